This design comes from an exercise in tuning for small area on the open sky130 flow, not from production work.
Only simulation tests tie the RTL to the original design; equivalence was not proved.
Runs are listed by start time; runs that overlapped did not see each other's results, and the first one shown may already differ from the original design.
Some runs may be left out. An edit can pass the tests and still lose a function that they never use.
Power is estimated from default activity; no workload was simulated.

===== flow/design.v =====
package hni_dbf_pkg;
    localparam int CHI_DATA_W = 64;
    localparam int CHI_BE_W   = 8;
    localparam int AXI_DATA_W = 32;
    localparam int AXI_STRB_W = 4;
    localparam int LINE_BEATS = 4;
    localparam int AXID_W     = 4;
    localparam int TXNID_W    = 8;
    localparam int NODEID_W   = 7;
    localparam int AXLEN_W    = 8;
    localparam int OPCODE_W   = 4;
    localparam int MAX_IDX_W  = 3;      
    localparam logic [1:0]          RESP_SLVERR = 2'b10;
    localparam logic [OPCODE_W-1:0] OP_COMPDATA = 4'h4;
    typedef logic [LINE_BEATS-1:0] beat_mask_t;
    typedef struct packed {
        logic [NODEID_W-1:0]   tgtid;
        logic [NODEID_W-1:0]   srcid;
        logic [NODEID_W-1:0]   homenid;
        logic [TXNID_W-1:0]    txnid;
        logic [OPCODE_W-1:0]   opcode;
        logic [1:0]            resperr;
        logic [2:0]            resp;
        logic [TXNID_W-1:0]    dbid;
        logic [1:0]            ccid;
        logic [1:0]            dataid;
        logic [CHI_BE_W-1:0]   be;
        logic [CHI_DATA_W-1:0] data;
    } dat_flit_t;
    typedef struct packed {
        logic                 en;
        logic [MAX_IDX_W-1:0] idx;
        logic [AXID_W-1:0]    axid;
        logic                 wr;
        logic [1:0]           chunk;    
        logic [AXLEN_W-1:0]   axlen;
    } alloc_t;
    typedef struct packed {
        logic                en;
        logic [NODEID_W-1:0] tgtid;
        logic [TXNID_W-1:0]  txnid;
        logic [OPCODE_W-1:0] opcode;
        logic [2:0]          resp;
        logic [1:0]          resperr;
        logic [TXNID_W-1:0]  dbid;
        logic [1:0]          dataid;
    } txdat_cmd_t;
    typedef struct packed {
        logic                 valid;
        logic [MAX_IDX_W-1:0] idx;
        beat_mask_t           mask;
    } rbeat_t;
    typedef union packed {
        logic [1:0][CHI_DATA_W-1:0]            chi;
        logic [LINE_BEATS-1:0][AXI_DATA_W-1:0] axi;
    } line_t;
    typedef union packed {
        logic [1:0][CHI_BE_W-1:0]              chi;
        logic [LINE_BEATS-1:0][AXI_STRB_W-1:0] axi;
    } line_be_t;
endpackage
`timescale 1ns/1ps
module dbf_entry_ctrl #(
    parameter int num_entries = 4
) (
    input  logic                              clk,
    input  logic                              rst,
    input  hni_dbf_pkg::alloc_t               alloc,
    input  logic                              retire_valid,
    input  logic [$clog2(num_entries)-1:0]    retire_idx,
    input  logic                              rdat_en,
    input  logic [$clog2(num_entries)-1:0]    rdat_idx,
    input  logic [hni_dbf_pkg::AXID_W-1:0]    rid,
    input  logic [1:0]                        rresp,
    input  logic                              rlast,
    input  logic                              rvalid,
    output logic                              rready,
    output hni_dbf_pkg::rbeat_t               rbeat,
    output logic [num_entries-1:0]            wr_entries,
    output logic [num_entries-1:0][1:0]       entry_ccid,
    output logic [num_entries-1:0][1:0]       entry_rresp,
    output hni_dbf_pkg::beat_mask_t           start_mask,
    output hni_dbf_pkg::beat_mask_t           last_mask
);
    localparam int idx_w = $clog2(num_entries);
    localparam int sum_w = hni_dbf_pkg::AXLEN_W + 1;
    logic [num_entries-1:0][hni_dbf_pkg::AXID_W-1:0] axid_q;
    logic [num_entries-1:0] armed_q;
    logic [num_entries-1:0][hni_dbf_pkg::LINE_BEATS-1:0] rd_cd_q;
    logic [num_entries-1:0] hit;
    logic [hni_dbf_pkg::AXLEN_W:0]       last_sum;
    logic [1:0]             last_beat;
    always_comb begin
        last_sum   = {{(sum_w-2){1'b0}}, alloc.chunk} + {1'b0, alloc.axlen};
        last_beat  = (last_sum > (hni_dbf_pkg::LINE_BEATS-1)) ? 2'd3 : last_sum[1:0];
        start_mask = {{(hni_dbf_pkg::LINE_BEATS-1){1'b0}}, 1'b1} << alloc.chunk;
        last_mask  = {{(hni_dbf_pkg::LINE_BEATS-1){1'b0}}, 1'b1} << last_beat;
    end
    assign rready = |armed_q;
    always_comb begin
        for (int i = 0; i < num_entries; i++) begin
            hit[i] = rvalid && rready && armed_q[i] && (rid == axid_q[i]);
        end
    end
    always_comb begin
        rbeat = '0;
        for (int i = 0; i < num_entries; i++) begin
            if (hit[i]) begin
                rbeat.valid = 1'b1;
                rbeat.idx   = hni_dbf_pkg::MAX_IDX_W'(i);
                rbeat.mask  = rd_cd_q[i];
            end
        end
    end
    always_ff @(posedge clk) begin
        for (int i = 0; i < num_entries; i++) begin
            if (alloc.en && alloc.idx[idx_w-1:0] == idx_w'(i)) begin
                axid_q[i]     <= alloc.axid;
                entry_ccid[i] <= alloc.chunk;
            end else if (retire_valid && retire_idx == idx_w'(i)) begin
                axid_q[i]     <= '0;
                entry_ccid[i] <= '0;
            end
        end
    end
    always_ff @(posedge clk or posedge rst) begin
        if (rst) begin
            wr_entries  <= '0;
            armed_q     <= '0;
            rd_cd_q     <= '0;
            entry_rresp <= '0;
        end else begin
            for (int i = 0; i < num_entries; i++) begin
                if (alloc.en && alloc.idx[idx_w-1:0] == idx_w'(i)) begin
                    wr_entries[i]  <= alloc.wr;
                    entry_rresp[i] <= '0;
                    rd_cd_q[i]     <= alloc.wr ? '0 : start_mask;
                end else if (retire_valid && retire_idx == idx_w'(i)) begin
                    wr_entries[i]  <= 1'b0;
                    entry_rresp[i] <= '0;
                    rd_cd_q[i]     <= '0;
                end else if (hit[i]) begin
                    entry_rresp[i] <= rresp;
                    if (rlast) begin
                        rd_cd_q[i] <= '0;
                    end else begin
                        rd_cd_q[i] <= rd_cd_q[i] << 1;    
                    end
                end
                if (rdat_en && rdat_idx == idx_w'(i)) begin
                    armed_q[i] <= 1'b1;
                end else if ((hit[i] && rlast) || (retire_valid && retire_idx == idx_w'(i))) begin
                    armed_q[i] <= 1'b0;
                end
            end
        end
    end
endmodule
`timescale 1ns/1ps
module dbf_line_store #(
    parameter int num_entries = 4
) (
    input  logic                                  clk,
    input  logic                                  rst,
    input  logic                                  rxdat_valid,
    input  hni_dbf_pkg::dat_flit_t                rxdat_flit,
    input  logic [num_entries-1:0]                wr_entries,
    input  hni_dbf_pkg::rbeat_t                   rbeat,
    input  logic [hni_dbf_pkg::AXI_DATA_W-1:0]    rdata,
    input  logic                                  retire_valid,
    input  logic [$clog2(num_entries)-1:0]        retire_idx,
    output logic [num_entries-1:0][hni_dbf_pkg::LINE_BEATS*hni_dbf_pkg::AXI_DATA_W-1:0] lines,
    output logic [num_entries-1:0][hni_dbf_pkg::LINE_BEATS*hni_dbf_pkg::AXI_STRB_W-1:0] line_be
);
    localparam int idx_w = $clog2(num_entries);
    logic [idx_w-1:0] flit_idx;
    logic             flit_half;
    assign flit_idx  = rxdat_flit.txnid[idx_w-1:0];
    assign flit_half = rxdat_flit.dataid[1];
    always_ff @(posedge clk or posedge rst) begin
        if (rst) begin
            lines   <= '0;
            line_be <= '0;
        end else begin
            for (int i = 0; i < num_entries; i++) begin
                if (retire_valid && retire_idx == idx_w'(i)) begin
                    lines[i]   <= '0;
                    line_be[i] <= '0;
                end else if (rxdat_valid && wr_entries[i] && flit_idx == idx_w'(i)) begin
                    lines[i][flit_half*hni_dbf_pkg::CHI_DATA_W +: hni_dbf_pkg::CHI_DATA_W]   <= rxdat_flit.data;
                    line_be[i][flit_half*hni_dbf_pkg::CHI_BE_W +: hni_dbf_pkg::CHI_BE_W] <= line_be[i][flit_half*hni_dbf_pkg::CHI_BE_W +: hni_dbf_pkg::CHI_BE_W] | rxdat_flit.be;
                end else if (rbeat.valid && rbeat.idx[idx_w-1:0] == idx_w'(i)) begin
                    for (int k = 0; k < hni_dbf_pkg::LINE_BEATS; k++) begin
                        if (rbeat.mask[k]) begin
                            lines[i][k*hni_dbf_pkg::AXI_DATA_W +: hni_dbf_pkg::AXI_DATA_W] <= lines[i][k*hni_dbf_pkg::AXI_DATA_W +: hni_dbf_pkg::AXI_DATA_W] | rdata;
                        end
                    end
                end
            end
        end
    end
endmodule
`timescale 1ns/1ps
module dbf_axi_w_sender #(
    parameter int num_entries = 4
) (
    input  logic                                  clk,
    input  logic                                  rst,
    input  hni_dbf_pkg::alloc_t                   alloc,
    input  hni_dbf_pkg::beat_mask_t               start_mask,
    input  hni_dbf_pkg::beat_mask_t               last_mask,
    input  logic                                  wdat_en,
    input  logic [$clog2(num_entries)-1:0]        wdat_idx,
    input  logic [num_entries-1:0][hni_dbf_pkg::LINE_BEATS*hni_dbf_pkg::AXI_DATA_W-1:0] lines,
    input  logic [num_entries-1:0][hni_dbf_pkg::LINE_BEATS*hni_dbf_pkg::AXI_STRB_W-1:0] line_be,
    input  logic                                  wready,
    output logic [hni_dbf_pkg::AXI_DATA_W-1:0]    wdata,
    output logic [hni_dbf_pkg::AXI_STRB_W-1:0]    wstrb,
    output logic                                  wlast,
    output logic                                  wvalid,
    output logic                                  w_done
);
    localparam int idx_w = $clog2(num_entries);
    logic [num_entries-1:0] armed_q;
    logic [num_entries-1:0][hni_dbf_pkg::LINE_BEATS-1:0] cd_q;
    logic [num_entries-1:0][hni_dbf_pkg::LINE_BEATS-1:0] wl_q;
    logic [idx_w-1:0]       sel;
    hni_dbf_pkg::beat_mask_t             cur_cd;
    hni_dbf_pkg::beat_mask_t             cur_wl;
    always_comb begin
        sel = '0;
        for (int i = 0; i < num_entries; i++) begin
            if (armed_q[i]) begin
                sel = idx_w'(i);
            end
        end
    end
    assign cur_cd = cd_q[sel];
    assign cur_wl = wl_q[sel];
    assign wvalid = |armed_q;
    assign wlast  = wvalid && (cur_cd == cur_wl);
    assign w_done = wvalid && wready && wlast;
    always_comb begin
        wdata = '0;
        wstrb = '0;
        for (int k = 0; k < hni_dbf_pkg::LINE_BEATS; k++) begin
            if (cur_cd[k]) begin
                wdata = lines[sel][k*hni_dbf_pkg::AXI_DATA_W +: hni_dbf_pkg::AXI_DATA_W];
                wstrb = line_be[sel][k*hni_dbf_pkg::AXI_STRB_W +: hni_dbf_pkg::AXI_STRB_W];
            end
        end
    end
    always_ff @(posedge clk or posedge rst) begin
        if (rst) begin
            armed_q <= '0;
            cd_q    <= '0;
            wl_q    <= '0;
        end else begin
            for (int i = 0; i < num_entries; i++) begin
                if (alloc.en && alloc.wr && alloc.idx[idx_w-1:0] == idx_w'(i)) begin
                    cd_q[i] <= start_mask;
                    wl_q[i] <= last_mask;
                end else if (wvalid && wready && sel == idx_w'(i)) begin
                    if (wlast) begin
                        cd_q[i] <= '0;
                        wl_q[i] <= '0;
                    end else begin
                        cd_q[i] <= cd_q[i] << 1;
                    end
                end
                if (wdat_en && wdat_idx == idx_w'(i)) begin
                    armed_q[i] <= 1'b1;
                end else if (w_done && sel == idx_w'(i)) begin
                    armed_q[i] <= 1'b0;    
                end
            end
        end
    end
endmodule
`timescale 1ns/1ps
module dbf_txdat_packer #(
    parameter int                               num_entries = 4,
    parameter logic [hni_dbf_pkg::NODEID_W-1:0] node_id     = 7'h12
) (
    input  hni_dbf_pkg::txdat_cmd_t    txdat_cmd,
    input  logic [num_entries-1:0][hni_dbf_pkg::LINE_BEATS*hni_dbf_pkg::AXI_DATA_W-1:0] lines,
    input  logic [num_entries-1:0][1:0] entry_ccid,
    input  logic [num_entries-1:0][1:0] entry_rresp,
    output logic                       txdat_valid,
    output hni_dbf_pkg::dat_flit_t     txdat_flit
);
    localparam int idx_w = $clog2(num_entries);
    logic [idx_w-1:0] idx;
    logic             half;
    assign idx  = txdat_cmd.dbid[idx_w-1:0];
    assign half = txdat_cmd.dataid[1];
    assign txdat_valid = txdat_cmd.en;
    always_comb begin
        txdat_flit.tgtid   = txdat_cmd.tgtid;
        txdat_flit.srcid   = node_id;
        txdat_flit.homenid = (txdat_cmd.opcode == hni_dbf_pkg::OP_COMPDATA) ? node_id : '0;
        txdat_flit.txnid   = txdat_cmd.txnid;
        txdat_flit.opcode  = txdat_cmd.opcode;
        txdat_flit.resperr = (entry_rresp[idx] == hni_dbf_pkg::RESP_SLVERR) ? hni_dbf_pkg::RESP_SLVERR
                                                               : txdat_cmd.resperr;
        txdat_flit.resp    = txdat_cmd.resp;
        txdat_flit.dbid    = txdat_cmd.dbid;
        txdat_flit.ccid    = entry_ccid[idx];
        txdat_flit.dataid  = txdat_cmd.dataid;
        txdat_flit.be      = '1;
        txdat_flit.data    = lines[idx][half*hni_dbf_pkg::CHI_DATA_W +: hni_dbf_pkg::CHI_DATA_W];
    end
endmodule
`timescale 1ns/1ps
module hni_data_buffer #(
    parameter int                               num_entries = 8,
    parameter logic [hni_dbf_pkg::NODEID_W-1:0] node_id     = 7'h12
) (
    input  logic                                  clk,
    input  logic                                  rst,
    input  hni_dbf_pkg::alloc_t                   alloc,
    input  logic                                  rxdat_valid,
    input  hni_dbf_pkg::dat_flit_t                rxdat_flit,
    input  logic                                  retire_valid,
    input  logic [$clog2(num_entries)-1:0]        retire_idx,
    input  logic                                  wdat_en,
    input  logic [$clog2(num_entries)-1:0]        wdat_idx,
    input  logic                                  rdat_en,
    input  logic [$clog2(num_entries)-1:0]        rdat_idx,
    input  hni_dbf_pkg::txdat_cmd_t               txdat_cmd,
    input  logic [hni_dbf_pkg::AXID_W-1:0]        rid,
    input  logic [hni_dbf_pkg::AXI_DATA_W-1:0]    rdata,
    input  logic [1:0]                            rresp,
    input  logic                                  rlast,
    input  logic                                  rvalid,
    output logic                                  rready,
    output logic [hni_dbf_pkg::AXI_DATA_W-1:0]    wdata,
    output logic [hni_dbf_pkg::AXI_STRB_W-1:0]    wstrb,
    output logic                                  wlast,
    output logic                                  wvalid,
    input  logic                                  wready,
    output logic                                  w_done,
    output hni_dbf_pkg::rbeat_t                   rbeat,
    output logic                                  txdat_valid,
    output hni_dbf_pkg::dat_flit_t                txdat_flit
);
    logic [num_entries-1:0] wr_entries;
    logic [num_entries-1:0][1:0] entry_ccid;
    logic [num_entries-1:0][1:0] entry_rresp;
    hni_dbf_pkg::beat_mask_t             start_mask;
    hni_dbf_pkg::beat_mask_t             last_mask;
    logic [num_entries-1:0][hni_dbf_pkg::LINE_BEATS*hni_dbf_pkg::AXI_DATA_W-1:0] lines;
    logic [num_entries-1:0][hni_dbf_pkg::LINE_BEATS*hni_dbf_pkg::AXI_STRB_W-1:0] line_be;
    dbf_entry_ctrl #(.num_entries(num_entries)) u_entry_ctrl (
        .clk          (clk),
        .rst          (rst),
        .alloc        (alloc),
        .retire_valid (retire_valid),
        .retire_idx   (retire_idx),
        .rdat_en      (rdat_en),
        .rdat_idx     (rdat_idx),
        .rid          (rid),
        .rresp        (rresp),
        .rlast        (rlast),
        .rvalid       (rvalid),
        .rready       (rready),
        .rbeat        (rbeat),
        .wr_entries   (wr_entries),
        .entry_ccid   (entry_ccid),
        .entry_rresp  (entry_rresp),
        .start_mask   (start_mask),
        .last_mask    (last_mask)
    );
    dbf_line_store #(.num_entries(num_entries)) u_line_store (
        .clk          (clk),
        .rst          (rst),
        .rxdat_valid  (rxdat_valid),
        .rxdat_flit   (rxdat_flit),
        .wr_entries   (wr_entries),
        .rbeat        (rbeat),
        .rdata        (rdata),
        .retire_valid (retire_valid),
        .retire_idx   (retire_idx),
        .lines        (lines),
        .line_be      (line_be)
    );
    dbf_axi_w_sender #(.num_entries(num_entries)) u_w_sender (
        .clk        (clk),
        .rst        (rst),
        .alloc      (alloc),
        .start_mask (start_mask),
        .last_mask  (last_mask),
        .wdat_en    (wdat_en),
        .wdat_idx   (wdat_idx),
        .lines      (lines),
        .line_be    (line_be),
        .wready     (wready),
        .wdata      (wdata),
        .wstrb      (wstrb),
        .wlast      (wlast),
        .wvalid     (wvalid),
        .w_done     (w_done)
    );
    dbf_txdat_packer #(
        .num_entries (num_entries),
        .node_id     (node_id)
    ) u_packer (
        .txdat_cmd   (txdat_cmd),
        .lines       (lines),
        .entry_ccid  (entry_ccid),
        .entry_rresp (entry_rresp),
        .txdat_valid (txdat_valid),
        .txdat_flit  (txdat_flit)
    );
endmodule

===== flow/run.sh =====
#!/bin/bash
# synth_recipe.tcl (not shown) runs the flow's synth.tcl, then flattens the netlist and writes it again
# the make line also repeats each setting of config.mk as NAME=value (left out here)
make -C /OpenROAD-flow-scripts/flow DESIGN_CONFIG=/design/flow/config.mk WORK_HOME=/design/flow/orfs CLKGATE_MAP_FILE= SYNTH_SCRIPT=/design/flow/synth_recipe.tcl finish

===== flow/config.mk =====
export PLATFORM = sky130hd
export DESIGN_NAME = hni_data_buffer
export DESIGN_NICKNAME = hni_data_buffer
export VERILOG_FILES = /design/flow/design.v
export SDC_FILE = /design/flow/constraint.sdc
export NUM_CORES = 4
export LEC_CHECK = 0
export CAP_MARGIN = 20
export CORE_MARGIN = 2
export CORE_UTILIZATION = 30
export SLEW_MARGIN = 20

===== flow/constraint.sdc =====
create_clock -name core_clock -period 7.5 [get_ports {clk}]
set_input_delay 1.5000 -clock core_clock [delete_from_list [all_inputs] [get_ports {clk}]]
set_output_delay 1.5000 -clock core_clock [all_outputs]
set_load 0.01 [all_outputs]

==> run summary, run 1 <==
The max-capacitance violation count came out at 0. The delay of the slowest cell on the worst path is 1050 ps. The critical register-to-register path startpoint is u_w_sender.armed_q[5]$_DFFE_PP0P_. The highest fanout seen on the critical path is 50. The endpoint identified for the worst register-to-register timing path is u_w_sender.cd_q[5]$_DFFE_PP0P_. The type of the worst setup path is flip-flop to primary output.

Hold timing on the final database bottoms out at a slack of 492.7 ps. The portion of the post-synthesis area used by sequential elements is 0.4165. For the worst flop-to-flop path, the logic depth is 12. The first-iteration detailed-routing DRC count came out at 10834. The synthesis-to-layout area growth came out at 13.55%. The insertion delay to the later sink of the worst-skew pair came out at 820 ps. The first global-routing pass estimated 534200 um of wire. Yosys mapped a number of flops with a built-in enable equal to 48. The total number of nets in the final design came out at 8682. The minimum clock period is 7431 ps. The worst setup slack for register-to-register paths came out at 2960 ps. The share of flip-flops with an asynchronous set or reset after synthesis came out at 0.9641. The overall via count from detail_route is 77155. The pin count of the biggest net entering global routing is 153.

The critical path startpoint category is a flip-flop. The area of the mapped netlist is 80850 um2. The fraction of final layout cells sized beyond drive strength 1 came out at 0.1120. The per-cell via count in the routed design is 6.355.

The global routing met1 resource utilization is 0.3271. The register clock-pin slew on the reported worst setup and hold paths came out at 70 ps. The headroom to the max-slew limit is 0.1180. Summed over all cells, the static leakage comes to 37.18 nW.

The placement row count is 190. The worst setup path is captured at a primary output. For this design, the sink count on the clock tree is 1336.

The critical path arrival is 5930 ps. In this run the standard cell core region covers 267900 um2. For this run, the leading register cell type out of synthesis is dfrtp_1.

The maximum clock skew at final layout is 22.75 ps. The flow ran to the end and the layout has no timing, DRC or antenna violations. The count of placed standard cells including taps came out at 11856. The cell count of the worst hold path came out at 2. The post-route clock period utilization is 0.9908. The number of placed I/O pins came out at 403.

CTS placed an instance of clkbuf_16 at the clock tree root. Hold repair after CTS inserted 0 buffers. Setup repair after global routing left no endpoint under its margin. The total overflow left after global routing is 0.

TritonCTS built the clock tree. The initial core utilization is 0.3018. For this run, design rule violations remaining after detail routing come to 0. In this run the most used layer during global routing was met2.

The count of distinct cell types in the synthesized netlist came out at 82. The power density of the placed cells is 298.1 nW/um2. The met2 usage in global routing came out at 0.3881. The pre-antenna-repair detailed-routing pass consisted of 7 iterations. The total global routing track utilization is 0.2631.

The setup total negative slack is 0 ps. The routed length per placed instance came out at 30.52 um. The maximum vdd ir drop came out at 0.5186 mV. The gate count after technology mapping came out at 8809. The number of warnings issued by yosys came out at 4. The average instance in the mapped netlist occupies 9.179 um2.

The slowest stage of the critical path belongs to the cell a21oi_1. Buffers placed on the I/O ports in this run total 286. The via count of the first global-routing pass came out at 74873.

The count of final hold-check violations came to 0. The number of buffers inserted during clock tree synthesis is 140. For the pin with the worst max-slew slack, the measured transition is 1323 ps. The clock tree buffer depth is 3. From bottom edge to top edge, the die measures 523.1 um. The aggregate routed wire length is 370600 um.

The worst hold path belongs to the class flip-flop to flip-flop. The number of antenna violations at the first check in global routing is 62. Traced cell by cell, the critical path runs through nor2b_1, a21oi_4, buf_4, nand2_1, and3_1, a311oi_1, a31oi_1, o22ai_1, o21ai_1, a21oi_1, clkdlybuf4s50_1. The global placement routability congestion is 0.9476. The met3 demand-to-capacity share in global routing is 0.08963. After clock tree synthesis, the setup repair step added 0 buffers. The worst hold path terminates at u_entry_ctrl.wr_entries[0]$_DFFE_PP0P_. The HPWL after detailed placement came out at 221100 um.

The non-filler instance count after layout is 12141. The startpoint identified for the worst hold timing path is u_entry_ctrl.wr_entries[0]$_DFFE_PP0P_. The post-cts resize count is 0. Broken down by cell family, the worst path's largest delay share belongs to compound AO/OA/AOI/OAI gates. The width of the die came out at 523.1 um.

The maximum frequency from static timing analysis came out at 0.1346 GHz. Synthesis inferred 1336 register bits. Data on the critical path is required at its endpoint by 6000 ps.

The combined buffer and inverter count along the critical path came out at 2. The level count of the clock H-tree came out at 4. The area of the die is 273700 um2. The count of antenna-violating nets left after detailed routing came out at 0. The max-slew violation count came out at 0. The total setup violations reported at the end of the flow came out at 0.
==> synthesized netlist by cell type, types with 9 or more instances <==
cell       number  area [um2]
nand2_1      1549        5814
o2bb2ai_1      65       569.3
buf_1          81       304.0
nor2b_1        20       125.1
xnor2_1        17       148.9
o21ai_1       171       855.8
a211oi_1      258        1937
o211ai_1       11       82.58
o31ai_1        13       97.59
nand2b_1       23       143.9
xor2_1         15       131.4
and3_1        116       725.7
nor2_1        394        1479
or2_2           9       56.30
o21ai_0       286        1431
o22ai_1       392        2452
a31oi_1       229        1433
inv_1          35       131.4
a311oi_1      272        2382
nand3_1       505        2527
a22oi_1        32       240.2
nor3_1        121       605.6
dfrtp_1      1288       32230
buf_2          85       425.4
or3_1          14       87.58
a21oi_1       601        3008
buf_4          71       533.0
mux2i_1       717        7177
o221a_2        32       360.4
edfxtp_1       48        1441
mux4_2        325        7320
and2_1         72       450.4
clkbuf_1      821        3082
==> power by group <==
| group | internal [mW] | total, mW | switching, mW |
|---|---|---|---|
| Sequential | 8.17 | 9.02 | 0.851 |
| Clock | 4.30 | 7.52 | 3.22 |
| Combinational | 3.60 | 10.8 | 7.22 |
| Total | 16.1 | 27.4 | 11.3 |
==> layout make-up <==
class,count,area [um2]
antenna,32,80.08
sequential,1336,33670
clock buffer,193,4093
fill,26826,176100
timing repair buffer,536,5497
tap,3552,4444
clock inverter,59,688.2
multi-input combinational,6393,43180
inverter,40,156.4
==> registers in the layout, summed over array words and instances (netlist names) <==
name                      count
u_w_sender.wl_q              32
u_entry_ctrl.entry_rresp     16
u_entry_ctrl.wr_entries       8
u_entry_ctrl.entry_ccid      16
u_entry_ctrl.armed_q          8
u_entry_ctrl.axid_q          32
u_entry_ctrl.rd_cd_q         32
u_line_store.line_be        128
u_w_sender.cd_q              32
u_w_sender.armed_q            8
u_line_store.lines         1024
==> metal layers <==
layer / vias to the layer above / share of wire
met5: - / 0.00089
met4: 52 / 0.073
met3: 1491 / 0.13
met2: 5917 / 0.43
met1: 37980 / 0.36
li1: 31715 / -
==> through the flow <==
step	power [mW]	setup WS (ps)	area (um2)	utilization
global placement	19.28	788.1	86940	0.3245
global route	28.11	27.18	91780	0.3426
finish	27.37	68.89	91810	0.3427
floorplan	14.41	-11810	80930	-
CTS	26.91	361.2	91750	0.3424
detailed placement	19.43	852.9	86970	0.3246
==> layout by cell type, fill, tap and decap left out, types with 117 or more instances in the layout <==
cell / Yosys / final
nor2_1: 394 / 376
mux4_2: 325 / 325
nand2_1: 1549 / 1534
buf_4: 71 / 189
a211oi_1: 258 / 257
o21ai_1: 171 / 170
a21oi_1: 601 / 600
a311oi_1: 272 / 272
nand3_1: 505 / 505
clkbuf_16: 0 / 148
o21ai_0: 286 / 286
a31oi_1: 229 / 229
dfrtp_1: 1288 / 1288
clkdlybuf4s50_1: 0 / 274
nor3_1: 121 / 117
o22ai_1: 392 / 392
mux2i_1: 717 / 717
==> worst max-delay path by stage <==
| stage | startpoint | endpoint | slack [ps] | depth (start not counted) |
|---|---|---|---|---|
| after floorplan | rst | u_entry_ctrl.armed_q[0]$_DFFE_PP0P_ | -11810 | 1 |
| after global placement | rid[0] | rbeat[3] | 790 | 10 |
| after detailed placement | rid[0] | rbeat[3] | 850 | 10 |
| after CTS | u_w_sender.armed_q[5]$_DFFE_PP0P_ | wdata[21] | 360 | 12 |
| after global routing | u_w_sender.armed_q[5]$_DFFE_PP0P_ | wdata[20] | 30 | 11 |
| final | u_w_sender.armed_q[5]$_DFFE_PP0P_ | wdata[2] | 70 | 11 |
==> worst register-to-register path, delay by kind of cell (launching register included) <==
kind            cells  cell delay [ps]
simple gates        4              980
buf+inv             4             1330
flops               1              730
compound gates      4             1360
==> logic make-up (layout without fill, tap and decap cells) <==
logic type | Yosys count | count (layout) | share of synthesized area
adder cells (fa/ha/maj) | 3 | 3 | 0.0005571
buffers and inverters | 1098 | 828 | 0.05559
multiplexers | 1046 | 1046 | 0.1798
AO/OA/AOI/OAI | 2417 | 2417 | 0.1897
other | 2 | 52 | 0.00009288
XOR/XNOR | 32 | 32 | 0.003466
AND/OR/NAND/NOR | 2875 | 2875 | 0.1543
flip-flops | 1336 | 1336 | 0.4165
==> run 2, diff against run 1 <==
==> flow/design.v (replaced) <==
package hni_dbf_pkg;
    localparam int CHI_DATA_W = 64;
    localparam int CHI_BE_W   = 8;
    localparam int AXI_DATA_W = 32;
    localparam int AXI_STRB_W = 4;
    localparam int LINE_BEATS = 4;
    localparam int AXID_W     = 4;
    localparam int TXNID_W    = 8;
    localparam int NODEID_W   = 7;
    localparam int AXLEN_W    = 8;
    localparam int OPCODE_W   = 4;
    localparam int MAX_IDX_W  = 3;      
    localparam logic [1:0]          RESP_SLVERR = 2'b10;
    localparam logic [OPCODE_W-1:0] OP_COMPDATA = 4'h4;
    typedef logic [LINE_BEATS-1:0] beat_mask_t;
    typedef struct packed {
        logic [NODEID_W-1:0]   tgtid;
        logic [NODEID_W-1:0]   srcid;
        logic [NODEID_W-1:0]   homenid;
        logic [TXNID_W-1:0]    txnid;
        logic [OPCODE_W-1:0]   opcode;
        logic [1:0]            resperr;
        logic [2:0]            resp;
        logic [TXNID_W-1:0]    dbid;
        logic [1:0]            ccid;
        logic [1:0]            dataid;
        logic [CHI_BE_W-1:0]   be;
        logic [CHI_DATA_W-1:0] data;
    } dat_flit_t;
    typedef struct packed {
        logic                 en;
        logic [MAX_IDX_W-1:0] idx;
        logic [AXID_W-1:0]    axid;
        logic                 wr;
        logic [1:0]           chunk;    
        logic [AXLEN_W-1:0]   axlen;
    } alloc_t;
    typedef struct packed {
        logic                en;
        logic [NODEID_W-1:0] tgtid;
        logic [TXNID_W-1:0]  txnid;
        logic [OPCODE_W-1:0] opcode;
        logic [2:0]          resp;
        logic [1:0]          resperr;
        logic [TXNID_W-1:0]  dbid;
        logic [1:0]          dataid;
    } txdat_cmd_t;
    typedef struct packed {
        logic                 valid;
        logic [MAX_IDX_W-1:0] idx;
        beat_mask_t           mask;
    } rbeat_t;
    typedef union packed {
        logic [1:0][CHI_DATA_W-1:0]            chi;
        logic [LINE_BEATS-1:0][AXI_DATA_W-1:0] axi;
    } line_t;
    typedef union packed {
        logic [1:0][CHI_BE_W-1:0]              chi;
        logic [LINE_BEATS-1:0][AXI_STRB_W-1:0] axi;
    } line_be_t;
endpackage
`timescale 1ns/1ps
module hni_data_buffer #(
    parameter int                               num_entries = 8,
    parameter logic [hni_dbf_pkg::NODEID_W-1:0] node_id     = 7'h12
) (
    input  logic                                  clk,
    input  logic                                  rst,
    input  hni_dbf_pkg::alloc_t                   alloc,
    input  logic                                  rxdat_valid,
    input  hni_dbf_pkg::dat_flit_t                rxdat_flit,
    input  logic                                  retire_valid,
    input  logic [$clog2(num_entries)-1:0]        retire_idx,
    input  logic                                  wdat_en,
    input  logic [$clog2(num_entries)-1:0]        wdat_idx,
    input  logic                                  rdat_en,
    input  logic [$clog2(num_entries)-1:0]        rdat_idx,
    input  hni_dbf_pkg::txdat_cmd_t               txdat_cmd,
    input  logic [hni_dbf_pkg::AXID_W-1:0]        rid,
    input  logic [hni_dbf_pkg::AXI_DATA_W-1:0]    rdata,
    input  logic [1:0]                            rresp,
    input  logic                                  rlast,
    input  logic                                  rvalid,
    output logic                                  rready,
    output logic [hni_dbf_pkg::AXI_DATA_W-1:0]    wdata,
    output logic [hni_dbf_pkg::AXI_STRB_W-1:0]    wstrb,
    output logic                                  wlast,
    output logic                                  wvalid,
    input  logic                                  wready,
    output logic                                  w_done,
    output hni_dbf_pkg::rbeat_t                   rbeat,
    output logic                                  txdat_valid,
    output hni_dbf_pkg::dat_flit_t                txdat_flit
);
    localparam int NE = num_entries;
    localparam int IW = $clog2(num_entries);
    localparam int DW = hni_dbf_pkg::AXI_DATA_W;
    localparam int SW = hni_dbf_pkg::AXI_STRB_W;
    localparam int NB = hni_dbf_pkg::LINE_BEATS;
    logic [NE-1:0]         wr_q;        
    logic [NE-1:0][1:0]    ccid_q;      
    logic [NE-1:0][3:0]    axid_q;      
    logic [NE-1:0]         rarm_q;      
    logic [NE-1:0][1:0]    rpos_q;      
    logic [NE-1:0]         slverr_q;    
    logic [NE-1:0]         warm_q;      
    logic [NE-1:0][1:0]    wpos_q;      
    logic [NE-1:0][1:0]    wlb_q;       
    logic [NE-1:0][NB-1:0] vld_q;       
    logic [NE-1:0][NB-1:0][DW-1:0] dat_q;
    logic [NE-1:0][NB-1:0][SW-1:0] be_q;
    logic [1:0] last_beat;
    always_comb begin
        logic [hni_dbf_pkg::AXLEN_W:0] s;
        s = {7'd0, alloc.chunk} + {1'b0, alloc.axlen};
        last_beat = (s > 9'd3) ? 2'd3 : s[1:0];
    end
    logic [NE-1:0] alloc_i, retire_i, flit_i, rdat_i, wdat_i;
    logic [IW-1:0] flit_idx;
    logic          flit_half;
    assign flit_idx  = rxdat_flit.txnid[IW-1:0];
    assign flit_half = rxdat_flit.dataid[1];
    always_comb begin
        for (int i = 0; i < NE; i++) begin
            alloc_i[i]  = alloc.en && alloc.idx[IW-1:0] == IW'(i);
            retire_i[i] = retire_valid && retire_idx == IW'(i);
            flit_i[i]   = rxdat_valid && wr_q[i] && flit_idx == IW'(i);
            rdat_i[i]   = rdat_en && rdat_idx == IW'(i);
            wdat_i[i]   = wdat_en && wdat_idx == IW'(i);
        end
    end
    logic [NE-1:0] hit;
    assign rready = |rarm_q;
    always_comb begin
        for (int i = 0; i < NE; i++)
            hit[i] = rvalid && rarm_q[i] && (rid == axid_q[i]);
    end
    always_comb begin
        rbeat = '0;
        for (int i = 0; i < NE; i++) begin
            if (hit[i]) begin
                rbeat.valid = 1'b1;
                rbeat.idx   = hni_dbf_pkg::MAX_IDX_W'(i);
                rbeat.mask  = 4'b0001 << rpos_q[i];
            end
        end
    end
    logic [NE-1:0] wsel;    
    always_comb begin
        for (int i = 0; i < NE; i++) begin
            wsel[i] = warm_q[i];
            for (int j = i + 1; j < NE; j++)
                if (warm_q[j]) wsel[i] = 1'b0;
        end
    end
    logic wacc;
    assign wvalid = |warm_q;
    always_comb begin
        wlast = 1'b0;
        for (int i = 0; i < NE; i++)
            if (wsel[i] && wpos_q[i] == wlb_q[i]) wlast = 1'b1;
    end
    assign wacc   = wvalid && wready;
    assign w_done = wacc && wlast;
    always_ff @(posedge clk) begin
        for (int i = 0; i < NE; i++) begin
            if (alloc_i[i]) begin
                ccid_q[i] <= alloc.chunk;
            end else if (retire_i[i]) begin
                ccid_q[i] <= 2'd0;
            end
            if (alloc_i[i]) begin
                axid_q[i] <= alloc.axid;
                wlb_q[i]  <= last_beat;
            end
            if (alloc_i[i]) begin
                rpos_q[i] <= alloc.chunk;
                wpos_q[i] <= alloc.chunk;
            end else begin
                if (hit[i]) rpos_q[i] <= rpos_q[i] + 2'd1;
                if (wacc && wsel[i]) wpos_q[i] <= wpos_q[i] + 2'd1;
            end
        end
    end
    always_ff @(posedge clk or posedge rst) begin
        if (rst) begin
            wr_q     <= '0;
            rarm_q   <= '0;
            slverr_q <= '0;
            warm_q   <= '0;
            vld_q    <= '0;
        end else begin
            for (int i = 0; i < NE; i++) begin
                if (alloc_i[i]) begin
                    wr_q[i] <= alloc.wr;
                end else if (retire_i[i]) begin
                    wr_q[i] <= 1'b0;
                end
                if (alloc_i[i] || retire_i[i]) begin
                    slverr_q[i] <= 1'b0;
                end else if (hit[i]) begin
                    slverr_q[i] <= (rresp == hni_dbf_pkg::RESP_SLVERR);
                end
                if (rdat_i[i]) begin
                    rarm_q[i] <= 1'b1;
                end else if (hit[i] && rlast) begin
                    rarm_q[i] <= 1'b0;
                end
                if (wdat_i[i]) begin
                    warm_q[i] <= 1'b1;
                end else if (w_done && wsel[i]) begin
                    warm_q[i] <= 1'b0;
                end
                for (int k = 0; k < NB; k++) begin
                    if (retire_i[i]) begin
                        vld_q[i][k] <= 1'b0;
                    end else if ((flit_i[i] && flit_half == k[1]) ||
                                 (hit[i] && rpos_q[i] == k[1:0])) begin
                        vld_q[i][k] <= 1'b1;
                    end
                end
            end
        end
    end
    logic [NE-1:0][NB-1:0] we_f, we_r, we_h;
    always_comb begin
        for (int i = 0; i < NE; i++) begin
            for (int k = 0; k < NB; k++) begin
                we_f[i][k] = flit_i[i] && flit_half == k[1];
                we_r[i][k] = hit[i] && rpos_q[i] == k[1:0];
                we_h[i][k] = !(we_f[i][k] || we_r[i][k]);
            end
        end
    end
    always_ff @(posedge clk) begin
        for (int i = 0; i < NE; i++) begin
            for (int k = 0; k < NB; k++) begin
                dat_q[i][k] <= ({DW{we_f[i][k]}} & rxdat_flit.data[k[0]*DW +: DW])
                             | ({DW{we_r[i][k]}} & rdata)
                             | ({DW{we_h[i][k]}} & dat_q[i][k]);
                be_q[i][k]  <= ({SW{we_f[i][k]}} & rxdat_flit.be[k[0]*SW +: SW])
                             | ({SW{we_f[i][k] && vld_q[i][k]}} & be_q[i][k])
                             | ({SW{we_h[i][k]}} & be_q[i][k]);
            end
        end
    end
    always_comb begin
        wdata = '0;
        wstrb = '0;
        for (int i = 0; i < NE; i++) begin
            for (int k = 0; k < NB; k++) begin
                if (wsel[i] && wpos_q[i] == k[1:0] && vld_q[i][k]) begin
                    wdata = wdata | dat_q[i][k];
                    wstrb = wstrb | be_q[i][k];
                end
            end
        end
    end
    logic [IW-1:0] tx_idx;
    logic          tx_half;
    assign tx_idx  = txdat_cmd.dbid[IW-1:0];
    assign tx_half = txdat_cmd.dataid[1];
    assign txdat_valid = txdat_cmd.en;
    logic [2*DW-1:0] tx_data;
    logic [1:0]      tx_ccid;
    logic            tx_slverr;
    always_comb begin
        tx_data   = '0;
        tx_ccid   = '0;
        tx_slverr = 1'b0;
        for (int i = 0; i < NE; i++) begin
            if (tx_idx == IW'(i)) begin
                tx_ccid   = ccid_q[i];
                tx_slverr = slverr_q[i];
            end
            for (int k = 0; k < NB; k++) begin
                if (tx_idx == IW'(i) && tx_half == k[1] && vld_q[i][k])
                    tx_data[k[0]*DW +: DW] = tx_data[k[0]*DW +: DW] | dat_q[i][k];
            end
        end
    end
    always_comb begin
        txdat_flit.tgtid   = txdat_cmd.tgtid;
        txdat_flit.srcid   = node_id;
        txdat_flit.homenid = (txdat_cmd.opcode == hni_dbf_pkg::OP_COMPDATA) ? node_id : '0;
        txdat_flit.txnid   = txdat_cmd.txnid;
        txdat_flit.opcode  = txdat_cmd.opcode;
        txdat_flit.resperr = tx_slverr ? hni_dbf_pkg::RESP_SLVERR : txdat_cmd.resperr;
        txdat_flit.resp    = txdat_cmd.resp;
        txdat_flit.dbid    = txdat_cmd.dbid;
        txdat_flit.ccid    = tx_ccid;
        txdat_flit.dataid  = txdat_cmd.dataid;
        txdat_flit.be      = '1;
        txdat_flit.data    = tx_data;
    end
endmodule
==> run 2 against run 1 <==
Against the previous run:
- still clean on timing, DRC and antenna
- sequential power up 15%
- count of clock-buffer cells in the layout up 19
- register-to-register slack better by 630 ps
- clock power up 2.8%
==> run summary, run 2 <==
The worst flop-to-flop path endpoint is be_q[54]$_DFF_P_ (was u_w_sender.cd_q[5]$_DFFE_PP0P_). The max-slew violation count is 0 (unchanged). The maximum clock skew at final layout is 50.40 ps (was 22.75 ps). Most frequent cells in the layout: nand2_1, a22oi_1, dfxtp_1 (was nand2_1, dfrtp_1, mux2i_1). Top flop regs: dat_q (1024), be_q (128) (was u_line_store.lines (1024), u_line_store.line_be (128)).

The type of destination of the critical path is a primary output (unchanged). The adder-cell share of the synthesized area came out at 0.01315 (was 0.0005571). The global placement routability congestion is 1.030 (was 0.9476).

The final setup slack of the worst path came out at 325.4 ps (was 68.89 ps). The number of buffers inserted to repair setup after CTS came to 0 (unchanged). The fraction of final layout cells sized beyond drive strength 1 was 0.09006 (was 0.1120). The cell leakage power came out at 31.26 nW (was 37.18 nW).

The number of synthesized flops with an enable pin is 96 (was 48). The highest fanout seen on the critical path is 14 (was 50). The critical register-to-register path startpoint is axid_q[12]$_DFFE_PP_ (was u_w_sender.armed_q[5]$_DFFE_PP0P_).

The post-synthesis sequential element count came out at 1312 (was 1336). The TritonCTS clock tree is built (unchanged). The count of placed standard cells including taps is 10305 (was 11856). Synth area leaders: dfxtp_1, a22oi_1, nand2_1, edfxtp_1, a22o_1 (was dfrtp_1, mux4_2, mux2i_1, nand2_1, clkbuf_1). The headroom to the max-slew limit came to 0.08333 (was 0.1180). The area of the mapped netlist is 64300 um2 (was 80850 um2). The termination of the worst setup path is txdat_flit[43] (was wdata[2]). The fraction of synthesized cell area taken by the top area cell type is 0.3587 (was 0.3986). The count of antenna-violating nets left after detailed routing came out at 0 (unchanged).

The total power came out at 21.15 mW (was 27.37 mW). The count of distinct cell types in the synthesized netlist came out at 76 (was 82). The launch point of the critical path is txdat_cmd[3] (was u_w_sender.armed_q[5]$_DFFE_PP0P_). The count of final hold-check violations came out at 0 (unchanged). Outcome: complete, no violations (unchanged). The most frequent cell after synthesis is nand2_1 (unchanged). The minimum clock period is 7175 ps (was 7431 ps). The initial core utilization came out at 0.3026 (was 0.3018). The path type of the worst min-delay path is flip-flop to flip-flop (unchanged). The global-route wire length before repair came to 565900 um (was 534200 um).

The floorplan core area is 212500 um2 (was 267900 um2). The transition time at the pin with the least slew margin came out at 1375 ps (was 1323 ps). The total setup violations reported at the end of the flow is 0 (unchanged).

The post-route clock period utilization is 0.9566 (was 0.9908). The number of warnings issued by yosys came out at 1 (was 4). The placement row count was 169 (was 190). List of most frequent post-synthesis cells: nand2_1, a22oi_1, dfxtp_1, clkbuf_1, a22o_1 (was nand2_1, dfrtp_1, clkbuf_1, mux2i_1, a21oi_1).

The worst setup slack for register-to-register paths is 3590 ps (was 2960 ps). The number of placed I/O pins is 403 (unchanged). The library cell with the largest summed area after synthesis is dfxtp_1 (was dfrtp_1).

The mux contribution to synthesized area came out at 0.003697 (was 0.1798). The type of the worst setup path is input pin to primary output (was flip-flop to primary output). The number of buffers inserted during clock tree synthesis is 144 (was 140). The per-cell via count in the routed design came out at 7.014 (was 6.355). The max-capacitance violation count is 0 (unchanged). The depth of the worst register-to-register path is 8 (was 12). The fraction of the mapped netlist area in compound gates came out at 0.2979 (was 0.1897). The most frequently used flop master after synthesis is dfxtp_1 (was dfrtp_1). The power density of the placed cells is 281.0 nW/um2 (was 298.1 nW/um2). The overall via count from detail_route came out at 74610 (was 77155). The commonest non-fill, non-tap cell in the layout is nand2_1 (unchanged).

The area of the die is 218000 um2 (was 273700 um2). The final-layout worst hold slack is 456.2 ps (was 492.7 ps). RSZ-0062 raised after global routing: false (unchanged).

The number of flip-flops under the largest register name is 1024 (unchanged). The routed length per placed instance came to 39.66 um (was 30.52 um). The clock tree buffer depth came to 3 (unchanged). The startpoint of the most critical hold path is dat_q[855]$_DFF_P_ (was u_entry_ctrl.wr_entries[0]$_DFFE_PP0P_). The HPWL after detailed placement is 250900 um (was 221100 um).

The total number of nets in the final design was 7933 (was 8682). The total iterations of the first detailed-routing run was 14 (was 7). The maximum frequency from static timing analysis is 0.1394 GHz (was 0.1346 GHz). The post-synthesis average cell area came out at 8.231 um2 (was 9.179 um2). The TritonCTS sink count came out at 1312 (was 1336). The total of fill cells in the finished design is 21678 (was 26826). The pin count of the biggest net entering global routing is 79 (was 153).

The post-cts resize count came out at 0 (unchanged). The non-filler instance count after layout came out at 10638 (was 12141). The setup total negative slack is 0 ps (unchanged). The level count of the clock H-tree is 4 (unchanged).

The gate count after technology mapping was 7812 (was 8809). The root buffer cell is clkbuf_16 (unchanged). The cell count of the worst hold path was 2 (unchanged).

The worst setup slack before clock tree synthesis came out at 785.9 ps (was 852.9 ps). The total global routing track utilization is 0.3705 (was 0.2631). The final core area utilization is 0.3543 (was 0.3427). The synthesis-to-layout area growth is 17.10% (was 13.55%).

The number of hold buffers added after CTS came to 0 (unchanged). The leftover overflow at the end of global routing is 0 (unchanged). The insertion delay to the later sink of the worst-skew pair is 900 ps (was 820 ps). The area of all placed cells without fillers is 75290 um2 (was 91810 um2). The width of the die came out at 467.0 um (was 523.1 um). The portion of the post-synthesis area used by sequential elements is 0.4284 (was 0.4165). The critical path arrival came out at 5670 ps (was 5930 ps).

The via count of the first global-routing pass came out at 67926 (was 74873). The share of the synthesized netlist area taken by xor and xnor gates came to 0.005313 (was 0.003466). The required time at the worst-slack endpoint came out at 6000 ps (about the same).

The register clock-pin slew on the reported worst setup and hold paths came out at 60 ps (was 70 ps). The aggregate routed wire length is 421900 um (was 370600 um). The first-iteration detailed-routing DRC count was 16649 (was 10834). The critical path startpoint category is an input pin (was flip-flop). The combinational family with the most area after synthesis is compound AO/OA/AOI/OAI gates (unchanged). The maximum vdd ir drop came out at 0.2085 mV (was 0.5186 mV). The vertical die dimension is 467.0 um (was 523.1 um). The post-detailed-placement cell area is 70070 um2 (was 86970 um2). The number of input and output port buffers inserted is 286 (unchanged). The most flop-heavy register was dat_q (was u_line_store.lines). The synthesized-area fraction occupied by and/or/nand/nor cells is 0.1886 (was 0.1543). The number of DRC violations after detailed routing is 0 (unchanged). The number of antenna violations at the first check in global routing is 68 (was 62). The share of flip-flops with an asynchronous set or reset after synthesis is 0.04878 (was 0.9641).
## run 2: changes by cell type in the layout (fill, tap and decap cells not counted), moves of 379 or more
cell     delta
a22oi_1  +1688
nand3_1   -427
dfrtp_1  -1224
nand2_1   +770
a21oi_1   -519
mux2i_1   -709
o22ai_1   -379
dfxtp_1  +1152
## run 2: how the worst min path moves through the flow
| stage | end | slack (ps) |
|---|---|---|
| floorplan | dat_q[259]$_DFF_P_ | 430 |
| global placement | dat_q[1016]$_DFF_P_ | 440 |
| detailed placement | dat_q[705]$_DFF_P_ | 450 |
| CTS | dat_q[705]$_DFF_P_ | 460 |
| global route | dat_q[98]$_DFF_P_ | 470 |
| finish | dat_q[855]$_DFF_P_ | 460 |
## run 2: cell type report
cell class | count | area [um2] | share of cell area
Antenna cell | 67 | 167.7 | 0.002227
Inverter | 86 | 322.8 | 0.004288
Clock buffer | 212 | 4180 | 0.05552
Sequential cell | 1312 | 27550 | 0.3659
Clock inverter | 50 | 800.8 | 0.01064
Timing Repair Buffer | 567 | 5263 | 0.06990
Multi-Input combinational cell | 5523 | 33480 | 0.4447
Tap cell | 2821 | 3530 | 0.04688
## run 2: worst max-delay path: stages
cell and delay (ps):
clkdlybuf4s50_1 920, and3b_1 480, and3b_2 1050, buf_4 440
a22oi_1 140, nand4_1 150, nand4b_1 310, clkdlybuf4s50_1 620
## run 2: cells by family after synthesis
group,after synthesis
and+or+nand+nor,2883
AOI/OAI and AO/OA,2498
DFF,1312
buffers and inverters,995
adders and majority gates,67
xor gates and xnor gates,39
muxes,16
other,2
## run 2: power by group
group | leakage (nW) | total, mW | internal, mW | switching [mW]
combinational | 17.6 | 3.03 | 1.11 | 1.92
clock | 2.42 | 7.73 | 4.39 | 3.34
sequential | 11.2 | 10.4 | 8.74 | 1.65
## run 2: layer usage
metal / global-route usage / up-vias / wire length (um)
li1: - / 28137 / -
met1: 0.4404 / 35299 / 143500
met2: 0.4837 / 8483 / 156800
met3: 0.2122 / 2629 / 78830
met4: 0.2767 / 62 / 41700
met5: 0.02174 / - / 1071
==> run 3, diff against run 2 <==
--- a/flow/design.v
+++ b/flow/design.v
@@ -99,12 +99,8 @@
     localparam int NB = hni_dbf_pkg::LINE_BEATS;
-    logic [NE-1:0]         wr_q;        
-    logic [NE-1:0][1:0]    ccid_q;      
-    logic [NE-1:0][3:0]    axid_q;      
-    logic [NE-1:0]         rarm_q;      
-    logic [NE-1:0][1:0]    rpos_q;      
-    logic [NE-1:0]         slverr_q;    
-    logic [NE-1:0]         warm_q;      
-    logic [NE-1:0][1:0]    wpos_q;      
-    logic [NE-1:0][1:0]    wlb_q;       
-    logic [NE-1:0][NB-1:0] vld_q;       
+    logic [NE-1:0]      wr_q;        
+    logic [NE-1:0]      arm_q;       
+    logic [NE-1:0][1:0] flg_q;
+    logic [NE-1:0][1:0] ccid_q;      
+    logic [NE-1:0][1:0] pos_q;
+    logic [NE-1:0][3:0] idq_q;
     logic [NE-1:0][NB-1:0][DW-1:0] dat_q;
@@ -112,2 +108,3 @@
     logic [1:0] last_beat;
+    logic [3:0] alloc_id;
     always_comb begin
@@ -116,2 +113,3 @@
         last_beat = (s > 9'd3) ? 2'd3 : s[1:0];
+        alloc_id  = alloc.wr ? {2'b00, last_beat} : alloc.axid;
     end
@@ -131,8 +129,22 @@
     end
-    logic [NE-1:0] hit;
-    assign rready = |rarm_q;
-    always_comb begin
-        for (int i = 0; i < NE; i++)
-            hit[i] = rvalid && rarm_q[i] && (rid == axid_q[i]);
-    end
+    logic [NE-1:0][NB-1:0] vld;
+    always_comb begin
+        for (int i = 0; i < NE; i++) begin
+            for (int k = 0; k < NB; k++) begin
+                if (wr_q[i])
+                    vld[i][k] = flg_q[i][k/2];
+                else
+                    vld[i][k] = flg_q[i][0] && (k[1:0] >= ccid_q[i]) &&
+                                (k[1:0] < pos_q[i] || pos_q[i] == 2'd0);
+            end
+        end
+    end
+    logic [NE-1:0] rarm, hit;
+    always_comb begin
+        for (int i = 0; i < NE; i++) begin
+            rarm[i] = arm_q[i] && !wr_q[i];
+            hit[i]  = rvalid && rarm[i] && (rid == idq_q[i]);
+        end
+    end
+    assign rready = |rarm;
     always_comb begin
@@ -143,12 +155,15 @@
                 rbeat.idx   = hni_dbf_pkg::MAX_IDX_W'(i);
-                rbeat.mask  = 4'b0001 << rpos_q[i];
-            end
-        end
-    end
+                rbeat.mask  = 4'b0001 << pos_q[i];
+            end
+        end
+    end
+    logic [NE-1:0] warm;
     logic [NE-1:0] wsel;    
     always_comb begin
-        for (int i = 0; i < NE; i++) begin
-            wsel[i] = warm_q[i];
+        for (int i = 0; i < NE; i++)
+            warm[i] = arm_q[i] && wr_q[i];
+        for (int i = 0; i < NE; i++) begin
+            wsel[i] = warm[i];
             for (int j = i + 1; j < NE; j++)
-                if (warm_q[j]) wsel[i] = 1'b0;
+                if (warm[j]) wsel[i] = 1'b0;
         end
@@ -156,3 +171,3 @@
     logic wacc;
-    assign wvalid = |warm_q;
+    assign wvalid = |warm;
     always_comb begin
@@ -160,3 +175,3 @@
         for (int i = 0; i < NE; i++)
-            if (wsel[i] && wpos_q[i] == wlb_q[i]) wlast = 1'b1;
+            if (wsel[i] && pos_q[i] == idq_q[i][1:0]) wlast = 1'b1;
     end
@@ -172,11 +187,8 @@
             if (alloc_i[i]) begin
-                axid_q[i] <= alloc.axid;
-                wlb_q[i]  <= last_beat;
+                idq_q[i] <= alloc_id;
             end
             if (alloc_i[i]) begin
-                rpos_q[i] <= alloc.chunk;
-                wpos_q[i] <= alloc.chunk;
-            end else begin
-                if (hit[i]) rpos_q[i] <= rpos_q[i] + 2'd1;
-                if (wacc && wsel[i]) wpos_q[i] <= wpos_q[i] + 2'd1;
+                pos_q[i] <= alloc.chunk;
+            end else if (hit[i] || (wacc && wsel[i])) begin
+                pos_q[i] <= pos_q[i] + 2'd1;
             end
@@ -186,7 +198,5 @@
         if (rst) begin
-            wr_q     <= '0;
-            rarm_q   <= '0;
-            slverr_q <= '0;
-            warm_q   <= '0;
-            vld_q    <= '0;
+            wr_q  <= '0;
+            arm_q <= '0;
+            flg_q <= '0;
         end else begin
@@ -198,24 +208,13 @@
                 end
-                if (alloc_i[i] || retire_i[i]) begin
-                    slverr_q[i] <= 1'b0;
+                if (rdat_i[i] || wdat_i[i]) begin
+                    arm_q[i] <= 1'b1;
+                end else if ((hit[i] && rlast) || (w_done && wsel[i])) begin
+                    arm_q[i] <= 1'b0;
+                end
+                if (retire_i[i]) begin
+                    flg_q[i] <= 2'b00;
+                end else if (flit_i[i]) begin
+                    flg_q[i][flit_half] <= 1'b1;
                 end else if (hit[i]) begin
-                    slverr_q[i] <= (rresp == hni_dbf_pkg::RESP_SLVERR);
-                end
-                if (rdat_i[i]) begin
-                    rarm_q[i] <= 1'b1;
-                end else if (hit[i] && rlast) begin
-                    rarm_q[i] <= 1'b0;
-                end
-                if (wdat_i[i]) begin
-                    warm_q[i] <= 1'b1;
-                end else if (w_done && wsel[i]) begin
-                    warm_q[i] <= 1'b0;
-                end
-                for (int k = 0; k < NB; k++) begin
-                    if (retire_i[i]) begin
-                        vld_q[i][k] <= 1'b0;
-                    end else if ((flit_i[i] && flit_half == k[1]) ||
-                                 (hit[i] && rpos_q[i] == k[1:0])) begin
-                        vld_q[i][k] <= 1'b1;
-                    end
+                    flg_q[i] <= {rresp == hni_dbf_pkg::RESP_SLVERR, 1'b1};
                 end
@@ -229,3 +228,3 @@
                 we_f[i][k] = flit_i[i] && flit_half == k[1];
-                we_r[i][k] = hit[i] && rpos_q[i] == k[1:0];
+                we_r[i][k] = hit[i] && pos_q[i] == k[1:0];
                 we_h[i][k] = !(we_f[i][k] || we_r[i][k]);
@@ -241,3 +240,3 @@
                 be_q[i][k]  <= ({SW{we_f[i][k]}} & rxdat_flit.be[k[0]*SW +: SW])
-                             | ({SW{we_f[i][k] && vld_q[i][k]}} & be_q[i][k])
+                             | ({SW{we_f[i][k] && flg_q[i][k/2]}} & be_q[i][k])
                              | ({SW{we_h[i][k]}} & be_q[i][k]);
@@ -251,3 +250,3 @@
             for (int k = 0; k < NB; k++) begin
-                if (wsel[i] && wpos_q[i] == k[1:0] && vld_q[i][k]) begin
+                if (wsel[i] && pos_q[i] == k[1:0] && flg_q[i][k/2]) begin
                     wdata = wdata | dat_q[i][k];
@@ -273,6 +272,6 @@
                 tx_ccid   = ccid_q[i];
-                tx_slverr = slverr_q[i];
-            end
-            for (int k = 0; k < NB; k++) begin
-                if (tx_idx == IW'(i) && tx_half == k[1] && vld_q[i][k])
+                tx_slverr = flg_q[i][1] && !wr_q[i];
+            end
+            for (int k = 0; k < NB; k++) begin
+                if (tx_idx == IW'(i) && tx_half == k[1] && vld[i][k])
                     tx_data[k[0]*DW +: DW] = tx_data[k[0]*DW +: DW] | dat_q[i][k];
==> flow/flow/run.sh (new file) <==
#!/bin/bash
# The standard layout (standard.sh) with these changes:
#  - synthesis is the standard flow's synthesis script unchanged except that ABC maps the
#    combinational logic with flow/abc_area.script (an area-oriented mapping);
#    flip-flop mapping, flattening and renaming are untouched, so the registers
#    are the standard synthesis's;
#  - flow/remap.py then rewrites nand2(a22oi(a,b,c,d), nand2(e,f)) as
#    inv(a222oi(a,b,c,d,e,f)) in the synthesised netlist (same function, less
#    area; combinational cells only);
#  - the ports get the smallest buffer (sky130_fd_sc_hd__buf_1);
#  - clock tree synthesis adds no dummy loads.
# Each tool's output goes to a log file in this folder (and ORFS's own logs).
set -euo pipefail
work=$PWD
res=$work/orfs/results/$FLOW_PLATFORM/hni_data_buffer/base
sed "s#log_cmd abc {\*}\$abc_args#log_cmd abc {*}[lreplace \$abc_args 1 1 $work/flow/abc_area.script]#" \
    "$FLOW_HOME/scripts/synth.tcl" > "$work/synth_area.tcl"
grep -q "abc_area.script" "$work/synth_area.tcl"
sed "s#\$::env(SCRIPTS_DIR)/synth.tcl#$work/synth_area.tcl#" synth_recipe.tcl > "$work/synth_recipe_area.tcl"
grep -q "synth_area.tcl" "$work/synth_recipe_area.tcl"
export BUFFER_PORTS_ARGS="-buffer_cell sky130_fd_sc_hd__buf_1"
export CTS_ARGS="-sink_clustering_enable -repair_clock_nets -dont_use_dummy_load -buf_list {sky130_fd_sc_hd__clkbuf_8 sky130_fd_sc_hd__clkbuf_16}"
bash standard.sh SYNTH_SCRIPT="$work/synth_recipe_area.tcl" "$res/1_2_yosys.v" > standard_synth.log 2>&1
cp "$res/1_2_yosys.v" "$work/1_2_yosys.pre_remap.v"
python3 flow/remap.py "$work/1_2_yosys.pre_remap.v" "$res/1_2_yosys.v" > remap.log 2>&1
bash standard.sh SYNTH_SCRIPT="$work/synth_recipe_area.tcl" finish > standard.log 2>&1
==> flow/flow/abc_area.script (new file) <==
&get -n
&st
&syn2
&dch -f
&nf -a -R 1000
&st
&syn2
&dch -f
&nf -a -R 1000
&put
buffer -c
topo
stime -c
upsize -c
dnsize -c
==> flow/flow/remap.py (new file) <==
#!/usr/bin/env python3
"""Rewrite nand2(a22oi(a,b,c,d), nand2(e,f)) -> inv(a222oi(a,b,c,d,e,f)) in a flat
Yosys netlist when the two inner gates drive only that nand2. Same function."""
import re, sys
src = open(sys.argv[1]).read()
cell_re = re.compile(r'^(\s*)(sky130_fd_sc_hd__\w+)\s+(\S+)\s*\((.*?)\);\n', re.S | re.M)
cells = []
for m in cell_re.finditer(src):
    pins = dict((p, n.strip()) for p, n in re.findall(r'\.(\w+)\(([^()]*)\)', m.group(4)))
    cells.append(dict(start=m.start(), end=m.end(), typ=m.group(2), name=m.group(3), pins=pins))
OUT = ('X', 'Y', 'Q', 'Q_N', 'HI', 'LO', 'COUT', 'SUM')
drv, fan = {}, {}
for i, c in enumerate(cells):
    for p, n in c['pins'].items():
        if p in OUT: drv[n] = i
        else: fan[n] = fan.get(n, 0) + 1
# nets that are module ports / assigned also count as loads
for n in re.findall(r'assign\s+\S+\s*=\s*([^;]+);', src):
    n = n.strip(); fan[n] = fan.get(n, 0) + 1
for n in re.findall(r'^\s*output\s+(?:\[[^\]]*\]\s*)?(\S+);', src, re.M):
    fan[n] = fan.get(n, 0) + 100
dead, new = set(), {}
k = 0
for i, c in enumerate(cells):
    if c['typ'] != 'sky130_fd_sc_hd__nand2_1' or i in dead: continue
    a, b = c['pins']['A'], c['pins']['B']
    ia, ib = drv.get(a), drv.get(b)
    if ia is None or ib is None: continue
    ta, tb = cells[ia]['typ'], cells[ib]['typ']
    if ta == 'sky130_fd_sc_hd__nand2_1' and tb == 'sky130_fd_sc_hd__a22oi_1':
        ia, ib, a, b = ib, ia, b, a
        ta, tb = tb, ta
    if not (ta == 'sky130_fd_sc_hd__a22oi_1' and tb == 'sky130_fd_sc_hd__nand2_1'): continue
    if fan.get(a) != 1 or fan.get(b) != 1 or ia in dead or ib in dead: continue
    g, h = cells[ia]['pins'], cells[ib]['pins']
    e = lambda n: n + ' ' if n.startswith('\\') else n
    g = {p: e(n) for p, n in g.items()}; h = {p: e(n) for p, n in h.items()}
    mid = f'_remap_{k}_'; k += 1
    txt = (f"  sky130_fd_sc_hd__a222oi_1 remap_aoi_{k} (.A1({g['A1']}), .A2({g['A2']}), .B1({g['B1']}), .B2({g['B2']}), .C1({h['A']}), .C2({h['B']}), .Y({mid}));\n"
           f"  sky130_fd_sc_hd__inv_1 remap_inv_{k} (.A({mid}), .Y({e(c['pins']['Y'])}));\n")
    dead.update([ia, ib]); new[i] = (txt, mid)
out, pos = [], 0
wires = []
for i, c in enumerate(cells):
    out.append(src[pos:c['start']]); pos = c['end']
    if i in dead: continue
    if i in new:
        out.append(new[i][0]); wires.append(new[i][1])
    else:
        out.append(src[c['start']:c['end']])
out.append(src[pos:])
res = ''.join(out)
# declare the new wires after the module header
decl = ''.join(f'  wire {w};\n' for w in wires)
res = re.sub(r'(module\s+\w+\s*\([^;]*\);\n)', lambda m: m.group(1) + decl, res, count=1)
open(sys.argv[2], 'w').write(res)
print(f'remapped {len(new)}', file=sys.stderr)
==> flow/standard.sh (new file) <==
#!/bin/bash
# synth_recipe.tcl (not shown) runs the flow's synth.tcl, then flattens the netlist and writes it again
# the make line also repeats each setting of config.mk as NAME=value (left out here)
make -C /OpenROAD-flow-scripts/flow DESIGN_CONFIG=/design/flow/config.mk WORK_HOME=/design/flow/orfs CLKGATE_MAP_FILE= SYNTH_SCRIPT=/design/flow/synth_recipe.tcl "${@:-finish}"
--- a/flow/config.mk
+++ b/flow/config.mk
@@ -8,4 +8,8 @@
 export CAP_MARGIN = 20
+export CELL_PAD_IN_SITES_DETAIL_PLACEMENT = 1
+export CELL_PAD_IN_SITES_GLOBAL_PLACEMENT = 1
 export CORE_MARGIN = 2
 export CORE_UTILIZATION = 30
+export CTS_BUF_LIST = sky130_fd_sc_hd__clkbuf_8 sky130_fd_sc_hd__clkbuf_16
+export PLACE_DENSITY = 0.45
 export SLEW_MARGIN = 20
removed: flow/run.sh
==> run 3 against run 2 <==
Against the previous run:
- power down 0.33%
- clock power is 14% lower
- highest routed layer unchanged
- combinational power rose by 15%
- setup slack improved by 540 ps
- sequential power increased by 6%
- clock skew grew 26 ps
- sequential cell count down 64
- register-to-register slack worse by 130 ps
- first-iteration DRC count increased by 19%
- cell area is 11% lower
==> run summary, run 3 <==
Outcome: complete, no violations (unchanged). The level count of the clock H-tree came out at 4 (unchanged). The routed length per placed instance came out at 51.02 um (was 39.66 um). The path type of the worst min-delay path was flip-flop to flip-flop (unchanged).

The cell with the biggest individual delay on the critical path is and3_4 (was and3b_2). Top flop regs: dat_q (1024), be_q (128), idq_q (32) (was dat_q (1024), be_q (128)). The headroom to the max-slew limit came out at 0.1656 (was 0.08333). The type of the worst setup path is flip-flop to primary output (was input pin to primary output). The number of placed I/O pins is 403 (unchanged). The non-filler instance count after layout came out at 8976 (was 10638). The commonest non-fill, non-tap cell in the layout is a222oi_1 (was nand2_1). The power density of the placed cells is 314.3 nW/um2 (was 281.0 nW/um2). The number of buffers inserted to repair setup after CTS came out at 0 (unchanged).

Crit path cell chain: nand2_2, nand2_2, a21oi_4, nand2_2, a21oi_2, nand2_2, nor2_1, and3_4, buf_4, a222oi_1, nand4_1, or2_1, buf_1 (was clkdlybuf4s50_1, and3b_1, and3b_2, buf_4, a22oi_1, nand4_1, nand4b_1, clkdlybuf4s50_1). The HPWL after detailed placement is 264200 um (was 250900 um). The max-capacitance violation count came out at 0 (unchanged). The pin count of the biggest net entering global routing came to 54 (was 79). The critical path arrival came to 5130 ps (was 5670 ps). RSZ-0062 raised after global routing: false (unchanged). The most repeated library cell on the critical path was nand2_2 (was clkdlybuf4s50_1). The root buffer cell is clkbuf_16 (unchanged). The type of destination of the critical path was a primary output (unchanged). The transition time at the pin with the least slew margin is 1249 ps (was 1375 ps). The number of warnings issued by yosys came to 1 (unchanged). The initial core utilization is 0.3012 (was 0.3026).

The minimum clock period is 6632 ps (was 7175 ps). The number of input and output port buffers inserted is 286 (unchanged). The placement row count is 163 (was 169). The global-route wire length before repair came to 595400 um (was 565900 um). The area of the mapped netlist is 59280 um2 (was 64300 um2). The dominant delay contributor by cell family on the critical path was simple AND/OR/NAND/NOR gates (unchanged).

The width of the die is 448.5 um (was 467.0 um). The number of hold buffers added after CTS came out at 0 (unchanged). The fraction of final layout cells sized beyond drive strength 1 is 0.09829 (was 0.09006).

The clock tree buffer depth came out at 3 (unchanged). The vertical die dimension is 448.5 um (was 467.0 um). The required time at the worst-slack endpoint is 6000 ps (about the same). The highest fanout seen on the critical path came out at 24 (was 14). The most flop-heavy register is dat_q (unchanged). The critical path startpoint category is a flip-flop (was input pin). The gate count after technology mapping came out at 6481 (was 7812). The setup total negative slack is 0 ps (unchanged). The leftover overflow at the end of global routing came out at 0 (unchanged). The number of antenna violations at the first check in global routing came out at 45 (was 68). The per-cell via count in the routed design is 7.515 (was 7.014). The total iterations of the first detailed-routing run came to 13 (was 14). The count of placed standard cells including taps came out at 8791 (was 10305). The maximum vdd ir drop is 0.2647 mV (was 0.2085 mV). The number of DRC violations after detailed routing was 0 (unchanged). The max-slew violation count came to 0 (unchanged).

The via count of the first global-routing pass was 62845 (was 67926). The area of the die came out at 201200 um2 (was 218000 um2). The post-route clock period utilization came out at 0.8843 (was 0.9566). The overall via count from detail_route is 67457 (was 74610). The floorplan core area is 196800 um2 (was 212500 um2). The final setup slack of the worst path came out at 867.7 ps (was 325.4 ps). The count of final hold-check violations is 0 (unchanged). The number of buffers inserted during clock tree synthesis is 156 (was 144).

The register clock-pin slew on the reported worst setup and hold paths is 50 ps (was 60 ps). The delay of the slowest cell on the worst path came out at 1040 ps (was 1050 ps). The post-synthesis average cell area came out at 9.147 um2 (was 8.231 um2). The maximum frequency from static timing analysis is 0.1508 GHz (was 0.1394 GHz). The synthesis-to-layout area growth is 13.16% (was 17.10%). The TritonCTS clock tree is built (unchanged). The post-detailed-placement cell area came out at 63080 um2 (was 70070 um2). The global placement routability congestion was 0.9183 (was 1.030). The maximum clock skew at final layout came out at 76.42 ps (was 50.40 ps). The total global routing track utilization is 0.4309 (was 0.3705).

The insertion delay to the later sink of the worst-skew pair came out at 850 ps (was 900 ps). The total number of nets in the final design was 6578 (was 7933). The cell leakage power is 30.77 nW (was 31.26 nW). The worst setup slack before clock tree synthesis came out at 1218 ps (was 785.9 ps). The area of all placed cells without fillers came to 67080 um2 (was 75290 um2). The number of flip-flops under the largest register name is 1024 (unchanged). The count of antenna-violating nets left after detailed routing is 0 (unchanged). Most frequent cells in the layout: a222oi_1, dfxtp_1, inv_1 (was nand2_1, a22oi_1, dfxtp_1). The combined buffer and inverter count along the critical path came to 2 (was 3).

The total setup violations reported at the end of the flow is 0 (unchanged). The post-cts resize count is 0 (unchanged). The first-iteration detailed-routing DRC count is 19838 (was 16649). The aggregate routed wire length came out at 458000 um (was 421900 um). The TritonCTS sink count came out at 1248 (was 1312).
[run 3: changes by cell type in the layout (fill, tap and decap cells not counted), moves of 39 or more]
cell	previous run	this run
diode_2	67	28
a22oi_1	1720	213
clkdlybuf4s50_1	267	0
inv_1	85	1056
a222oi_1	6	1410
a21o_1	41	0
nand2_1	2304	403
a22o_1	311	173
buf_1	0	286
[run 3: final timing paths]
check,startpoint,depth (start not counted),to,slack (ps)
min reg2reg,be_q[57]$_DFF_P_,1,be_q[57]$_DFF_P_,470
max,wr_q[7]$_DFFE_PP0P_,13,wdata[6],870
min in group asynchronous,rst,3,flg_q[0]$_DFF_PP0_,760
max reg2reg,wr_q[2]$_DFFE_PP0P_,6,dat_q[284]$_DFF_P_,3460
min,be_q[57]$_DFF_P_,1,be_q[57]$_DFF_P_,470
max in group asynchronous,rst,3,wr_q[6]$_DFFE_PP0P_,6280
[run 3: cell type report]
cell class / count / area [um2]
fillers: 22177 / 129700
multi-input cells: 3292 / 26720
flip-flops and latches: 1248 / 25780
inverters: 1057 / 3968
clock buffers: 156 / 3904
repair buffers: 555 / 3338
well taps: 2640 / 3303
diodes: 28 / 70.07
[run 3: stage by stage]
stage          hold slack, ps    util  power (mW)
2_1_floorplan           438.3       -       12.42
3_3_place_gp            455.8  0.3202       14.14
3_5_place_dp            454.1  0.3205       14.28
4_1_cts                 474.8  0.3404       20.86
5_1_grt                 486.0  0.3406       21.79
6_report                473.4  0.3409       21.08
[run 3: worst reg2reg max path, stage by stage (launching register included)]
cell	delay, ps
dfrtp_1	720
nand3_1	460
nor2_4	910
buf_4	590
buf_4	840
a222oi_1	340
inv_1	110
[run 3: routing by layer]
metal	GRT usage	share of wire	wire, um
met1	0.5613	0.38	174500
met3	0.1287	0.13	61730
met4	0.2787	0.075	34210
met5	0	0.00023	105
met2	0.6149	0.41	187500
[run 3: where the power goes]
| part | switching (mW) | internal [mW] | total, mW |
|---|---|---|---|
| Sequential | 2.20 | 8.75 | 11.0 |
| Clock | 3.03 | 3.62 | 6.65 |
| Combinational | 2.02 | 1.46 | 3.48 |
| Total | 7.25 | 13.8 | 21.1 |
==> run 4, diff against run 3 <==
--- a/flow/flow/run.sh
+++ b/flow/flow/run.sh
@@ -10,3 +10,3 @@
 #  - the ports get the smallest buffer (sky130_fd_sc_hd__buf_1);
-#  - clock tree synthesis adds no dummy loads.
+#  - clock tree synthesis adds no dummy loads (sink clusters of at most 14 within 50 um).
 # Each tool's output goes to a log file in this folder (and ORFS's own logs).
@@ -21,3 +21,3 @@
 export BUFFER_PORTS_ARGS="-buffer_cell sky130_fd_sc_hd__buf_1"
-export CTS_ARGS="-sink_clustering_enable -repair_clock_nets -dont_use_dummy_load -buf_list {sky130_fd_sc_hd__clkbuf_8 sky130_fd_sc_hd__clkbuf_16}"
+export CTS_ARGS="-sink_clustering_enable -repair_clock_nets -dont_use_dummy_load -sink_clustering_size 14 -sink_clustering_max_diameter 50 -buf_list {sky130_fd_sc_hd__clkbuf_8}"
 bash standard.sh SYNTH_SCRIPT="$work/synth_recipe_area.tcl" "$res/1_2_yosys.v" > standard_synth.log 2>&1
--- a/flow/config.mk
+++ b/flow/config.mk
@@ -12,3 +12,5 @@
 export CORE_UTILIZATION = 30
-export CTS_BUF_LIST = sky130_fd_sc_hd__clkbuf_8 sky130_fd_sc_hd__clkbuf_16
+export CTS_BUF_LIST = sky130_fd_sc_hd__clkbuf_8
+export CTS_CLUSTER_DIAMETER = 50
+export CTS_CLUSTER_SIZE = 14
 export PLACE_DENSITY = 0.45
==> run 4 against run 3 <==
Against the previous run:
- still clean
- utilization down 0.73 points
- clock skew up 26 ps
- sequential cell count did not move
- setup slack got worse by 130 ps
- power down 8.1%
- combinational power about the same
- synthesized cell count unchanged
- via count decreased by 0.22%
- cell count rose by 0.27%
- cell area shrank 2.1%
==> run summary, run 4 <==
Outcome: complete, no violations (unchanged). The non-filler instance count after layout is 9000 (was 8976). The launch point of the critical path is wr_q[7]$_DFFE_PP0P_ (unchanged). The level count of the clock H-tree is 4 (unchanged). The post-detailed-placement cell area came out at 63080 um2 (unchanged).

The number of buffers inserted during clock tree synthesis is 181 (was 156). The maximum clock skew at final layout is 102.7 ps (was 76.42 ps). The routed length per placed instance is 50.82 um (was 51.02 um). The clock tree buffer depth was 3 (unchanged). The critical path startpoint category is a flip-flop (unchanged). The max-capacitance violation count was 0 (unchanged). The root buffer cell was clkbuf_8 (was clkbuf_16).

The commonest non-fill, non-tap cell in the layout is a222oi_1 (unchanged). The per-cell via count in the routed design came to 7.479 (was 7.515). The maximum frequency from static timing analysis is 0.1478 GHz (was 0.1508 GHz). Top flop regs: dat_q (1024), be_q (128), idq_q (32) (unchanged). The power density of the placed cells came out at 295.0 nW/um2 (was 314.3 nW/um2). RSZ-0062 raised after global routing: false (unchanged). The startpoint of the most critical hold path is be_q[56]$_DFF_P_ (was be_q[57]$_DFF_P_). The minimum clock period is 6766 ps (was 6632 ps).

The total iterations of the first detailed-routing run was 14 (was 13). The HPWL after detailed placement came out at 264200 um (unchanged). The global placement routability congestion came out at 0.9183 (unchanged). The maximum vdd ir drop was 0.1744 mV (was 0.2647 mV). The total global routing track utilization came out at 0.4310 (was 0.4309). The number of DRC violations after detailed routing came out at 0 (unchanged).

The type of the worst setup path is flip-flop to primary output (unchanged). The synthesis-to-layout area growth came to 10.73% (was 13.16%). The critical path arrival is 5270 ps (was 5130 ps). The number of hold buffers added after CTS is 0 (unchanged). The width of the die came out at 448.5 um (unchanged).

The total power came to 19.37 mW (was 21.08 mW). The path type of the worst min-delay path is flip-flop to flip-flop (unchanged). The area of the die was 201200 um2 (unchanged). Most frequent cells in the layout: a222oi_1, dfxtp_1, inv_1 (unchanged). The number of buffers inserted to repair setup after CTS is 0 (unchanged). The post-synthesis average cell area came out at 9.147 um2 (unchanged). The cell leakage power is 30.14 nW (was 30.77 nW).

The final core area utilization was 0.3335 (was 0.3409). The number of placed I/O pins is 403 (unchanged). The register clock-pin slew on the reported worst setup and hold paths is 60 ps (was 50 ps). The count of final hold-check violations came to 0 (unchanged). The count of placed standard cells including taps came out at 8791 (unchanged). The highest fanout seen on the critical path was 24 (unchanged). The worst setup slack before clock tree synthesis was 1218 ps (unchanged). The final setup slack of the worst path is 733.5 ps (was 867.7 ps). The post-cts resize count came out at 0 (unchanged).

The floorplan core area is 196800 um2 (unchanged). The total setup violations reported at the end of the flow was 0 (unchanged). The most flop-heavy register is dat_q (unchanged). The TritonCTS sink count came out at 1248 (unchanged). The type of destination of the critical path is a primary output (unchanged). The area of the mapped netlist came out at 59280 um2 (unchanged). The placement row count is 163 (unchanged). The gate count after technology mapping came out at 6481 (unchanged). The pin count of the biggest net entering global routing came out at 54 (unchanged). The count of antenna-violating nets left after detailed routing came out at 0 (unchanged). The transition time at the pin with the least slew margin came to 1316 ps (was 1249 ps). The area of all placed cells without fillers came out at 65640 um2 (was 67080 um2). The number of warnings issued by yosys is 1 (unchanged). The insertion delay to the later sink of the worst-skew pair came out at 1020 ps (was 850 ps). The leftover overflow at the end of global routing is 0 (unchanged).

The initial core utilization is 0.3012 (unchanged). The vertical die dimension is 448.5 um (unchanged). The fraction of final layout cells sized beyond drive strength 1 is 0.1017 (was 0.09829). The aggregate routed wire length is 457400 um (was 458000 um).

The number of antenna violations at the first check in global routing came out at 44 (was 45). The final-layout worst hold slack came to 475.1 ps (was 473.4 ps). The critical register-to-register path startpoint is wr_q[2]$_DFFE_PP0P_ (unchanged). The setup total negative slack came out at 0 ps (unchanged).

The TritonCTS clock tree is built (unchanged). The global-route wire length before repair is 595600 um (was 595400 um). The number of input and output port buffers inserted came out at 286 (unchanged). The total number of nets in the final design is 6602 (was 6578). The first-iteration detailed-routing DRC count is 19846 (was 19838). The max-slew violation count was 0 (unchanged). The overall via count from detail_route came out at 67310 (was 67457). The via count of the first global-routing pass is 62841 (was 62845).

The headroom to the max-slew limit came out at 0.1207 (was 0.1656). The number of flip-flops under the largest register name is 1024 (unchanged). The post-route clock period utilization is 0.9022 (was 0.8843). The required time at the worst-slack endpoint is 6000 ps (about the same).
[run 4: worst max-delay path, cell delays in order, from the launching register on]
cell	delay (ps)
dfrtp_1	560
nand2_2	190
nand2_2	100
a21oi_4	180
nand2_2	90
a21oi_2	200
nand2_2	110
nor2_1	460
and3_4	1040
buf_4	520
a222oi_1	240
nand4_1	230
or2_1	190
buf_1	170
[run 4: cell type report]
class / instances / area (um2)
inverter: 1057 / 3968
clock buffer: 181 / 2491
multi-input combinational: 3292 / 26720
tap: 2640 / 3303
fill: 22347 / 131200
antenna: 28 / 70.07
sequential: 1248 / 25780
timing repair buffer: 554 / 3311
[run 4: final timing paths]
check | endpoint | slack (ps) | cells after the start
max reg2reg | dat_q[316]$_DFF_P_ | 3470 | 6
min | be_q[56]$_DFF_P_ | 480 | 1
min in group asynchronous | flg_q[2]$_DFF_PP0_ | 640 | 3
max in group asynchronous | flg_q[8]$_DFF_PP0_ | 6420 | 3
max | wdata[6] | 730 | 13
min reg2reg | be_q[56]$_DFF_P_ | 480 | 1
[run 4: layer usage]
metal / vias to the layer above / routed length [um] / track usage / part of all wire
li1: 25050 / - / - / -
met1: 34514 / 173200 / 0.5599 / 0.38
met2: 6235 / 187300 / 0.6165 / 0.41
met3: 1499 / 62900 / 0.1294 / 0.14
met4: 12 / 33840 / 0.2787 / 0.074
met5: - / 90 / 0 / 0.00020
[run 4: power breakdown]
group | internal [mW] | switching, mW
clock network | 2.12 | 2.84
logic | 1.46 | 2.02
registers | 8.74 | 2.20
total | 12.3 | 7.05
==> run 5, diff against run 4 <==
--- a/flow/flow/run.sh
+++ b/flow/flow/run.sh
@@ -10,3 +10,3 @@
 #  - the ports get the smallest buffer (sky130_fd_sc_hd__buf_1);
-#  - clock tree synthesis adds no dummy loads (sink clusters of at most 14 within 50 um).
+#  - clock tree synthesis adds no dummy loads (sink clusters of at most 20 within 60 um).
 # Each tool's output goes to a log file in this folder (and ORFS's own logs).
@@ -21,3 +21,3 @@
 export BUFFER_PORTS_ARGS="-buffer_cell sky130_fd_sc_hd__buf_1"
-export CTS_ARGS="-sink_clustering_enable -repair_clock_nets -dont_use_dummy_load -sink_clustering_size 14 -sink_clustering_max_diameter 50 -buf_list {sky130_fd_sc_hd__clkbuf_8}"
+export CTS_ARGS="-sink_clustering_enable -repair_clock_nets -dont_use_dummy_load -sink_clustering_size 20 -sink_clustering_max_diameter 60 -buf_list {sky130_fd_sc_hd__clkbuf_8}"
 bash standard.sh SYNTH_SCRIPT="$work/synth_recipe_area.tcl" "$res/1_2_yosys.v" > standard_synth.log 2>&1
--- a/flow/config.mk
+++ b/flow/config.mk
@@ -13,4 +13,4 @@
 export CTS_BUF_LIST = sky130_fd_sc_hd__clkbuf_8
-export CTS_CLUSTER_DIAMETER = 50
-export CTS_CLUSTER_SIZE = 14
+export CTS_CLUSTER_DIAMETER = 60
+export CTS_CLUSTER_SIZE = 20
 export PLACE_DENSITY = 0.45
==> run 5 against run 4 <==
Against the previous run:
- highest routed layer unchanged
- hold slack better by 6.7 ps
- wire length up 0.11%
- fmax increased by 0.22%
==> run summary, run 5 <==
Outcome: complete, no violations (unchanged). The area taken by flip-flops and latches is 25780 um2 (unchanged). The area of the multi-input gates is 26720 um2 (unchanged).

The post-cts resize count came out at 0 (unchanged). The number of hold buffers added after CTS is 0 (unchanged). The path type of the worst min-delay path is flip-flop to flip-flop (unchanged). The HPWL after detailed placement came out at 264200 um (unchanged). The max-capacitance violation count is 0 (unchanged). The pin count of the biggest net entering global routing came out at 54 (unchanged).

The global-route wire length before repair came out at 594400 um (was 595600 um). The synthesis-to-layout area growth came to 10.03% (was 10.73%). The max-slew violation count came out at 0 (unchanged). The net switching power figure is 6.976 mW (was 7.049 mW). The total number of nets in the final design was 6572 (was 6602). The fraction of power consumed by combinational cells came out at 0.184 (was 0.179).

The most repeated library cell on the critical path is nand2_2 (unchanged). The total global routing track utilization came out at 0.4301 (was 0.4310). The area of the mapped netlist is 59280 um2 (unchanged). The cell-internal power came out at 11.98 mW (was 12.32 mW). The register clock-pin slew on the reported worst setup and hold paths is 70 ps (was 60 ps).

The TritonCTS sink count came out at 1248 (unchanged). Most frequent cells in the layout: a222oi_1, dfxtp_1, inv_1 (unchanged). The most flop-heavy register is dat_q (unchanged).

Crit path cell chain: nand2_1, nand2_2, a21oi_4, nand2_2, a21oi_2, nand2_2, nor2_1, and3_4, buf_4, a222oi_1, nand4_1, or2_1, buf_1 (was nand2_2, nand2_2, a21oi_4, nand2_2, a21oi_2, nand2_2, nor2_1, and3_4, buf_4, a222oi_1, nand4_1, or2_1, buf_1). The level count of the clock H-tree is 4 (unchanged). The worst setup slack for register-to-register paths came out at 3520 ps (was 3470 ps). The leftover overflow at the end of global routing came out at 0 (unchanged).

The critical register-to-register path startpoint is wr_q[0]$_DFFE_PP0P_ (was wr_q[2]$_DFFE_PP0P_). The initial core utilization is 0.3012 (unchanged). The delay of the slowest cell on the worst path is 990 ps (was 1040 ps). RSZ-0062 raised after global routing: false (unchanged).

The number of antenna violations at the first check in global routing came out at 40 (was 44). The maximum clock skew at final layout came out at 82.56 ps (was 102.7 ps). The per-cell via count in the routed design is 7.525 (was 7.479). The number of DRC violations after detailed routing was 0 (unchanged). The number of placed I/O pins is 403 (unchanged). Top flop regs: dat_q (1024), be_q (128), idq_q (32) (unchanged). The fraction of power consumed by the clock network is 0.239 (was 0.256). The launch point of the critical path was wr_q[6]$_DFFE_PP0P_ (was wr_q[7]$_DFFE_PP0P_).

The maximum frequency from static timing analysis came to 0.1481 GHz (was 0.1478 GHz). The critical path startpoint category is a flip-flop (unchanged). The post-route clock period utilization is 0.9002 (was 0.9022). The overall via count from detail_route is 67480 (was 67310). The worst flop-to-flop path endpoint is dat_q[58]$_DFF_P_ (was dat_q[316]$_DFF_P_). The dominant delay contributor by cell family on the critical path is simple AND/OR/NAND/NOR gates (unchanged).

The insertion delay to the later sink of the worst-skew pair is 980 ps (was 1020 ps). The routed length per placed instance came out at 51.05 um (was 50.82 um). The commonest non-fill, non-tap cell in the layout was a222oi_1 (unchanged). The total power is 18.95 mW (was 19.37 mW). The required time at the worst-slack endpoint is 6000 ps (about the same). The highest fanout seen on the critical path is 26 (was 24). The total iterations of the first detailed-routing run came out at 15 (was 14). The part of the power in registers was 0.577 (was 0.565).

The combined buffer and inverter count along the critical path is 2 (unchanged). The routed metal-1 wirelength came out at 175300 um (was 173200 um). The type of destination of the critical path was a primary output (unchanged). The number of input and output port buffers inserted is 286 (unchanged). The cell leakage power came out at 29.92 nW (was 30.14 nW).

The via count of the first global-routing pass is 62616 (was 62841). The count of antenna-violating nets left after detailed routing is 0 (unchanged). The depth of the worst register-to-register path came out at 8 (was 6). The aggregate routed wire length came to 457900 um (was 457400 um). The amount of wire on met2 after detailed routing is 187300 um (about the same). The clock tree buffer depth came out at 3 (unchanged). The maximum vdd ir drop is 0.1949 mV (was 0.1744 mV). The setup total negative slack came out at 0 ps (unchanged). The vertical die dimension is 448.5 um (unchanged).

The width of the die is 448.5 um (unchanged). The count of final hold-check violations came to 0 (unchanged). The headroom to the max-slew limit came out at 0.1071 (was 0.1207).

The cell with the biggest individual delay on the critical path is and3_4 (unchanged). The global placement routability congestion came out at 0.9183 (unchanged). The routed length on met3 is 61700 um (was 62900 um). The type of the worst setup path is flip-flop to primary output (unchanged).

The number of buffers inserted to repair setup after CTS is 0 (unchanged). The post-synthesis average cell area is 9.147 um2 (unchanged). The minimum clock period is 6752 ps (was 6766 ps). The TritonCTS clock tree is built (unchanged).

The number of buffers inserted during clock tree synthesis came to 151 (was 181). The fraction of final layout cells sized beyond drive strength 1 is 0.09743 (was 0.1017). The placement row count is 163 (unchanged). The area of the die came to 201200 um2 (unchanged). The transition time at the pin with the least slew margin is 1336 ps (was 1316 ps).

The highest routing layer actually used is met5 (unchanged). The total of fill cells in the finished design is 22373 (was 22347). The switching share of power is 0.3681 (was 0.3640). The total setup violations reported at the end of the flow was 0 (unchanged). The critical path arrival came out at 5250 ps (was 5270 ps). The number of flip-flops under the largest register name came out at 1024 (unchanged). The floorplan core area came out at 196800 um2 (unchanged). The number of warnings issued by yosys is 1 (unchanged). The root buffer cell is clkbuf_8 (unchanged). The gate count after technology mapping was 6481 (unchanged). The first-iteration detailed-routing DRC count came out at 19625 (was 19846). The termination of the worst setup path is wdata[6] (unchanged). The number of cells on the critical path came out at 13 (unchanged).

The power density of the placed cells came out at 290.5 nW/um2 (was 295.0 nW/um2).
run 5: per-stage QoR:
stage                     std cells  worst slack (ps)  hold slack [ps]  area, um2    util
final                          8968             748.4            481.8      65230  0.3314
after floorplan                6499              2701            438.3      59350       -
after global routing           8952             610.6            492.6      65190  0.3312
after global placement         8788              1239            455.8      63020  0.3202
after detailed placement       8791              1218            454.1      63080  0.3205
after CTS                      8942             916.0            475.5      65160  0.3311
run 5: area by class of cell:
type / instances / area share
timing repair buffer: 554 / 0.05076
antenna: 26 / 0.0009975
tap: 2640 / 0.05064
sequential: 1248 / 0.3953
clock buffer: 151 / 0.03186
multi-input combinational: 3292 / 0.4096
inverter: 1057 / 0.06083
run 5: worst min path at each step:
stage / startpoint / end / slack [ps] / cells after the start
2_1_floorplan: be_q[15]$_DFF_P_ / be_q[15]$_DFF_P_ / 440 / 1
3_3_place_gp: be_q[79]$_DFF_P_ / be_q[79]$_DFF_P_ / 460 / 1
3_5_place_dp: be_q[33]$_DFF_P_ / be_q[33]$_DFF_P_ / 450 / 1
4_1_cts: be_q[48]$_DFF_P_ / be_q[48]$_DFF_P_ / 480 / 1
5_1_grt: be_q[50]$_DFF_P_ / be_q[50]$_DFF_P_ / 490 / 1
6_report: be_q[56]$_DFF_P_ / be_q[56]$_DFF_P_ / 480 / 1
run 5: worst register-to-register path, delay by kind of cell, from the launching register on:
kind | cells | cell delay, ps
buffers and inverters | 2 | 560
flip-flops | 1 | 660
AO/OA/AOI/OAI | 1 | 390
AND/OR/NAND/NOR | 5 | 2240
run 5: layer usage:
metal / up-vias / global-route usage
met5: - / 0
met4: 14 / 0.2759
met3: 1447 / 0.1282
met2: 6184 / 0.6139
met1: 34831 / 0.5613
li1: 25004 / -
run 5: power groups by stage:
stage          combinational, mW  sequential (mW)  clock [mW]
3_3_place_gp                3.24             10.9           0
2_1_floorplan               2.45             9.97           0
4_1_cts                     3.40             10.8        4.56
6_report                    3.48             10.9        4.53
5_1_grt                     3.81             11.1        4.78
3_5_place_dp                3.39             10.9           0

re-timing with driven ports:
The flow's constraints put no driver on any port. The routed layouts listed below were extracted and timed again, unchanged, in two steps.
Step 1 sets driving cells, clkbuf_16 on the clock port and buf_2 on the other inputs (assumed; they add their load-dependent delay and slew).
Step 2 also shifts input and output timing later by t, the mid clock arrival at the registers, as if the neighbouring blocks saw the same clock.
Three values: ideal ports, drivers, drivers and shift; two values: the first two.
run | shift t [ns] | setup slack, ns | worst hold slack (ns)
run 1 | 0.898 | 0.069 / -0.021 / 0.776 | 0.493 / 0.493 / 0.493
run 2 | 0.953 | 0.325 / 0.300 / 0.300 | 0.456 / 0.456 / 0.456
run 3 | 0.908 | 0.868 / 0.766 / 0.991 | 0.473 / 0.473 / 0.473
run 4 | 1.065 | 0.734 / 0.634 / 0.933 | 0.475 / 0.475 / 0.475
run 5 | 1.056 | 0.748 / 0.647 / 0.909 | 0.482 / 0.482 / 0.482
After both steps setup and hold are still met in every run listed. The setup slack of run 2, which loses most, moves by -0.025 ns with the drivers and by -0.025 ns with both steps.
